Background: an optimization exercise with open tools, aiming at small area, a short achievable clock period and few clock cycles per item. Do not read the settings as production practice.
Where RTL was checked, it was by simulation tests only, not by an equivalence proof against the original.
The runs stand in the order in which they began. Some may have run side by side, so a run need not build on the results above it, and the first need not be the original design.
Not every run is shown, and edits may drop behaviour that the tests do not exercise.
Only the layout flow was run in runs 3 to 9; the RTL was not checked for function there.
No activity file was given, so power comes from the tool's default toggle rates.

## design/flow/run.sh

```bash
#!/bin/bash
# synth_recipe.tcl (not shown) runs the flow's synth.tcl, then flattens the netlist and writes it again
# the make line also repeats each setting of config.mk as NAME=value (left out here)
make -C /OpenROAD-flow-scripts/flow DESIGN_CONFIG=/design/flow/config.mk WORK_HOME=/design/flow/orfs CLKGATE_MAP_FILE= SYNTH_SCRIPT=/design/flow/synth_recipe.tcl finish
```

## design/flow/constraint.sdc

```tcl
create_clock -name core_clock -period 10.0 [get_ports {clock}]
set_input_delay 2.0000 -clock core_clock [delete_from_list [all_inputs] [get_ports {clock}]]
set_output_delay 2.0000 -clock core_clock [all_outputs]
set_load 0.01 [all_outputs]
```

## design/flow/design.v

```verilog
module snake_body_engine #(
   parameter int MAX_LEN  = 128,
   parameter int X_W      = 8,
   parameter int Y_W      = 7,
   parameter int GRID_W   = 160,
   parameter int GRID_H   = 120,
   parameter int INIT_LEN = 10,
   parameter int INIT_X   = 80,
   parameter int INIT_Y   = 60,
   localparam int LW      = $clog2(MAX_LEN + 1)
) (
   input  logic           clock,
   input  logic           resetn,
   input  logic           step,
   input  logic           dir_valid,
   input  logic [1:0]     dir_in,
   input  logic           grow_valid,
   input  logic [3:0]     grow_amt,
   input  logic [LW-1:0]  rd_idx,
   output logic [X_W-1:0] rd_x,
   output logic [Y_W-1:0] rd_y,
   output logic           rd_valid,
   output logic [X_W-1:0] head_x,
   output logic [Y_W-1:0] head_y,
   output logic [LW-1:0]  length,
   output logic           busy,
   output logic           step_done,
   output logic           endgame
);
   localparam int IW = $clog2(MAX_LEN);
   localparam logic [X_W-1:0] XM = X_W'(GRID_W - 1);
   localparam logic [Y_W-1:0] YM = Y_W'(GRID_H - 1);
   localparam int NC = (MAX_LEN - 1) / 2;   
   logic [X_W-1:0] seg_x [MAX_LEN];
   logic [Y_W-1:0] seg_y [MAX_LEN];
   logic [1:0] dir, dir_pend;
   logic [7:0] pending, sat;
   logic [8:0] sum;
   logic [X_W-1:0] nx;
   logic [Y_W-1:0] ny;
   logic off, full, grows, hit, dead, acc, move;
   logic [NC-1:0] cmp;
   assign head_x = seg_x[0];
   assign head_y = seg_y[0];
   assign busy = 1'b0;
   assign endgame = dead;
   always_comb begin
      sum = {1'b0, pending} + {5'b0, grow_valid ? grow_amt : 4'd0};
      sat = sum[8] ? 8'hff : sum[7:0];
      full = length == LW'(MAX_LEN);
      grows = !full && sat != 8'd0;
      off = (dir_pend == 2'b00 && seg_y[0] == '0) || (dir_pend == 2'b01 && seg_x[0] == XM) ||
            (dir_pend == 2'b10 && seg_x[0] == '0) || (dir_pend == 2'b11 && seg_y[0] == YM);
      nx = dir_pend == 2'b01 ? seg_x[0] + X_W'(1) :
           dir_pend == 2'b10 ? seg_x[0] - X_W'(1) : seg_x[0];
      ny = dir_pend == 2'b11 ? seg_y[0] + Y_W'(1) :
           dir_pend == 2'b00 ? seg_y[0] - Y_W'(1) : seg_y[0];
      for (int c = 0; c < NC; c++)
         cmp[c] = seg_x[2*c+1] == nx && seg_y[2*c+1] == ny &&
                  (length > LW'(2*c+2) || (grows && length == LW'(2*c+2)));
      hit = |cmp;
      acc = step && !dead;
      move = acc && !off;
      rd_valid = rd_idx < length;
      rd_x = seg_x[rd_idx[IW-1:0]];
      rd_y = seg_y[rd_idx[IW-1:0]];
   end
   always_ff @(posedge clock) begin
      if (!resetn || move) begin
         seg_x[0] <= !resetn ? X_W'(INIT_X) : nx;
         seg_y[0] <= !resetn ? Y_W'(INIT_Y) : ny;
         for (int i = 1; i < MAX_LEN; i++) begin
            seg_x[i] <= !resetn && i < INIT_LEN ? X_W'(INIT_X - i) : seg_x[i-1];
            seg_y[i] <= !resetn && i < INIT_LEN ? Y_W'(INIT_Y) : seg_y[i-1];
         end
      end
   end
   always_ff @(posedge clock) begin
      if (!resetn) begin
         dir <= 2'b01;
         dir_pend <= 2'b01;
         length <= LW'(INIT_LEN);
         pending <= '0;
         step_done <= 1'b0;
         dead <= 1'b0;
      end else begin
         step_done <= move && !hit;
         if (!dead) begin
            if (dir_valid && dir_in != ~dir) dir_pend <= dir_in;
            pending <= sat;
         end
         if (acc) begin
            dir <= dir_pend;
            if (off) dead <= 1'b1;
            else begin
               length <= length + (grows ? LW'(1) : '0);
               pending <= full ? '0 : grows ? sat - 8'd1 : sat;
               if (hit) dead <= 1'b1;
            end
         end
      end
   end
endmodule
```

## design/flow/config.mk

```make
export PLATFORM = sky130hd
export DESIGN_NAME = snake_body_engine
export DESIGN_NICKNAME = snake_body_engine
export VERILOG_FILES = /design/flow/design.v
export SDC_FILE = /design/flow/constraint.sdc
export NUM_CORES = 4
export LEC_CHECK = 0
export CAP_MARGIN = 40
export CORE_MARGIN = 2
export CORE_UTILIZATION = 50
export SETUP_SLACK_MARGIN = 4
export SLEW_MARGIN = 40
```

==> results of run 1 <==
## synthesized netlist by cell type (all sizes together) (82+ instances only)
cell and count:
buf 110, and2 82, a22oi 502, a22o 222, xnor2 686, nand2b 96
a21oi 112, nor3 118, xnor3 82, nand2 167, nor4 131, edfxtp 1920
a221oi 232, clkbuf 264, o21ai 105, xor2 167, nor2 313, nand3 170
nand4 225
## metrics by stage
step,hold WS [ps],worst slack (ps),instance area (µm²)
after global placement,429.3,1103,96130
after detailed placement,434.0,1109,97570
after CTS,438.7,3231,109500
after floorplan,425.2,-7276,89290
## what timing repair did
item                                    CTS
pin swaps                               211
hold endpoints to repair                  0
endpoints found under the setup margin   23
cloned                                    1
gates resized for setup                 559
setup buffers                           325
## kinds of logic after synthesis
| group | synth area share |
|---|---|
| buffers and inverters | 0.01855 |
| other | 0.00004201 |
| adder cells (fa/ha/maj) | 0.002888 |
| flip-flops | 0.6509 |
| AO/OA/AOI/OAI | 0.1295 |
| XOR/XNOR | 0.1055 |
| multiplexers | 0.003490 |
| AND/OR/NAND/NOR | 0.08913 |
## how the worst max path moves through the flow
stage / from / slack, ps / depth (start not counted) / to
global placement: rd_idx[4] / 1100 / 12 / rd_y[3]
CTS: rd_idx[3] / 3230 / 13 / rd_y[3]
floorplan: step / -7280 / 7 / pending[3]
detailed placement: grow_valid / 1110 / 20 / step_done
## per-layer routing
metal | overflow | track usage
met3 | 2 | 0.6700
met2 | 63 | 0.8913
met4 | 36 | 0.7412
met1 | 3 | 0.7770
met5 | 1 | 0.3611
## power groups by stage
stage,combinational [µW],sequential (µW),clock (µW)
after CTS,3810,11300,7660
after detailed placement,3580,11400,0
after global placement,3520,11400,0
after floorplan,1740,10900,0
==> flow_summary.json, run 1 <==
{
  "outcome": "did not finish",
  "failed_stage": "5_1_grt",
  "error": "[ERROR GRT-0232] Routing congestion too high. Check the congestion heatmap in the GUI.",
  "dieWidth_um": 426.5,
  "worstEndpointType": "output port",
  "overflow": 105,
  "root_buffer": "clkbuf_16",
  "avgSynthCellArea_um2": 14.14,
  "synth_top_area_cell": "edfxtp_1",
  "initial_core_util": 0.5019,
  "numCtsBuffers": 194,
  "worst_endpoint": "rd_y[3]",
  "ys_seq_area_frac": 0.6509,
  "port-buffer-count": 59,
  "num_rows": 155,
  "routabilityCongestion": 1.301,
  "yosys_warnings": 3,
  "clk_path_buf_depth": 3,
  "netlist.area_leader.share": 0.6459,
  "syn_nets": 6351,
  "syn_inst": 6312,
  "async_reset_ff_frac": 0,
  "synth_seq_cells": 1942,
  "hpwlAfterDp_mm": 474.2,
  "cts_hold_buffers": 0,
  "clkSinkCount": 1942,
  "synthFlopType": "edfxtp_1",
  "die_h_um": 426.5,
  "ios": 61,
  "synthDistinctLibCells": 96,
  "grt_max_degree": 132,
  "placedCellCount": 8832,
  "synth_edf_count": 1920,
  "grt_usage": 0.7695,
  "htreeDepth": 4,
  "ys_top_cells_by_area": "edfxtp_1 (65%), xnor2_1 (6.7%), a22oi_1 (4.2%)",
  "syn_area_um2": 89260
}
Testbench counts, summed over its fixed seeds: cycles 3,212, steps 3,200.
==> run 2: changes to the inputs <==
--- a/design/flow/config.mk
+++ b/design/flow/config.mk
@@ -5,8 +5,9 @@
 export SDC_FILE = /design/flow/constraint.sdc
 export NUM_CORES = 4
 export LEC_CHECK = 0
+export ABC_AREA = 1
 export CAP_MARGIN = 40
 export CORE_MARGIN = 2
-export CORE_UTILIZATION = 50
+export CORE_UTILIZATION = 35
 export SETUP_SLACK_MARGIN = 4
 export SLEW_MARGIN = 40
==> run 2 against run 1 <==
Effect of this change:
- now clean on timing, DRC and antenna
- synthesized cell count rose by 39%
- synthesized area rose by 2.4%
==> flow_summary.json, run 2 <==
{
  "grt_first_pass_wirelength_mm": 562.0,
  "cpLargestDelayFamily": "simple AND/OR/NAND/NOR gates",
  "die_h_um": 515.0,
  "grt_setup_unrepaired": "true",
  "r2r_end": "dead",
  "worstHoldPathType": "reg -> reg",
  "ios": 61,
  "root_buffer": "clkbuf_16",
  "finish.instance_area_um2": 108900,
  "path_depth": 14,
  "top_layer": "met5",
  "final-setup-viol-count": 0,
  "clk_path_buf_depth": 3,
  "cp-start-kind": "input pin",
  "drc_errors": 0,
  "reg2reg_depth": 24,
  "fill_cells": 24560,
  "max_stage_delay_ps": 640,
  "syn_area_um2": 91390,
  "yosys_warnings": 3,
  "p_leak_uw": 0.04311,
  "crit_path_cell_trace": "buf_16 > inv_8 > nand2_8 > nor2_4 > buf_6 > nand2_4 > clkinvlp_4 > buf_6 > a221o_1 > nor4_4 > nand4_1 > nor4_4 > o211ai_1 > buf_2",
  "ir_drop_mv": 0.1553,
  "initial_core_util": 0.3519,
  "vias": 75880,
  "hold_viol_final": 0,
  "dieArea_um2": 265200,
  "crit_fanout": 5,
  "synthDistinctLibCells": 56,
  "regMostFlops": "seg_x",
  "slew_viol_final": 0,
  "synth_edf_count": 1920,
  "fin_crit_sh": 0.7331,
  "insertion_delay_ps": 910,
  "met2_length_mm": 177.2,
  "synthFlopType": "edfxtp_1",
  "numCtsBuffers": 211,
  "num_rows": 187,
  "routed_wl_mm": 417.4,
  "port-buffer-count": 59,
  "required_ps": 8000,
  "relSlewSlack": 0.3017,
  "detailedPlace.worstSlack_ps": 253.1,
  "wl_per_cell_um": 32.68,
  "clkTransAtPathRegs_ps": 60,
  "reg.largest.list": "seg_x (1024), seg_y (896)",
  "cp_num_buf_inv": 6,
  "avgSynthCellArea_um2": 10.39,
  "grt_usage": 0.3044,
  "htreeDepth": 4,
  "stdcell_count": 12770,
  "outcome": "no timing/DRC/antenna violations",
  "crit_path_start": "rd_idx[3]",
  "synth_top_area_cell": "edfxtp_1",
  "ys_top_cells_by_area": "edfxtp_1 (63%), nand2_1 (8.4%), nand3_1 (4.1%)",
  "clkSinkCount": 1942,
  "crit_type": "in -> out",
  "drt-met1-wl_mm": 152.6,
  "core_area_um2": 259700,
  "largest_reg_flops": 1024,
  "clock.fmax_mhz": 136.4,
  "hpwlAfterDp_mm": 283.7,
  "cp_slowest_cell": "nor4_4",
  "max_slew.worst_pin.slew_ps": 1037,
  "async_reset_ff_frac": 0,
  "overflow": 0,
  "fin_crit_ps": 7331,
  "avgViaCountPerCell": 5.941,
  "cellPowerDensity_nw_per_um2": 202.3,
  "fin_skew_ps": 83.59,
  "syn_nets": 8837,
  "netlist.area_leader.share": 0.6309,
  "grt_pass1_vias": 69790,
  "syn_to_final_growth_pct": 19.19,
  "dr.pass1.iters": 7,
  "yosys-top-cells-count": "nand2_1 (2038), edfxtp_1 (1920), inv_1 (994)",
  "grt_max_degree": 155,
  "routabilityCongestion": 1.020,
  "antenna_found_initial": 31,
  "placedCellCount": 12110,
  "cts_tree": "built",
  "dr.first_iter.drc_count": 12990,
  "endpoint": "rd_x[2]",
  "cp.arrival_ps": 5330,
  "syn_inst": 8798,
  "ys_seq_area_frac": 0.6357,
  "synth_seq_cells": 1942,
  "dieWidth_um": 515.0,
  "yosysMostFrequentCell": "nand2_1",
  "drv_cap": 0,
  "fin_nets": 9201,
  "drive_above_1_share": 0.1364,
  "crit_path_end_kind": "output port",
  "worst_slack_ps": 2669,
  "wl_met3_mm": 51.58,
  "timing.reg2reg.setup_slack_ps": 4170,
  "worstReg2RegStart": "seg_y[0][1]",
  "final_common_cell": "nand2_1",
  "placed_cell_area_um2": 96740,
  "final_cell_mix": "nand2_1 (1953), edfxtp_1 (1920), inv_1 (929)",
  "drtAntennaViolNets": 0
}
[run 2: per-stage QoR]
stage | hold slack, ps | setup TNS, ps | util | power [µW]
final | 426.9 | 0 | 0.4194 | 22040
after global routing | 437.2 | 0 | 0.4192 | 22520
after CTS | 416.1 | 0 | 0.4135 | 21820
after detailed placement | 431.7 | 0 | 0.3725 | 13950
after global placement | 428.6 | -61.99 | 0.3712 | 13920
after floorplan | 426.4 | - | - | 12680
[run 2: logic make-up (layout without fill, tap and decap cells)]
group	after synthesis	count (layout)	share of synthesized area
buffers and inverters	1394	1935	0.06330
AND/OR/NAND/NOR	3931	3932	0.1844
XOR/XNOR	335	335	0.03211
flip-flops	1942	1942	0.6357
other	1	30	0.00004103
adder cells (fa/ha/maj)	20	20	0.002820
AO/OA/AOI/OAI	1175	1175	0.08161
[run 2: how the worst min path moves through the flow]
stage                            start            end  slack (ps)  cells past startpoint
after floorplan           seg_x[99][2]  seg_x[100][2]         430                      0
after global placement    seg_y[76][5]   seg_y[77][5]         430                      0
after detailed placement  seg_x[43][5]   seg_x[44][5]         430                      0
after CTS                 seg_y[24][5]   seg_y[25][5]         420                      0
after global routing      seg_y[24][5]   seg_y[25][5]         440                      0
final                     seg_y[24][5]   seg_y[25][5]         430                      0
[run 2: final cells by class]
class | instances | area (µm²) | share of cell area
sequential | 1942 | 58100 | 0.5333
multi-input combinational | 5463 | 30220 | 0.2775
clock buffer | 240 | 5410 | 0.04967
timing repair buffer | 524 | 5379 | 0.04938
tap | 3402 | 4257 | 0.03908
inverter | 1019 | 4090 | 0.03755
clock inverter | 151 | 1393 | 0.01278
antenna | 29 | 72.57 | 0.0006662
timing repair inverter | 1 | 7.507 | 0.00006892
[run 2: layer usage]
layer / vias up / global-route usage
met1: 37230 / 0.3854
met2: 5893 / 0.4436
met4: 18 / 0.2253
li1: 31400 / -
met3: 1342 / 0.08463
met5: - / 0
[run 2: where the power goes]
group | internal, µW | switching (µW)
Sequential | 10000 | 766
Clock | 4340 | 3550
Combinational | 859 | 2520
Total | 15200 | 6840
[run 2: timing repair]
| action | in CTS | in global routing |
|---|---|---|
| gates cloned | 10 | 3 |
| setup endpoints to repair | 18 | 17 |
| setup buffers | 176 | 48 |
| hold buffers | 0 | 0 |
| resized for setup | 567 | 191 |
| pin swaps | 141 | 132 |
==> run 3: changes to the inputs <==
--- a/design/flow/design.v
+++ b/design/flow/design.v
@@ -36,8 +36,9 @@
    logic [1:0] dir, dir_pend;
    logic [7:0] pending, sat;
    logic [8:0] sum;
-   logic [X_W-1:0] nx;
-   logic [Y_W-1:0] ny;
+   logic [X_W-1:0] nx, hx_n;       
+   logic [Y_W-1:0] ny, hy_n;
+   logic [1:0] dp_n;
    logic off, full, grows, hit, dead, acc, move;
    logic [NC-1:0] cmp;
    assign head_x = seg_x[0];
@@ -49,18 +50,16 @@
       sat = sum[8] ? 8'hff : sum[7:0];
       full = length == LW'(MAX_LEN);
       grows = !full && sat != 8'd0;
-      off = (dir_pend == 2'b00 && seg_y[0] == '0) || (dir_pend == 2'b01 && seg_x[0] == XM) ||
-            (dir_pend == 2'b10 && seg_x[0] == '0) || (dir_pend == 2'b11 && seg_y[0] == YM);
-      nx = dir_pend == 2'b01 ? seg_x[0] + X_W'(1) :
-           dir_pend == 2'b10 ? seg_x[0] - X_W'(1) : seg_x[0];
-      ny = dir_pend == 2'b11 ? seg_y[0] + Y_W'(1) :
-           dir_pend == 2'b00 ? seg_y[0] - Y_W'(1) : seg_y[0];
-      for (int c = 0; c < NC; c++)
+      cmp[0] = dir_pend == ~dir;
+      for (int c = 1; c < NC; c++)
          cmp[c] = seg_x[2*c+1] == nx && seg_y[2*c+1] == ny &&
                   (length > LW'(2*c+2) || (grows && length == LW'(2*c+2)));
       hit = |cmp;
       acc = step && !dead;
       move = acc && !off;
+      hx_n = move ? nx : seg_x[0];
+      hy_n = move ? ny : seg_y[0];
+      dp_n = !dead && dir_valid && dir_in != ~dir ? dir_in : dir_pend;
       rd_valid = rd_idx < length;
       rd_x = seg_x[rd_idx[IW-1:0]];
       rd_y = seg_y[rd_idx[IW-1:0]];
@@ -79,6 +78,9 @@
       if (!resetn) begin
          dir <= 2'b01;
          dir_pend <= 2'b01;
+         nx <= X_W'(INIT_X + 1);
+         ny <= Y_W'(INIT_Y);
+         off <= 1'b0;
          length <= LW'(INIT_LEN);
          pending <= '0;
          step_done <= 1'b0;
@@ -86,7 +88,13 @@
       end else begin
          step_done <= move && !hit;
          if (!dead) begin
-            if (dir_valid && dir_in != ~dir) dir_pend <= dir_in;
+            nx <= dp_n == 2'b01 ? hx_n + X_W'(1) : dp_n == 2'b10 ? hx_n - X_W'(1) : hx_n;
+            ny <= dp_n == 2'b11 ? hy_n + Y_W'(1) : dp_n == 2'b00 ? hy_n - Y_W'(1) : hy_n;
+            off <= (dp_n == 2'b00 && hy_n == '0) || (dp_n == 2'b01 && hx_n == XM) ||
+                   (dp_n == 2'b10 && hx_n == '0) || (dp_n == 2'b11 && hy_n == YM);
+         end
+         if (!dead) begin
+            dir_pend <= dp_n;
             pending <= sat;
          end
          if (acc) begin
--- a/design/flow/config.mk
+++ b/design/flow/config.mk
@@ -9,5 +9,7 @@
 export CAP_MARGIN = 40
 export CORE_MARGIN = 2
 export CORE_UTILIZATION = 35
+export CTS_BUF_LIST = sky130_fd_sc_hd__clkbuf_8
+export CTS_CLUSTER_SIZE = 20
 export SETUP_SLACK_MARGIN = 4
 export SLEW_MARGIN = 40
==> run 3 against run 2 <==
Effect of this change:
- critical endpoint is now rd_y[1]
- critical path depth rose by 3
- register-to-register slack improved by 1500 ps
- utilization rose by 0.50 points
==> flow_summary.json, run 3 <==
{
  "cp.arrival_ps": 5470,
  "yosysMostFrequentCell": "edfxtp_1",
  "avgViaCountPerCell": 5.984,
  "cellPowerDensity_nw_per_um2": 214.3,
  "wl_per_cell_um": 40.63,
  "dieArea_um2": 257800,
  "yosys_warnings": 3,
  "dr.pass1.iters": 9,
  "grt_first_pass_wirelength_mm": 624.8,
  "num_rows": 184,
  "worstHoldPathType": "reg -> reg",
  "fin_skew_ps": 110.5,
  "post-route-util": 0.4245,
  "max_slew.worst_pin.slew_ps": 961.3,
  "core_area_um2": 251900,
  "detailedPlace.worstSlack_ps": 733.3,
  "relSlewSlack": 0.3523,
  "async_reset_ff_frac": 0,
  "synthDistinctLibCells": 65,
  "cts_tree": "built",
  "vias": 70990,
  "htreeDepth": 5,
  "syn_to_final_growth_pct": 20.35,
  "grt_usage": 0.3648,
  "final-setup-viol-count": 0,
  "ys_seq_area_frac": 0.6576,
  "hold-worst-slack_ps": 402.2,
  "ios": 61,
  "port-buffer-count": 59,
  "required_ps": 8000,
  "dieWidth_um": 507.8,
  "hold_viol_final": 0,
  "grt_setup_unrepaired": "true",
  "crit_fanout": 5,
  "drive_above_1_share": 0.1737,
  "grt_pass1_vias": 65800,
  "final_cell_mix": "edfxtp_1 (1920), nand2_1 (1365), inv_1 (757)",
  "netlist.area_leader.share": 0.6491,
  "hpwlAfterDp_mm": 366.7,
  "crit_path_end_kind": "output port",
  "synth_top_area_cell": "edfxtp_1",
  "synthFlopType": "edfxtp_1",
  "syn_nets": 7626,
  "regMostFlops": "seg_x",
  "grt_max_degree": 158,
  "routed_wl_mm": 482.0,
  "ir_drop_mv": 0.1273,
  "clk_path_buf_depth": 4,
  "fin_crit_sh": 0.7466,
  "syn_inst": 7586,
  "antenna_found_initial": 80,
  "largest_reg_flops": 1024,
  "p_leak_uw": 0.04006,
  "fin_crit_ps": 7466,
  "insertion_delay_ps": 1170,
  "crit_type": "in -> out",
  "dr.first_iter.drc_count": 11810,
  "syn_area_um2": 88830,
  "numCtsBuffers": 359,
  "slew_viol_final": 0,
  "initial_core_util": 0.3527,
  "synth_edf_count": 1920,
  "avgSynthCellArea_um2": 11.71,
  "tns_ps": 0,
  "worst_slack_ps": 2534,
  "clkSinkCount": 1958,
  "cts_hold_buffers": 0,
  "routabilityCongestion": 1.110,
  "synth_seq_cells": 1958,
  "drv_cap": 0,
  "reg.largest.list": "seg_x (1024), seg_y (896)",
  "final_common_cell": "edfxtp_1",
  "drtAntennaViolNets": 0,
  "overflow": 0,
  "cp-start-kind": "input pin",
  "drc_errors": 0,
  "root_buffer": "clkbuf_8",
  "clkTransAtPathRegs_ps": 60,
  "yosys-top-cells-count": "edfxtp_1 (1920), nand2_1 (1475), inv_1 (702)",
  "outcome": "no timing/DRC/antenna violations",
  "die_h_um": 507.8,
  "ys_top_cells_by_area": "edfxtp_1 (65%), nand2_1 (6.2%), xnor2_1 (4.9%)",
  "clock.fmax_mhz": 133.9,
  "fin_nets": 8270
}
[run 3: changes by cell type after synthesis, sizes merged, moves of 63 or more]
cell	delta
nor3	+68
nor4	+68
o2111ai	+63
a221oi	-90
nand2	-591
xnor2	+424
o21ai	-433
nand3	-272
inv	-289
nand4	+119
nor2	-385
xor2	+96
[run 3: cell type report]
class,instances,area [µm²]
fill,23850,145000
sequential,1958,58470
multi-input combinational,4564,28640
timing repair buffer,619,6374
clock buffer,362,4982
tap,3348,4189
inverter,727,2947
clock inverter,256,1226
antenna,28,70.07
timing repair inverter,1,5.005
[run 3: cells by family after synthesis]
| group | after synthesis | synth area share |
|---|---|---|
| xor+xnor | 855 | 0.08430 |
| flops | 1958 | 0.6576 |
| fa+ha+maj | 21 | 0.003042 |
| simple gates | 2926 | 0.1478 |
| buf+inv | 1066 | 0.04761 |
| compound gates | 758 | 0.05952 |
| mux | 1 | 0.0001127 |
| other cells | 1 | 0.00004222 |
[run 3: per-layer routing]
layer | wire length, µm | GRT usage | part of all wire | vias up
li1 | - | - | - | 28380
met1 | 187000 | 0.4774 | 0.39 | 36150
met2 | 201600 | 0.5234 | 0.42 | 5294
met3 | 58740 | 0.1223 | 0.12 | 1121
met4 | 34330 | 0.2161 | 0.071 | 46
met5 | 316 | 0 | 0.00066 | -
[run 3: worst max-delay path: stages]
cell	delay, ps
buf_12	120
inv_12	70
nor3_4	40
buf_12	140
buf_8	140
nand2_4	60
clkinvlp_4	250
buf_6	210
a22o_1	230
a221oi_2	210
nand4_1	340
nor2_1	200
nand4_1	540
nor2_2	360
buf_6	170
nand3b_1	150
buf_2	190
[run 3: worst paths after layout]
check | from | to | slack [ps] | depth (start not counted)
setup / recovery | rd_idx[5] | rd_y[1] | 2530 | 17
hold / removal | seg_y[122][6] | seg_y[123][6] | 400 | 0
hold reg to reg | seg_y[122][6] | seg_y[123][6] | 400 | 0
setup reg to reg | pending[0] | step_done | 5670 | 21
[run 3: power by group]
| group | internal (µW) | switching, µW |
|---|---|---|
| Clock | 3510 | 3570 |
| Sequential | 10600 | 1620 |
| Combinational | 1190 | 2400 |
| Total | 15300 | 7590 |
[run 3: through the flow]
stage	total power (µW)	cells	instance area [µm²]
global placement	15570	10950	94890
detailed placement	15630	10960	95330
global route	23460	11840	106800
floorplan	13630	7586	88910
CTS	22730	11790	106000
finish	22910	11860	106900
[run 3: timing repair]
item | CTS | global route
endpoints found under the setup margin | 16 | 16
gates resized for setup | 654 | 111
pin swaps | 140 | 86
setup buffers | 208 | 35
cloned | 9 | 3
==> run 4: changes to the inputs <==
--- a/design/flow/config.mk
+++ b/design/flow/config.mk
@@ -8,8 +8,6 @@
 export ABC_AREA = 1
 export CAP_MARGIN = 40
 export CORE_MARGIN = 2
-export CORE_UTILIZATION = 35
-export CTS_BUF_LIST = sky130_fd_sc_hd__clkbuf_8
-export CTS_CLUSTER_SIZE = 20
+export CORE_UTILIZATION = 45
 export SETUP_SLACK_MARGIN = 4
 export SLEW_MARGIN = 40
==> run 4 against run 3 <==
Effect of this change:
- sequential share of layout area is essentially flat
- setup slack gained 58 ps
- critical path depth shrank 3
- sequential power is essentially flat
- still clean on timing, DRC and antenna
- global-route usage grew 9.7 points
==> flow_summary.json, run 4 <==
{
  "outcome": "no timing/DRC/antenna violations",
  "routabilityCongestion": 1.117,
  "drc_errors": 0,
  "wl_per_cell_um": 42.97,
  "cellPowerDensity_nw_per_um2": 219.9,
  "antenna_found_initial": 70,
  "synth_edf_count": 1920,
  "final-setup-viol-count": 0,
  "syn_inst": 7586,
  "fin_nets": 8152,
  "syn_area_um2": 88830,
  "grt_usage": 0.4623,
  "clock.fmax_mhz": 135.0,
  "whs_path_depth": 0,
  "detailedPlace.worstSlack_ps": 393.0,
  "worstHoldPathType": "reg -> reg",
  "clk_path_buf_depth": 3,
  "ys_seq_area_frac": 0.6576,
  "reg2reg_depth": 17,
  "final_common_cell": "edfxtp_1",
  "routed_wl_mm": 471.2,
  "hold_viol_final": 0,
  "fin_crit_ps": 7408,
  "syn_to_final_growth_pct": 20.38,
  "cts_hold_buffers": 0,
  "finish.instance_area_um2": 106900,
  "synthFlopType": "edfxtp_1",
  "crit_path_end_kind": "output port",
  "core_area_um2": 196800,
  "final_cell_mix": "edfxtp_1 (1920), nand2_1 (1378), inv_1 (635)",
  "die_h_um": 448.3,
  "overflow": 0,
  "grt_first_pass_wirelength_mm": 609.6,
  "drive_above_1_share": 0.1611,
  "max_slew.worst_pin.slew_ps": 1024,
  "cp-start-kind": "input pin",
  "dr.pass1.iters": 6,
  "avgSynthCellArea_um2": 11.71,
  "worst_slack_ps": 2592,
  "cp_slowest_cell": "nor4_4",
  "async_reset_ff_frac": 0,
  "synth_seq_cells": 1958,
  "fin_crit_sh": 0.7408,
  "dieArea_um2": 201000,
  "vias": 70520,
  "power_uw": 23520,
  "drtAntennaViolNets": 0,
  "htreeDepth": 4,
  "post-route-util": 0.5434,
  "insertion_delay_ps": 890,
  "netlist.area_leader.share": 0.6491,
  "required_ps": 8000,
  "ir_drop_mv": 0.1833,
  "max_stage_delay_ps": 570,
  "slew_viol_final": 0,
  "crit_type": "in -> out",
  "hpwlAfterDp_mm": 354.6,
  "clkTransAtPathRegs_ps": 60,
  "syn_nets": 7626,
  "initial_core_util": 0.4514,
  "reg.largest.list": "seg_x (1024), seg_y (896)",
  "regMostFlops": "seg_x",
  "relSlewSlack": 0.3100,
  "placed_cell_area_um2": 94370,
  "clkSinkCount": 1958,
  "avgViaCountPerCell": 6.430,
  "largest_reg_flops": 1024,
  "crit_path_cell_trace": "buf_12 > inv_8 > nor3_4 > buf_12 > buf_16 > buf_2 > nand2_1 > clkinvlp_4 > a221oi_2 > nand4_1 > nor4_4 > and3_4 > nand4_1 > buf_2",
  "grt_setup_unrepaired": "true",
  "root_buffer": "clkbuf_16",
  "yosys-top-cells-count": "edfxtp_1 (1920), nand2_1 (1475), inv_1 (702)",
  "dr.first_iter.drc_count": 12050,
  "port-buffer-count": 59,
  "yosysMostFrequentCell": "edfxtp_1",
  "synthDistinctLibCells": 65,
  "fin_skew_ps": 58.65,
  "yosys_warnings": 3,
  "synth_top_area_cell": "edfxtp_1",
  "num_rows": 163,
  "cts_tree": "built",
  "ys_top_cells_by_area": "edfxtp_1 (65%), nand2_1 (6.2%), xnor2_1 (4.9%)",
  "numCtsBuffers": 209,
  "p_leak_uw": 0.03990,
  "cp.arrival_ps": 5410,
  "grt_max_degree": 167,
  "ios": 61,
  "crit_fanout": 5,
  "grt_pass1_vias": 64800,
  "dieWidth_um": 448.3,
  "tns_ps": 0,
  "drv_cap": 0,
  "fill_cells": 17050
}
[run 4: per-stage QoR]
stage	std cells	hold WS, ps
after global placement	10220	427.7
final	10970	421.1
after global routing	10940	416.7
after CTS	10870	411.5
after detailed placement	10240	431.7
after floorplan	7586	421.9
[run 4: cells by family after synthesis]
group | after synthesis | share of synthesized area
compound gates | 758 | 0.05952
xor+xnor | 855 | 0.08430
fa+ha+maj | 21 | 0.003042
buf+inv | 1066 | 0.04761
flops | 1958 | 0.6576
mux | 1 | 0.0001127
other cells | 1 | 0.00004222
simple gates | 2926 | 0.1478
[run 4: worst paths after layout]
check / startpoint / slack, ps / endpoint
min: seg_x[118][7] / 420 / seg_x[119][7]
min reg2reg: seg_x[118][7] / 420 / seg_x[119][7]
max: rd_idx[4] / 2590 / rd_y[4]
max reg2reg: nx[1] / 5170 / dead
[run 4: repair_timing]
action | in CTS | in global routing
gates resized for setup | 620 | 109
gates cloned | 14 | 1
setup buffers | 233 | 51
setup endpoints to repair | 16 | 17
pin swaps | 123 | 87
[run 4: worst max-delay path, delay by kind of cell]
family	cells	cell delay, ps
simple gates	6	1930
buf+inv	7	1080
compound gates	1	350
[run 4: cell type report]
| type | instances | area (µm²) | area share |
|---|---|---|---|
| clock buffer | 257 | 5495 | 0.05139 |
| inverter | 727 | 2989 | 0.02795 |
| tap | 2640 | 3303 | 0.03089 |
| multi-input combinational | 4564 | 28500 | 0.2665 |
| antenna | 41 | 102.6 | 0.0009594 |
| timing repair buffer | 652 | 6898 | 0.06450 |
| clock inverter | 128 | 1176 | 0.01100 |
| sequential | 1958 | 58470 | 0.5468 |
[run 4: routing by layer]
layer | routed length, µm | vias up | global-route usage | share of wire
li1 | - | 28120 | - | -
met1 | 169100 | 35540 | 0.5787 | 0.36
met2 | 194900 | 5525 | 0.6565 | 0.41
met3 | 60440 | 1280 | 0.1507 | 0.13
met4 | 46430 | 48 | 0.3687 | 0.099
met5 | 330 | - | 0 | 0.00070
[run 4: report_power, final]
group | leakage (µW) | total [µW] | switching [µW] | internal, µW
Combinational | 0.0171 | 3610 | 2400 | 1210
Clock | 0.00325 | 7800 | 3470 | 4340
Sequential | 0.0195 | 12100 | 1490 | 10600
Total | 0.0399 | 23500 | 7360 | 16200
==> run 5: changes to the inputs <==
--- a/design/flow/config.mk
+++ b/design/flow/config.mk
@@ -9,5 +9,5 @@
 export CAP_MARGIN = 40
 export CORE_MARGIN = 2
 export CORE_UTILIZATION = 45
-export SETUP_SLACK_MARGIN = 4
+export SETUP_SLACK_MARGIN = 1
 export SLEW_MARGIN = 40
==> run 5 against run 4 <==
Effect of this change:
- critical endpoint unchanged
- final cell count down 2.7%
- synthesized cell count unchanged
- highest routed layer unchanged
- die area did not move
- first-iteration DRC count shrank 0.14%
- utilization is 2.7 points lower
- still clean on timing, DRC and antenna
- sequential cell count unchanged
==> flow_summary.json, run 5 <==
{
  "syn_inst": 7586,
  "synth_seq_cells": 1958,
  "crit_path_cell_trace": "clkdlybuf4s50_1 > inv_1 > nand2_1 > nor2_2 > buf_4 > nand2_1 > inv_1 > a221oi_1 > nand4_1 > nor4_4 > and3_1 > nand4_1 > clkdlybuf4s50_1",
  "synth_top_area_cell": "edfxtp_1",
  "synthDistinctLibCells": 65,
  "clkSinkCount": 1958,
  "final-setup-viol-count": 0,
  "netlist.area_leader.share": 0.6491,
  "yosys_warnings": 3,
  "max_stage_delay_ps": 680,
  "grt_first_pass_wirelength_mm": 592.1,
  "use_met2": 0.6472,
  "dieArea_um2": 201000,
  "cp_slowest_cell": "clkdlybuf4s50_1",
  "clk_path_buf_depth": 3,
  "drive_above_1_share": 0.09609,
  "async_reset_ff_frac": 0,
  "numCtsBuffers": 209,
  "clock.fmax_mhz": 109.0,
  "yosysMostFrequentCell": "edfxtp_1",
  "max_slew.worst_pin.slew_ps": 1037,
  "p_int_uw": 16080,
  "final_cell_mix": "edfxtp_1 (1920), nand2_1 (1462), inv_1 (695)",
  "clkTransAtPathRegs_ps": 60,
  "reg.largest.list": "seg_x (1024), seg_y (896)",
  "hpwlAfterDp_mm": 354.6,
  "root_buffer": "clkbuf_16",
  "required_ps": 8000,
  "sw_frac_of_total": 0.3111,
  "avgSynthCellArea_um2": 11.71,
  "yosys-top-cells-count": "edfxtp_1 (1920), nand2_1 (1475), inv_1 (702)",
  "cp-start-kind": "input pin",
  "synth_edf_count": 1920,
  "fin_crit_ps": 9175,
  "insertion_delay_ps": 890,
  "cp_num_buf_inv": 5,
  "dieWidth_um": 448.3,
  "dr.pass1.iters": 6,
  "outcome": "no timing/DRC/antenna violations",
  "avgViaCountPerCell": 6.419,
  "cts_tree": "built",
  "syn_nets": 7626,
  "syn_area_um2": 88830,
  "worstHoldPathType": "reg -> reg",
  "syn_to_final_growth_pct": 14.30,
  "grt_max_degree": 167,
  "largest_reg_flops": 1024,
  "antenna_found_initial": 71,
  "vias": 68520,
  "timing.reg2reg.setup_slack_ps": 5160,
  "grt_pass1_vias": 62950,
  "die_h_um": 448.3,
  "drc_errors": 0,
  "port-buffer-count": 59,
  "drtAntennaViolNets": 0,
  "fin_skew_ps": 56.93,
  "cp.arrival_ps": 7170,
  "hold-worst-slack_ps": 426.9,
  "worst_slack_ps": 825.3,
  "ios": 61,
  "synthFlopType": "edfxtp_1",
  "p_comb_frac": 0.149,
  "ys_top_cells_by_area": "edfxtp_1 (65%), nand2_1 (6.2%), xnor2_1 (4.9%)",
  "relSlewSlack": 0.3063,
  "p_leak_uw": 0.03760,
  "final_common_cell": "edfxtp_1",
  "busiest_layer": "met2",
  "cpLargestDelayFamily": "simple AND/OR/NAND/NOR gates",
  "post-route-util": 0.5159,
  "detailedPlace.worstSlack_ps": 393.0,
  "p_switching_uw": 7263,
  "power_frac_clock": 0.334,
  "num_rows": 163,
  "fin_crit_sh": 0.9175,
  "overflow": 0,
  "fin_nets": 7869,
  "crit_fanout": 15,
  "drv_cap": 0,
  "slew_viol_final": 0,
  "cellPowerDensity_nw_per_um2": 229.9,
  "use_met3": 0.1416,
  "regMostFlops": "seg_x",
  "ys_seq_area_frac": 0.6576,
  "routabilityCongestion": 1.117,
  "htreeDepth": 4,
  "initial_core_util": 0.4514,
  "ir_drop_mv": 0.1838,
  "crit_path_end_kind": "output port",
  "core_area_um2": 196800,
  "grt_usage": 0.4485,
  "routed_wl_mm": 457.3,
  "hold_viol_final": 0,
  "wl_per_cell_um": 42.83,
  "p_seq_frac": 0.517,
  "dr.first_iter.drc_count": 12040,
  "grt_setup_unrepaired": "false",
  "crit_type": "in -> out",
  "grt_util_met1": 0.5679
}
==> run 5: cell counts after synthesis <==
No cell type changed its count.
==> run 5: cell type report <==
type | instances | area [µm²]
antenna | 32 | 80.08
inverter | 727 | 2739
timing repair buffer | 370 | 3521
fill | 17450 | 95280
clock inverter | 128 | 1176
multi-input combinational | 4563 | 26750
tap | 2640 | 3303
sequential | 1958 | 58470
clock buffer | 257 | 5495
==> run 5: worst paths after layout <==
kind	depth (start not counted)	start	endpoint
max	13	rd_idx[1]	rd_y[4]
min	0	seg_x[118][7]	seg_x[119][7]
max reg2reg	17	nx[1]	dead
min reg2reg	0	seg_x[118][7]	seg_x[119][7]
==> run 5: cells by family (layout without fill, tap and decap cells) <==
group / count (synthesis) / after routing / synth area share
AND/OR/NAND/NOR: 2926 / 2927 / 0.1478
multiplexers: 1 / 1 / 0.0001127
AO/OA/AOI/OAI: 758 / 758 / 0.05952
flip-flops: 1958 / 1958 / 0.6576
XOR/XNOR: 855 / 855 / 0.08430
buffers and inverters: 1066 / 1482 / 0.04761
other: 1 / 33 / 0.00004222
adder cells (fa/ha/maj): 21 / 21 / 0.003042
==> run 5: metrics by stage <==
stage | cells | TNS [ps] | total power [µW] | area (µm²)
floorplan | 7586 | -939960 | 13630 | 88910
global placement | 10220 | -6066 | 15420 | 93850
detailed placement | 10240 | 0 | 15480 | 94370
CTS | 10630 | 0 | 23150 | 101200
global route | 10640 | 0 | 23830 | 101500
finish | 10680 | 0 | 23340 | 101500
==> run 5: worst register-to-register path: stages, from the launching register on <==
cell and delay, ps:
dfxtp_4 710, buf_4 560, buf_4 820, xnor2_1 210
nand4_1 220, nor2_1 320, nand4_1 670, a21oi_1 500
nand2_1 110, nand2_1 70, nor2_1 40, nand2_1 70
nor2_1 40, nand2_1 90, nor2_1 80, nand2_1 60
nand2_1 40, a21oi_1 110
==> run 5: per-layer routing <==
| layer | vias to the layer above | wire length (µm) |
|---|---|---|
| met1 | 34720 | 167800 |
| met2 | 5128 | 193600 |
| met4 | 56 | 40010 |
| li1 | 27500 | - |
| met5 | - | 382 |
| met3 | 1117 | 55500 |
==> run 5: repair_timing <==
action,4_1_cts,5_1_grt
hold endpoints to repair,0,0
hold buffers,0,0
setup buffers,4,7
setup endpoints to repair,8,5
pin swaps,3,0
gates resized for setup,12,5
gates cloned,1,0
==> run 5: power groups by stage <==
stage	logic (µW)	clock network, µW	registers (µW)
finish	3480	7790	12100
global route	3610	8110	12100
CTS	3380	7790	12000
detailed placement	3350	0	12100
global placement	3310	0	12100
floorplan	2100	0	11500
==> run 6: changes to the inputs <==
==> design/flow/flow/run.sh (new file) <==
#!/bin/bash
cp standard.sh standard.sh.txt
export CTS_ARGS="-sink_clustering_enable -repair_clock_nets -dont_use_dummy_load"
bash standard.sh > standard.log 2>&1
==> design/flow/standard.sh (new file) <==
#!/bin/bash
# synth_recipe.tcl (not shown) runs the flow's synth.tcl, then flattens the netlist and writes it again
# the make line also repeats each setting of config.mk as NAME=value (left out here)
make -C /OpenROAD-flow-scripts/flow DESIGN_CONFIG=/design/flow/config.mk WORK_HOME=/design/flow/orfs CLKGATE_MAP_FILE= SYNTH_SCRIPT=/design/flow/synth_recipe.tcl "${@:-finish}"
--- a/design/flow/config.mk
+++ b/design/flow/config.mk
@@ -9,5 +9,5 @@
 export CAP_MARGIN = 40
 export CORE_MARGIN = 2
 export CORE_UTILIZATION = 45
-export SETUP_SLACK_MARGIN = 1
+export SETUP_SLACK_MARGIN = 4
 export SLEW_MARGIN = 40
removed: design/flow/run.sh
==> run 6 against run 5 <==
Effect of this change:
- largest cell class unchanged
- global-route usage up 1.3 points
- setup slack better by 1800 ps
- still clean
- combinational power up 3%
==> flow_summary.json, run 6 <==
{
  "regMostFlops": "seg_x",
  "dr.first_iter.drc_count": 12630,
  "synth_seq_cells": 1958,
  "required_ps": 8000,
  "detailedPlace.worstSlack_ps": 393.0,
  "crit_type": "in -> out",
  "dieWidth_um": 448.3,
  "drc_errors": 0,
  "slew_viol_final": 0,
  "p_seq_frac": 0.539,
  "antenna_found_initial": 74,
  "avgSynthCellArea_um2": 11.71,
  "clkTransAtPathRegs_ps": 60,
  "drtAntennaViolNets": 0,
  "cts_hold_buffers": 0,
  "clk_path_buf_depth": 3,
  "cellPowerDensity_nw_per_um2": 213.9,
  "ys_seq_area_frac": 0.6576,
  "sw_frac_of_total": 0.3122,
  "fin_crit_sh": 0.7349,
  "worstHoldPathType": "reg -> reg",
  "crit_fanout": 6,
  "initial_core_util": 0.4514,
  "syn_inst": 7586,
  "syn_area_um2": 88830,
  "synth_top_area_cell": "edfxtp_1",
  "grt_setup_unrepaired": "true",
  "grt_max_degree": 167,
  "synth_edf_count": 1920,
  "crit_path_end_kind": "output port",
  "p_comb_frac": 0.160,
  "insertion_delay_ps": 890,
  "fin_skew_ps": 95.17,
  "p_switching_uw": 7010,
  "drive_above_1_share": 0.1516,
  "fin_crit_ps": 7349,
  "drv_cap": 0,
  "synthFlopType": "edfxtp_1",
  "yosysMostFrequentCell": "edfxtp_1",
  "routed_wl_mm": 470.5,
  "syn_to_final_growth_pct": 18.19,
  "htreeDepth": 4,
  "final-setup-viol-count": 0,
  "wl_per_cell_um": 43.77,
  "hold_viol_final": 0,
  "overflow": 0,
  "reg.largest.list": "seg_x (1024), seg_y (896)",
  "num_rows": 163,
  "grt_first_pass_wirelength_mm": 608.0,
  "p_int_uw": 15440,
  "final_common_cell": "edfxtp_1",
  "cp-start-kind": "input pin",
  "clock.fmax_mhz": 136.1,
  "max_slew.worst_pin.slew_ps": 1043,
  "root_buffer": "clkbuf_16",
  "final_cell_mix": "edfxtp_1 (1920), nand2_1 (1381), inv_1 (636)",
  "dieArea_um2": 201000,
  "ys_top_cells_by_area": "edfxtp_1 (65%), nand2_1 (6.2%), xnor2_1 (4.9%)",
  "synthDistinctLibCells": 65,
  "cp.arrival_ps": 5350,
  "grt_usage": 0.4610,
  "syn_nets": 7626,
  "cts_tree": "built",
  "async_reset_ff_frac": 0,
  "netlist.area_leader.share": 0.6491,
  "numCtsBuffers": 209,
  "post-route-util": 0.5335,
  "ir_drop_mv": 0.1864,
  "p_leak_uw": 0.03887,
  "grt_pass1_vias": 64480,
  "hpwlAfterDp_mm": 354.6,
  "yosys-top-cells-count": "edfxtp_1 (1920), nand2_1 (1475), inv_1 (702)",
  "core_area_um2": 196800,
  "dr.pass1.iters": 6,
  "worst_slack_ps": 2651,
  "largest_reg_flops": 1024,
  "power_frac_clock": 0.300,
  "die_h_um": 448.3,
  "clkSinkCount": 1958,
  "relSlewSlack": 0.3033,
  "port-buffer-count": 59,
  "outcome": "no timing/DRC/antenna violations",
  "yosys_warnings": 3,
  "ios": 61,
  "vias": 70420,
  "routabilityCongestion": 1.117,
  "avgViaCountPerCell": 6.551,
  "fin_nets": 8117
}
[run 6: changes by cell type in the layout (fill, tap and decap cells not counted), sizes merged, moves of 3 or more]
| cell | before | now |
|---|---|---|
| clkdlybuf4s50 | 57 | 35 |
| diode | 32 | 35 |
| inv | 724 | 670 |
| clkinvlp | 4 | 51 |
| clkbuf | 257 | 211 |
| bufbuf | 0 | 10 |
| buf | 312 | 567 |
| clkinv | 110 | 7 |
| bufinv | 17 | 0 |
[run 6: kinds of logic after synthesis]
group | synth area share
DFF | 0.6576
buffers and inverters | 0.04761
muxes | 0.0001127
AOI/OAI and AO/OA | 0.05952
xor gates and xnor gates | 0.08430
adders and majority gates | 0.003042
other | 0.00004222
and+or+nand+nor | 0.1478
[run 6: path summary, 6_finish.rpt]
kind / startpoint / to / slack [ps] / cells past startpoint
max: rd_idx[4] / rd_y[4] / 2650 / 14
min: seg_x[60][2] / seg_x[61][2] / 400 / 0
max reg2reg: nx[1] / dead / 5170 / 17
min reg2reg: seg_x[60][2] / seg_x[61][2] / 400 / 0
[run 6: power by group through the flow]
stage	registers, µW	clock network (µW)	logic (µW)
6_report	12100	6740	3600
5_1_grt	12100	7040	3730
4_1_cts	12000	6740	3480
3_5_place_dp	12100	0	3350
3_3_place_gp	12100	0	3310
2_1_floorplan	11500	0	2100
[run 6: per-stage QoR]
stage                     cells  hold WS [ps]  total power, µW  setup TNS [ps]  area, µm²
after floorplan            7586         421.9            13630         -939960      88910
after global placement    10220         427.7            15420           -6066      93850
after detailed placement  10240         431.7            15480               0      94370
after CTS                 10680         387.3            22220               0     104200
after global routing      10720         397.7            22890               0     104900
final                     10750         403.2            22450               0     105000
[run 6: layout make-up]
cell class / count / area (µm²)
well taps: 2640 / 3303
clock buffers: 209 / 5230
flip-flops and latches: 1958 / 58470
inverters: 727 / 2983
multi-input cells: 4564 / 28430
repair buffers: 616 / 6476
diodes: 35 / 87.58
fillers: 17200 / 91820
repair inverters: 1 / 7.507
[run 6: per-layer routing]
metal,GRT usage,share of wire,vias up
met5,0,0.00059,-
met4,0.3513,0.093,40
met3,0.1421,0.13,1258
met2,0.6610,0.42,5757
met1,0.5836,0.36,35480
li1,-,-,27890
[run 6: timing repair]
item / CTS / global route
setup buffers: 224 / 26
gates resized for setup: 602 / 74
pin swaps: 128 / 80
gates cloned: 13 / 0
setup endpoints to repair: 16 / 18
[run 6: critical path, cell delays in order]
cell,delay [ps]
buf_12,110
inv_8,50
nand2_8,60
nor2_4,70
buf_12,160
nand2_4,80
clkinvlp_4,150
buf_12,180
a221oi_4,290
nand4_1,380
nor4_4,700
and3_4,390
nand4_1,380
buf_2,290
==> run 7: changes to the inputs <==
--- a/design/flow/design.v
+++ b/design/flow/design.v
@@ -52,7 +52,8 @@
       grows = !full && sat != 8'd0;
       cmp[0] = dir_pend == ~dir;
       for (int c = 1; c < NC; c++)
-         cmp[c] = seg_x[2*c+1] == nx && seg_y[2*c+1] == ny &&
+         cmp[c] = &(~(seg_x[2*c+1] ^ nx) | ~X_W'((1 << $clog2(2*c+3)) - 1)) &&
+                  &(~(seg_y[2*c+1] ^ ny) | ~Y_W'((1 << $clog2(2*c+3)) - 2)) &&
                   (length > LW'(2*c+2) || (grows && length == LW'(2*c+2)));
       hit = |cmp;
       acc = step && !dead;
==> design/flow/run.sh (new file) <==
#!/bin/bash
# synth_recipe.tcl (not shown) runs the flow's synth.tcl, then flattens the netlist and writes it again
# the make line also repeats each setting of config.mk as NAME=value (left out here)
make -C /OpenROAD-flow-scripts/flow DESIGN_CONFIG=/design/flow/config.mk WORK_HOME=/design/flow/orfs CLKGATE_MAP_FILE= SYNTH_SCRIPT=/design/flow/synth_recipe.tcl finish
removed: design/flow/flow/run.sh
removed: design/flow/standard.sh
==> run 7 against run 6 <==
Effect of this change:
- still clean on timing, DRC and antenna
- global-route usage fell by 14 points
- first-iteration DRC count decreased by 31%
- worst hold slack improved by 20 ps
- final cell count down 15%
- setup slack improved by 360 ps
- critical path type unchanged
- critical endpoint is now rd_y[0]
==> flow_summary.json, run 7 <==
{
  "cts_hold_buffers": 0,
  "hpwlAfterDp_mm": 198.7,
  "drtAntennaViolNets": 0,
  "root_buffer": "clkbuf_16",
  "yosys_warnings": 3,
  "r2r_end": "seg_y[51][3]",
  "crit_fanout": 21,
  "synth_seq_cells": 1958,
  "antenna_found_initial": 12,
  "grt_setup_unrepaired": "true",
  "routabilityCongestion": 1.089,
  "drc_errors": 0,
  "drive_above_1_share": 0.1589,
  "relSlewSlack": 0.3988,
  "syn_to_final_growth_pct": 19.72,
  "cp.arrival_ps": 4980,
  "reg2reg_depth": 9,
  "dieWidth_um": 426.1,
  "initial_core_util": 0.4542,
  "cp-start-kind": "input pin",
  "detailedPlace.worstSlack_ps": 927.9,
  "grt_usage": 0.3180,
  "cellPowerDensity_nw_per_um2": 264.0,
  "slew_viol_final": 0,
  "endpoint": "rd_y[0]",
  "fin_nets": 6697,
  "fin_crit_ps": 6984,
  "synth_edf_count": 1920,
  "drt-met1-wl_mm": 113.7,
  "insertion_delay_ps": 890,
  "outcome": "no timing/DRC/antenna violations",
  "die_h_um": 426.1,
  "clock.fmax_mhz": 143.2,
  "tns_ps": 0,
  "hold_viol_final": 0,
  "yosysMostFrequentCell": "edfxtp_1",
  "worst_slack_ps": 3016,
  "max_slew.worst_pin.slew_ps": 895.3,
  "wl_met3_mm": 33.30,
  "wl_per_cell_um": 31.88,
  "crit_type": "in -> out",
  "num_rows": 154,
  "avgSynthCellArea_um2": 12.79,
  "drv_cap": 0,
  "reg.largest.list": "seg_x (1024), seg_y (896)",
  "netlist.area_leader.share": 0.7192,
  "syn_nets": 6309,
  "synthFlopType": "edfxtp_1",
  "final-setup-viol-count": 0,
  "top_layer": "met5",
  "clkTransAtPathRegs_ps": 60,
  "syn_area_um2": 80160,
  "dr.first_iter.drc_count": 8761,
  "numCtsBuffers": 201,
  "worstHoldPathType": "reg -> reg",
  "regMostFlops": "seg_x",
  "core_area_um2": 176500,
  "ys_seq_area_frac": 0.7287,
  "worstReg2RegStart": "dead",
  "yosys-top-cells-count": "edfxtp_1 (1920), nand2_1 (1230), inv_1 (640)",
  "async_reset_ff_frac": 0,
  "synthDistinctLibCells": 59,
  "dr.pass1.iters": 6,
  "fin_crit_sh": 0.6984,
  "routed_wl_mm": 292.7,
  "port-buffer-count": 59,
  "htreeDepth": 4,
  "clk_path_buf_depth": 3,
  "ios": 61,
  "crit_path_start": "rd_idx[3]",
  "timing.reg2reg.setup_slack_ps": 5720,
  "dieArea_um2": 181500,
  "p_leak_uw": 0.03604,
  "required_ps": 8000,
  "ys_top_cells_by_area": "edfxtp_1 (72%), nand2_1 (5.8%), inv_1 (3.0%)",
  "largest_reg_flops": 1024,
  "synth_top_area_cell": "edfxtp_1",
  "syn_inst": 6269,
  "final_cell_mix": "edfxtp_1 (1920), nand2_1 (1136), inv_1 (601)",
  "grt_max_degree": 156,
  "clkSinkCount": 1958,
  "grt_first_pass_wirelength_mm": 404.9,
  "crit_path_end_kind": "output port",
  "met2_length_mm": 125.8,
  "fin_skew_ps": 53.90,
  "final_common_cell": "edfxtp_1",
  "ir_drop_mv": 0.1881,
  "vias": 56070,
  "overflow": 0,
  "grt_pass1_vias": 52560,
  "cts_tree": "built",
  "avgViaCountPerCell": 6.109,
  "min-delay-start": "seg_x[64][7]"
}
## run 7: repair_timing
action                                  CTS  global route
resized for setup                       594           179
gates cloned                              9             3
pin swaps                               126            97
endpoints found under the setup margin   16            16
setup buffers                           149            43
## run 7: worst min-delay path by stage
stage,endpoint,slack (ps),depth (start not counted)
final,seg_x[65][7],420,0
after global routing,seg_y[101][1],430,0
after CTS,seg_y[35][3],420,0
after detailed placement,seg_y[94][1],430,0
after global placement,seg_y[107][3],430,0
after floorplan,seg_x[123][5],420,0
## run 7: routing by layer
layer / vias to the layer above / GRT usage
met5: - / 0
met4: 10 / 0.1854
met3: 724 / 0.08258
met2: 3626 / 0.4591
met1: 28120 / 0.4349
li1: 23600 / -
## run 7: metrics by stage
step                      area [µm²]  total power (µW)  std cells    util  hold slack [ps]
after detailed placement       84510             17530       8587  0.4788            431.8
after global routing           95940             26090       9170  0.5436            432.0
after CTS                      94650             25180       9121  0.5363            419.0
final                          95970             25330       9179  0.5437            422.9
after floorplan                80230             15910       6269       -            418.0
after global placement         84240             17410       8581  0.4773            428.3
## run 7: logic make-up after synthesis
family | count (synthesis) | share of synthesized area
DFF | 1958 | 0.7287
adders and majority gates | 21 | 0.003371
buffers and inverters | 930 | 0.04484
and+or+nand+nor | 2381 | 0.1308
other | 1 | 0.00004678
AOI/OAI and AO/OA | 769 | 0.06933
xor gates and xnor gates | 209 | 0.02284
## run 7: cell type report
type / count / area, µm²
Fill cell: 14720 / 80530
Sequential cell: 1958 / 58430
Multi-Input combinational cell: 3382 / 20380
Clock buffer: 255 / 5318
Timing Repair Buffer: 435 / 4828
Tap cell: 2340 / 2928
Inverter: 679 / 2833
Clock inverter: 121 / 1231
Antenna cell: 9 / 22.52
## run 7: critical path: stages
cell	delay, ps
buf_12	130
inv_8	90
nand2_8	80
nor2_4	420
buf_12	260
nand2_1	200
inv_8	220
nand2_1	150
o2111ai_1	200
nor4_2	90
nand4_1	100
nor3_1	60
a21oi_2	310
clkdlybuf4s50_1	600
## run 7: power by group
part	switching, µW	leakage, µW	internal, µW
Sequential	2070	0.0195	12600
Combinational	2200	0.0134	875
Clock	3320	0.00316	4220
==> run 8: changes to the inputs <==
==> design/flow/flow/run.sh (new file) <==
#!/bin/bash
cp standard.sh standard.sh.txt
export CTS_ARGS="-sink_clustering_enable -repair_clock_nets -dont_use_dummy_load"
bash standard.sh > standard.log 2>&1
==> design/flow/standard.sh (new file) <==
#!/bin/bash
# synth_recipe.tcl (not shown) runs the flow's synth.tcl, then flattens the netlist and writes it again
# the make line also repeats each setting of config.mk as NAME=value (left out here)
make -C /OpenROAD-flow-scripts/flow DESIGN_CONFIG=/design/flow/config.mk WORK_HOME=/design/flow/orfs CLKGATE_MAP_FILE= SYNTH_SCRIPT=/design/flow/synth_recipe.tcl "${@:-finish}"
--- a/design/flow/config.mk
+++ b/design/flow/config.mk
@@ -9,5 +9,7 @@
 export CAP_MARGIN = 40
 export CORE_MARGIN = 2
 export CORE_UTILIZATION = 45
+export CTS_CLUSTER_DIAMETER = 120
+export CTS_CLUSTER_SIZE = 40
 export SETUP_SLACK_MARGIN = 4
 export SLEW_MARGIN = 40
removed: design/flow/run.sh
==> run 8 against run 7 <==
Effect of this change:
- synthesized cell count did not move
- register-to-register slack barely moved
- clock-buffer cell count fell by 54
- design area fell by 1.9%
- first-iteration DRC count fell by 0.59%
- global-route usage rose by 0.099 points
- synthesized area did not move
- combinational power barely moved
- via count fell by 0.70%
- still clean on timing, DRC and antenna
- maximum frequency rose by 1.4%
- worst hold slack got worse by 54 ps
==> flow_summary.json, run 8 <==
{
  "outcome": "no timing/DRC/antenna violations",
  "synth_xor_area_frac": 0.02284,
  "worstHoldPathType": "reg -> reg",
  "fin_crit_sh": 0.6888,
  "crit_type": "in -> out",
  "reg2reg_depth": 9,
  "grt_setup_unrepaired": "true",
  "syn_inst": 6269,
  "whs_path_depth": 0,
  "cpLargestDelayFamily": "buffers and inverters",
  "synth_top_area_cell": "edfxtp_1",
  "synth_compound_gate_area_share": 0.06933,
  "overflow": 0,
  "finish.instance_area_um2": 94130,
  "dieWidth_um": 426.1,
  "netlist.area_leader.share": 0.7192,
  "drv_cap": 0,
  "dr.pass1.iters": 6,
  "slew_viol_final": 0,
  "synth_edf_count": 1920,
  "syn_to_final_growth_pct": 17.42,
  "cp-start-kind": "input pin",
  "detailedPlace.worstSlack_ps": 927.9,
  "dieArea_um2": 181500,
  "min-delay-start": "seg_x[64][7]",
  "max_stage_delay_ps": 460,
  "wl_per_cell_um": 32.56,
  "drive_above_1_share": 0.1482,
  "crit_fanout": 6,
  "dr.first_iter.drc_count": 8709,
  "vias": 55680,
  "num_rows": 154,
  "routed_wl_mm": 292.4,
  "max_slew.worst_pin.slew_ps": 912.2,
  "min_to": "seg_x[65][7]",
  "cellPowerDensity_nw_per_um2": 257.1,
  "r2r_end": "seg_x[57][0]",
  "ys_top_cells_by_area": "edfxtp_1 (72%), nand2_1 (5.8%), inv_1 (3.0%)",
  "drtAntennaViolNets": 0,
  "antenna_found_initial": 16,
  "timing.reg2reg.setup_slack_ps": 5710,
  "post-route-util": 0.5333,
  "reg.largest.list": "seg_x (1024), seg_y (896)",
  "yosysMostFrequentCell": "edfxtp_1",
  "ir_drop_mv": 0.1856,
  "worstReg2RegStart": "dead",
  "cp_num_buf_inv": 8,
  "avgSynthCellArea_um2": 12.79,
  "cts_hold_buffers": 0,
  "synthSimpleGateAreaFrac": 0.1308,
  "die_h_um": 426.1,
  "placedCellCount": 8587,
  "cts_tree": "built",
  "drc_errors": 0,
  "placed_cell_area_um2": 84510,
  "relSlewSlack": 0.3875,
  "syn_area_um2": 80160,
  "routabilityCongestion": 1.089,
  "yosys.area_share.adder": 0.003371,
  "grt_max_degree": 156,
  "stdcell_count": 8982,
  "numCtsBuffers": 201,
  "ios": 61,
  "crit_path_frequent_cell": "buf_6",
  "hold_viol_final": 0,
  "final_common_cell": "edfxtp_1",
  "yosys-top-cells-count": "edfxtp_1 (1920), nand2_1 (1230), inv_1 (640)",
  "synthMuxAreaShare": 0,
  "largest_reg_flops": 1024,
  "async_reset_ff_frac": 0,
  "required_ps": 8000,
  "hpwlAfterDp_mm": 198.7,
  "clk_path_buf_depth": 3,
  "clock.fmax_mhz": 145.2,
  "cp_slowest_cell": "nor4_4",
  "synth_seq_cells": 1958,
  "ys_seq_area_frac": 0.7287,
  "crit_path_end_kind": "output port",
  "grt_first_pass_wirelength_mm": 405.7,
  "fin_crit_ps": 6888,
  "core_area_um2": 176500,
  "regMostFlops": "seg_x",
  "cp.arrival_ps": 4890,
  "yosys_warnings": 3,
  "grt_usage": 0.3190,
  "insertion_delay_ps": 870,
  "root_buffer": "clkbuf_16",
  "grt_pass1_vias": 52500,
  "synthDistinctLibCells": 59,
  "synth_comb_area_leader": "simple AND/OR/NAND/NOR gates",
  "clkSinkCount": 1958,
  "fin_skew_ps": 96.22,
  "htreeDepth": 4,
  "synthFlopType": "edfxtp_1",
  "port-buffer-count": 59,
  "worst_slack_ps": 3112,
  "syn_nets": 6309,
  "initial_core_util": 0.4542,
  "clkTransAtPathRegs_ps": 60,
  "final-setup-viol-count": 0,
  "crit_path_cell_trace": "buf_16 > inv_8 > nand2_4 > nor2_4 > buf_12 > nand2_4 > clkinvlp_4 > buf_6 > a22o_1 > a221oi_2 > nand3_4 > nor4_4 > buf_6 > buf_6 > o2111ai_4 > buf_2",
  "fin_nets": 6676,
  "p_leak_uw": 0.03525,
  "final_cell_mix": "edfxtp_1 (1920), nand2_1 (1147), inv_1 (601)",
  "avgViaCountPerCell": 6.199
}
-- run 8: cell types whose count changed in the layout (fill, tap and decap cells not counted), sizes merged, moves of 6 or more --
cell | previous run | this run
bufinv | 17 | 0
buf | 388 | 366
clkinv | 96 | 5
bufbuf | 5 | 11
clkbuf | 259 | 201
clkinvlp | 32 | 21
-- run 8: what timing repair did --
action	in CTS	in global routing
setup buffers	150	20
pin swaps	136	87
setup endpoints to repair	16	15
gates cloned	13	0
gates resized for setup	646	95
-- run 8: stage by stage --
step	TNS (ps)	power, µW	hold slack (ps)
2_1_floorplan	-795320	15910	418.0
3_3_place_gp	0	17410	428.3
3_5_place_dp	0	17530	431.8
4_1_cts	0	24070	367.7
5_1_grt	0	24930	374.0
6_report	0	24200	368.7
-- run 8: routing by layer --
| metal | routed length [µm] | global-route usage |
|---|---|---|
| met1 | 113800 | 0.4358 |
| met2 | 124900 | 0.4612 |
| met3 | 33140 | 0.08244 |
| met4 | 20500 | 0.1860 |
| met5 | 80 | 0 |
-- run 8: how the worst max path moves through the flow --
| stage | from | to | slack [ps] | depth (start not counted) |
|---|---|---|---|---|
| after floorplan | step | pending[0] | -850 | 9 |
| after global placement | rd_idx[1] | rd_y[5] | 530 | 15 |
| after detailed placement | rd_idx[2] | rd_x[2] | 930 | 13 |
| after CTS | rd_idx[4] | rd_x[2] | 3110 | 14 |
| after global routing | rd_idx[3] | rd_x[2] | 3100 | 14 |
| final | rd_idx[6] | rd_x[2] | 3110 | 16 |
-- run 8: final cells by class --
cell class              count  area [µm²]
multi-input cells        3382       20290
inverters                 679        2808
diodes                      8       20.02
clock buffers             201        5030
fillers                 14800       82370
flip-flops and latches   1958       58430
well taps                2340        2928
repair buffers            414        4627
-- run 8: cells by family (layout without fill, tap and decap cells) --
family                     count (synthesis)  after routing
DFF                                     1958           1958
xor gates and xnor gates                 209            209
other                                      1              9
adders and majority gates                 21             21
AOI/OAI and AO/OA                        769            769
buffers and inverters                    930           1294
and+or+nand+nor                         2381           2382
-- run 8: where the power goes --
group | switching, µW | internal (µW) | total, µW
logic | 2200 | 873 | 3070
clock network | 2930 | 3490 | 6420
registers | 2060 | 12600 | 14700
-- run 8: worst register-to-register path, cell delays in order, from the launching register on --
cell and delay, ps:
dfxtp_1 510, inv_2 570, nand2_8 110, nor2_4 360
inv_2 370, nand2_8 250, buf_16 310, buf_16 350
buf_12 480, buf_16 500
==> run 9: changes to the inputs <==
==> design/flow/flow/run.sh (replaced) <==
#!/bin/bash
export BUFFER_PORTS_ARGS="-buffer_cell sky130_fd_sc_hd__buf_4"
export CTS_ARGS="-sink_clustering_enable -repair_clock_nets -dont_use_dummy_load"
bash standard.sh > standard.log 2>&1
--- a/design/flow/config.mk
+++ b/design/flow/config.mk
@@ -9,7 +9,5 @@
 export CAP_MARGIN = 40
 export CORE_MARGIN = 2
 export CORE_UTILIZATION = 45
-export CTS_CLUSTER_DIAMETER = 120
-export CTS_CLUSTER_SIZE = 40
 export SETUP_SLACK_MARGIN = 4
 export SLEW_MARGIN = 40
==> run 9 against run 8 <==
Effect of this change:
- still clean on timing, DRC and antenna
- synthesized area is the same
- die area is the same
- clock skew shrank 31 ps
- sequential share of layout area grew 0.093 points
- total power is essentially flat
- wire length grew 2.0%
- sequential cell count is the same
- non-clock buffer count shrank 6
- global-route usage grew 0.59 points
==> flow_summary.json, run 9 <==
{
  "dr.pass1.iters": 6,
  "numCtsBuffers": 203,
  "required_ps": 8000,
  "clkTransAtPathRegs_ps": 60,
  "insertion_delay_ps": 850,
  "syn_inst": 6269,
  "hold_viol_final": 0,
  "worstHoldPathType": "reg -> reg",
  "synth_top_area_cell": "edfxtp_1",
  "htreeDepth": 4,
  "initial_core_util": 0.4542,
  "num_rows": 154,
  "post-route-util": 0.5325,
  "grt_pass1_vias": 52280,
  "final_common_cell": "edfxtp_1",
  "final_cell_mix": "edfxtp_1 (1920), nand2_1 (1155), inv_1 (603)",
  "ir_drop_mv": 0.1935,
  "largest_reg_flops": 1024,
  "drive_above_1_share": 0.1512,
  "min-delay-start": "seg_y[31][4]",
  "max_slew.worst_pin.slew_ps": 959.1,
  "ios": 61,
  "syn_area_um2": 80160,
  "die_h_um": 426.1,
  "fin_crit_sh": 0.7038,
  "drtAntennaViolNets": 0,
  "fin_nets": 6676,
  "async_reset_ff_frac": 0,
  "ys_top_cells_by_area": "edfxtp_1 (72%), nand2_1 (5.8%), inv_1 (3.0%)",
  "fill_cells": 14880,
  "hpwlAfterDp_mm": 201.3,
  "whs_path_depth": 0,
  "yosysMostFrequentCell": "edfxtp_1",
  "regMostFlops": "seg_x",
  "crit_fanout": 12,
  "wl_per_cell_um": 33.23,
  "cts_tree": "built",
  "relSlewSlack": 0.3584,
  "dieWidth_um": 426.1,
  "reg.largest.list": "seg_x (1024), seg_y (896)",
  "timing.reg2reg.setup_slack_ps": 5770,
  "reg2reg_depth": 8,
  "vias": 55850,
  "outcome": "no timing/DRC/antenna violations",
  "grt_first_pass_wirelength_mm": 411.0,
  "syn_nets": 6309,
  "worstReg2RegStart": "dead",
  "crit_type": "in -> out",
  "min_to": "seg_y[32][4]",
  "r2r_end": "seg_x[74][5]",
  "p_leak_uw": 0.03509,
  "crit_path_end_kind": "output port",
  "clock.fmax_mhz": 142.1,
  "port-buffer-count": 59,
  "avgViaCountPerCell": 6.221,
  "routed_wl_mm": 298.3,
  "synth_edf_count": 1920,
  "ys_seq_area_frac": 0.7287,
  "synthDistinctLibCells": 59,
  "final-setup-viol-count": 0,
  "dr.first_iter.drc_count": 8308,
  "netlist.area_leader.share": 0.7192,
  "avgSynthCellArea_um2": 12.79,
  "cp.arrival_ps": 5040,
  "syn_to_final_growth_pct": 17.25,
  "core_area_um2": 176500,
  "grt_usage": 0.3249,
  "cp-start-kind": "input pin",
  "routabilityCongestion": 1.092,
  "drc_errors": 0,
  "root_buffer": "clkbuf_16",
  "hold-worst-slack_ps": 399.2,
  "placedCellCount": 8563,
  "yosys-top-cells-count": "edfxtp_1 (1920), nand2_1 (1230), inv_1 (640)",
  "clkSinkCount": 1958,
  "fin_skew_ps": 65.18,
  "synthFlopType": "edfxtp_1",
  "antenna_found_initial": 17,
  "stdcell_count": 8977,
  "grt_max_degree": 162,
  "fin_crit_ps": 7038,
  "dieArea_um2": 181500,
  "clk_path_buf_depth": 3,
  "cellPowerDensity_nw_per_um2": 257.7,
  "grt_setup_unrepaired": "true",
  "yosys_warnings": 3,
  "power_uw": 24220,
  "synth_seq_cells": 1958,
  "drv_cap": 0,
  "overflow": 0,
  "slew_viol_final": 0
}
-- run 9: critical path: stages --
cell	delay, ps
buf_12	100
clkinvlp_4	140
nand2_4	130
buf_4	130
nor2_4	90
nand2_4	120
buf_12	150
o21ai_1	100
nor4_2	440
nand4_1	510
nor4_4	430
buf_4	170
nand4_1	230
buf_4	260
-- run 9: worst max path at each step --
stage	startpoint	cells after the start	slack, ps	end
2_1_floorplan	step	9	-850	pending[0]
6_report	rd_idx[0]	14	2960	rd_x[7]
5_1_grt	rd_idx[0]	18	2890	rd_x[7]
3_5_place_dp	rd_idx[1]	14	1640	rd_y[5]
3_3_place_gp	rd_idx[2]	14	580	rd_y[2]
4_1_cts	rd_idx[0]	16	2990	rd_y[2]
-- run 9: layout make-up --
| cell class | count | area (µm²) | area share |
|---|---|---|---|
| diodes | 3 | 7.507 | 0.00007988 |
| repair buffers | 408 | 4387 | 0.04667 |
| clock buffers | 203 | 5080 | 0.05405 |
| multi-input cells | 3384 | 20410 | 0.2171 |
| flip-flops and latches | 1958 | 58430 | 0.6217 |
| well taps | 2340 | 2928 | 0.03115 |
| repair inverters | 2 | 12.51 | 0.0001331 |
| inverters | 679 | 2736 | 0.02911 |
-- run 9: repair_timing --
| item | CTS | global route |
|---|---|---|
| pin swaps | 140 | 63 |
| gates resized for setup | 490 | 63 |
| endpoints found under the setup margin | 15 | 15 |
| hold buffers | 0 | 0 |
| cloned | 17 | 0 |
| setup buffers | 159 | 27 |
-- run 9: routing by layer --
metal | global-route usage | vias up | part of all wire
met5 | 0 | - | 0.00042
met4 | 0.1925 | 20 | 0.071
met3 | 0.07862 | 714 | 0.11
met2 | 0.4683 | 3537 | 0.43
met1 | 0.4476 | 28190 | 0.39
li1 | - | 23380 | -
-- run 9: report_power, final --
part           switching [µW]  total [µW]  internal [µW]
Clock                    2960        6490           3530
Combinational            2160        3030            866
Sequential               2060       14700          12600
-- run 9: kinds of logic after synthesis --
family                     count (synthesis)  synth area share
adders and majority gates                 21          0.003371
and+or+nand+nor                         2381            0.1308
other                                      1        0.00004678
AOI/OAI and AO/OA                        769           0.06933
DFF                                     1958            0.7287
xor gates and xnor gates                 209           0.02284
buffers and inverters                    930           0.04484
-- run 9: per-stage QoR --
step	instance area (µm²)	worst slack, ps	TNS [ps]
4_1_cts	93230	2990	0
5_1_grt	93980	2887	0
6_report	93990	2962	0
3_3_place_gp	83900	581.9	0
3_5_place_dp	84210	1641	0
2_1_floorplan	80230	-850.2	-795320
==> run 10: changes to the inputs <==
--- a/design/flow/design.v
+++ b/design/flow/design.v
@@ -39,7 +39,7 @@
    logic [X_W-1:0] nx, hx_n;       
    logic [Y_W-1:0] ny, hy_n;
    logic [1:0] dp_n;
-   logic off, full, grows, hit, dead, acc, move;
+   logic off, full, grows, hit, dead, acc, move, eq;
    logic [NC-1:0] cmp;
    assign head_x = seg_x[0];
    assign head_y = seg_y[0];
@@ -51,10 +51,14 @@
       full = length == LW'(MAX_LEN);
       grows = !full && sat != 8'd0;
       cmp[0] = dir_pend == ~dir;
-      for (int c = 1; c < NC; c++)
-         cmp[c] = &(~(seg_x[2*c+1] ^ nx) | ~X_W'((1 << $clog2(2*c+3)) - 1)) &&
-                  &(~(seg_y[2*c+1] ^ ny) | ~Y_W'((1 << $clog2(2*c+3)) - 2)) &&
-                  (length > LW'(2*c+2) || (grows && length == LW'(2*c+2)));
+      for (int c = 1; c < NC; c++) begin
+         eq = 1'b1;
+         for (int b = 0; b < X_W; b++)
+            if ((1 << b) < 2*c+3 && seg_x[2*c+1][b] != nx[b]) eq = 1'b0;
+         for (int b = 1; b < Y_W; b++)
+            if ((1 << b) < 2*c+3 && seg_y[2*c+1][b] != ny[b]) eq = 1'b0;
+         cmp[c] = eq && (length > LW'(2*c+2) || (grows && length == LW'(2*c+2)));
+      end
       hit = |cmp;
       acc = step && !dead;
       move = acc && !off;
==> design/flow/flow/run.sh (replaced) <==
#!/bin/bash
cp standard.sh standard.sh.txt
export CTS_ARGS="-sink_clustering_enable -repair_clock_nets -dont_use_dummy_load"
bash standard.sh > standard.log 2>&1
--- a/design/flow/config.mk
+++ b/design/flow/config.mk
@@ -9,5 +9,7 @@
 export CAP_MARGIN = 40
 export CORE_MARGIN = 2
 export CORE_UTILIZATION = 45
+export CTS_CLUSTER_DIAMETER = 120
+export CTS_CLUSTER_SIZE = 40
 export SETUP_SLACK_MARGIN = 4
 export SLEW_MARGIN = 40
==> run 10 against run 9 <==
Effect of this change:
- via count increased by 13%
- clock power about the same
- final cell count increased by 13%
- clock-buffer cell count grew 2
- total power increased by 12%
- register-to-register slack worse by 420 ps
- combinational power grew 82%
- non-clock buffer count is 76 higher
- worst hold slack better by 1.4 ps
==> flow_summary.json, run 10 <==
{
  "hold_viol_final": 0,
  "cts_tree": "built",
  "num_rows": 160,
  "regMostFlops": "seg_x",
  "crit_type": "in -> out",
  "drc_errors": 0,
  "overflow": 0,
  "initial_core_util": 0.4527,
  "cp.arrival_ps": 5460,
  "htreeDepth": 4,
  "tns_ps": 0,
  "wl_per_cell_um": 30.27,
  "largest_reg_flops": 1024,
  "synth_xor_area_frac": 0.04761,
  "yosys.area_share.adder": 0.003139,
  "ys_seq_area_frac": 0.6785,
  "crit_fanout": 10,
  "clock.fmax_mhz": 134.0,
  "max_slew.worst_pin.slew_ps": 1401,
  "routabilityCongestion": 0.9899,
  "fin_skew_ps": 54.83,
  "multiInputGateArea_um2": 25190,
  "fill_cells": 16260,
  "drv_cap": 0,
  "dr.first_iter.drc_count": 9663,
  "die_h_um": 441.4,
  "async_reset_ff_frac": 0,
  "root_buffer": "clkbuf_16",
  "outcome": "no timing/DRC/antenna violations",
  "avgViaCountPerCell": 6.240,
  "syn_nets": 7290,
  "worst_slack_ps": 2536,
  "crit_path_cell_trace": "buf_12 > inv_8 > nand2_4 > nor2_4 > buf_12 > buf_8 > nand2_8 > clkinvlp_4 > a221oi_2 > nand4_1 > nor2_2 > nand4_1 > nor4_4 > buf_4 > o21ai_0 > buf_2",
  "grt_setup_unrepaired": "true",
  "yosysMostFrequentCell": "edfxtp_1",
  "synth_edf_count": 1920,
  "max_stage_delay_ps": 580,
  "reg.largest.list": "seg_x (1024), seg_y (896)",
  "fin_crit_ps": 7464,
  "p_leak_uw": 0.03686,
  "vias": 63090,
  "netlist.area_leader.share": 0.6697,
  "cpLargestDelayFamily": "simple AND/OR/NAND/NOR gates",
  "syn_area_um2": 86100,
  "syn_to_final_growth_pct": 15.95,
  "synthDistinctLibCells": 55,
  "ys_top_cells_by_area": "edfxtp_1 (67%), nand2_1 (4.9%), nand3_1 (3.8%)",
  "antenna_found_initial": 11,
  "synthFlopType": "edfxtp_1",
  "grt_first_pass_wirelength_mm": 426.9,
  "port-buffer-count": 59,
  "drive_above_1_share": 0.1363,
  "synthSimpleGateAreaFrac": 0.1364,
  "grt_max_degree": 157,
  "synth_seq_cells": 1958,
  "avgSynthCellArea_um2": 11.88,
  "dieArea_um2": 194800,
  "required_ps": 8000,
  "worstHoldPathType": "reg -> reg",
  "syn_inst": 7250,
  "relSlewSlack": 0.06310,
  "hpwlAfterDp_mm": 206.0,
  "dr.pass1.iters": 7,
  "clkSinkCount": 1958,
  "detailedPlace.worstSlack_ps": 492.5,
  "core_area_um2": 190200,
  "clk_path_buf_depth": 3,
  "slew_viol_final": 0,
  "final-setup-viol-count": 0,
  "ios": 61,
  "fin_crit_sh": 0.7464,
  "cellPowerDensity_nw_per_um2": 271.3,
  "final-seq-area_um2": 58460,
  "crit_path_end_kind": "output port",
  "dieWidth_um": 441.4,
  "yosys-top-cells-count": "edfxtp_1 (1920), nand2_1 (1123), inv_1 (738)",
  "synthMuxAreaShare": 0,
  "final_common_cell": "edfxtp_1",
  "cp_num_buf_inv": 7,
  "insertion_delay_ps": 860,
  "post-route-util": 0.5249,
  "yosys_warnings": 3,
  "grt_pass1_vias": 58680,
  "clkTransAtPathRegs_ps": 60,
  "final_cell_mix": "edfxtp_1 (1920), nand2_1 (1062), inv_1 (679)",
  "synth_comb_area_leader": "simple AND/OR/NAND/NOR gates",
  "synth_top_area_cell": "edfxtp_1",
  "cp-start-kind": "input pin",
  "routed_wl_mm": 306.0,
  "cp_slowest_cell": "nand4_1",
  "ir_drop_mv": 0.2092,
  "synth_compound_gate_area_share": 0.08426,
  "fin_nets": 7633,
  "power_uw": 27080,
  "grt_usage": 0.3057,
  "numCtsBuffers": 205,
  "drtAntennaViolNets": 0
}
run 10: changes by cell type after synthesis, moves of 107 or more:
cell and change:
nand2_1 -107, nand3_1 +185, o22ai_1 +116, xnor2_1 +143
o21ai_0 +211, xor2_1 +116
run 10: kinds of logic after synthesis:
family / count (synthesis)
fa+ha+maj: 21
buf+inv: 1116
flops: 1958
other cells: 1
compound gates: 1075
simple gates: 2611
xor+xnor: 468
run 10: area by class of cell:
| class | count | area share |
|---|---|---|
| multi-input cells | 4181 | 0.2523 |
| clock buffers | 205 | 0.05139 |
| inverters | 760 | 0.03111 |
| flip-flops and latches | 1958 | 0.5856 |
| repair inverters | 3 | 0.0001755 |
| diodes | 8 | 0.0002005 |
| well taps | 2511 | 0.03147 |
| repair buffers | 484 | 0.04772 |
run 10: where the power goes:
part	internal [µW]	switching, µW
logic	1710	3810
clock network	3560	2960
registers	12700	2370
total	17900	9140
run 10: path summary, 6_finish.rpt:
path           startpoint           end  slack [ps]  cells past startpoint
min reg2reg  seg_x[90][6]  seg_x[91][6]         400                      0
min          seg_x[90][6]  seg_x[91][6]         400                      0
max reg2reg     length[3]          dead        5350                     15
max             rd_idx[4]       rd_x[6]        2540                     16
run 10: what timing repair did:
action | CTS | global route
gates resized for setup | 479 | 105
pin swaps | 134 | 91
setup buffers | 163 | 60
hold buffers | 0 | 0
gates cloned | 11 | 9
endpoints found under the setup margin | 17 | 17
run 10: through the flow:
| step | cell area [µm²] | hold WS, ps | instances |
|---|---|---|---|
| after floorplan | 86170 | 426.4 | 7250 |
| after global placement | 90060 | 427.2 | 9634 |
| after detailed placement | 90440 | 431.9 | 9653 |
| after CTS | 98670 | 392.6 | 10030 |
| after global routing | 99810 | 409.4 | 10100 |
| final | 99830 | 400.6 | 10110 |
run 10: layer usage:
layer	global-route usage	wire [µm]
met1	0.4238	118800
met4	0.1313	14420
met3	0.07649	37550
met2	0.4580	135200
met5	0	42
Testbench counts for the RTL of run 10, summed over its fixed seeds: cycles 3,212, steps 3,200.
==> run 11: changes to the inputs <==
==> design/flow/flow/run.sh (replaced) <==
#!/bin/bash
export CTS_ARGS="-sink_clustering_enable -repair_clock_nets -dont_use_dummy_load -sink_clustering_size 30 -sink_clustering_max_diameter 100"
bash standard.sh > standard.log 2>&1
--- a/design/flow/config.mk
+++ b/design/flow/config.mk
@@ -9,7 +9,5 @@
 export CAP_MARGIN = 40
 export CORE_MARGIN = 2
 export CORE_UTILIZATION = 45
-export CTS_CLUSTER_DIAMETER = 120
-export CTS_CLUSTER_SIZE = 40
 export SETUP_SLACK_MARGIN = 4
 export SLEW_MARGIN = 40
==> run 11 against run 10 <==
Effect of this change:
- still clean on timing, DRC and antenna
- die area stayed put
- non-clock buffer count grew 20
- combinational power barely moved
- wire length shrank 1.8%
- largest cell class unchanged
- largest power group unchanged
==> flow_summary.json, run 11 <==
{
  "outcome": "no timing/DRC/antenna violations",
  "routabilityCongestion": 0.9899,
  "grt_usage": 0.2996,
  "fin_nets": 7529,
  "cts_tree": "built",
  "grt_pass1_vias": 57670,
  "yosys-top-cells-count": "edfxtp_1 (1920), nand2_1 (1123), inv_1 (738)",
  "insertion_delay_ps": 760,
  "routed_wl_mm": 300.6,
  "syn_nets": 7290,
  "dr.first_iter.drc_count": 9736,
  "cp-start-kind": "input pin",
  "yosysMostFrequentCell": "edfxtp_1",
  "fin_crit_ps": 7361,
  "final-setup-viol-count": 0,
  "regMostFlops": "seg_x",
  "clock.fmax_mhz": 135.9,
  "synth_seq_cells": 1958,
  "initial_core_util": 0.4527,
  "relSlewSlack": 0.09419,
  "drc_errors": 0,
  "vias": 62320,
  "numCtsBuffers": 79,
  "fin_skew_ps": 60.40,
  "root_buffer": "clkbuf_16",
  "crit_path_end_kind": "output port",
  "ios": 61,
  "core_area_um2": 190200,
  "final_cell_mix": "edfxtp_1 (1920), nand2_1 (1051), inv_1 (679)",
  "required_ps": 8000,
  "dieArea_um2": 194800,
  "synth_top_area_cell": "edfxtp_1",
  "num_rows": 160,
  "htreeDepth": 3,
  "stdcell_count": 10010,
  "min_to": "seg_x[59][0]",
  "min-delay-start": "seg_x[58][0]",
  "clkTransAtPathRegs_ps": 120,
  "reg.largest.list": "seg_x (1024), seg_y (896)",
  "power_uw": 24410,
  "placedCellCount": 9653,
  "worst_slack_ps": 2639,
  "synthDistinctLibCells": 55,
  "grt_max_degree": 157,
  "hold_viol_final": 0,
  "netlist.area_leader.share": 0.6697,
  "largest_reg_flops": 1024,
  "worstHoldPathType": "reg -> reg",
  "synth_edf_count": 1920,
  "clk_path_buf_depth": 3,
  "syn_inst": 7250,
  "die_h_um": 441.4,
  "worstReg2RegStart": "length[3]",
  "crit_type": "in -> out",
  "grt_first_pass_wirelength_mm": 419.6,
  "slew_viol_final": 0,
  "detailedPlace.worstSlack_ps": 492.5,
  "antenna_found_initial": 18,
  "wl_per_cell_um": 30.04,
  "hold-worst-slack_ps": 409.9,
  "crit_fanout": 5,
  "reg2reg_depth": 15,
  "post-route-util": 0.5111,
  "ys_top_cells_by_area": "edfxtp_1 (67%), nand2_1 (4.9%), nand3_1 (3.8%)",
  "ir_drop_mv": 0.1672,
  "cp.arrival_ps": 5360,
  "drive_above_1_share": 0.1277,
  "grt_setup_unrepaired": "true",
  "dieWidth_um": 441.4,
  "cp_slowest_cell": "nor4_4",
  "whs_path_depth": 0,
  "cts_hold_buffers": 0,
  "async_reset_ff_frac": 0,
  "drtAntennaViolNets": 0,
  "r2r_end": "dead",
  "synthFlopType": "edfxtp_1",
  "dr.pass1.iters": 7,
  "crit_path_cell_trace": "buf_12 > inv_4 > nand2_8 > nor2_4 > nand2_1 > clkinvlp_4 > a22o_1 > nor2_1 > nand4_1 > nor2_1 > nand4_1 > nor4_4 > buf_6 > buf_6 > o21ai_2 > buf_2",
  "timing.reg2reg.setup_slack_ps": 5420,
  "final_common_cell": "edfxtp_1",
  "yosys_warnings": 3,
  "syn_area_um2": 86100,
  "avgViaCountPerCell": 6.229,
  "cellPowerDensity_nw_per_um2": 251.2,
  "overflow": 0,
  "fin_crit_sh": 0.7361,
  "ys_seq_area_frac": 0.6785,
  "clkSinkCount": 1958,
  "p_leak_uw": 0.03565,
  "avgSynthCellArea_um2": 11.88,
  "max_stage_delay_ps": 710,
  "hpwlAfterDp_mm": 206.0,
  "port-buffer-count": 59,
  "max_slew.worst_pin.slew_ps": 1355,
  "drv_cap": 0,
  "syn_to_final_growth_pct": 12.90
}
[run 11: cell types whose count changed in the layout (fill, tap and decap cells not counted), sizes merged]
| cell | previous run | this run |
|---|---|---|
| clkbuf | 208 | 81 |
| buf | 439 | 461 |
| bufbuf | 5 | 3 |
| clkinv | 12 | 14 |
| clkinvlp | 50 | 51 |
| diode | 8 | 7 |
| dlygate4sd2 | 2 | 3 |
| nand2 | 1129 | 1128 |
[run 11: critical path, delay by kind of cell]
| family | cells | cell delay, ps |
|---|---|---|
| and+or+nand+nor | 8 | 2120 |
| buffers and inverters | 6 | 920 |
| AOI/OAI and AO/OA | 2 | 300 |
[run 11: layout make-up]
cell class                 instances  area, µm²
antenna                            7      17.52
fill                           16540      92980
timing repair buffer             504       5052
sequential                      1958      58460
clock buffer                      79       1977
inverter                         760       3117
multi-input combinational       4180      25400
tap                             2511       3142
timing repair inverter             6      40.04
[run 11: where the power goes]
| part | internal, µW | leakage, µW | switching, µW |
|---|---|---|---|
| clock | 1430 | 0.000974 | 2490 |
| combinational | 1700 | 0.0152 | 3790 |
| sequential | 12600 | 0.0195 | 2370 |
| total | 15800 | 0.0357 | 8650 |
[run 11: routing by layer]
layer	wire, µm	GRT usage	share of wire
met5	93	0	0.00031
met4	13940	0.1205	0.046
met3	36290	0.06661	0.12
met2	132700	0.4513	0.44
met1	117500	0.4220	0.39
[run 11: worst max-delay path by stage]
stage	startpoint	end	slack [ps]	cells past startpoint
floorplan	step	seg_x[0][0]	-440	6
global placement	rd_idx[5]	rd_x[7]	-750	14
global route	rd_idx[4]	rd_y[0]	2570	17
CTS	rd_idx[4]	rd_x[7]	2820	17
finish	rd_idx[0]	rd_y[0]	2640	16
detailed placement	rd_idx[6]	rd_y[0]	490	14
[run 11: timing repair]
item,CTS,global route
pin swaps,149,72
resized for setup,565,73
setup endpoints to repair,19,21
gates cloned,9,8
setup buffers,198,49
endpoints found under the hold margin,0,0
[run 11: cell families after synthesis]
logic type               Yosys count  share of synthesized area
other                              1                 0.00004356
adder cells (fa/ha/maj)           21                   0.003139
buffers and inverters           1116                    0.05004
XOR/XNOR                         468                    0.04761
AND/OR/NAND/NOR                 2611                     0.1364
AO/OA/AOI/OAI                   1075                    0.08426
flip-flops                      1958                     0.6785
[run 11: metrics by stage]
| step | instance area [µm²] | TNS [ps] |
|---|---|---|
| floorplan | 86170 | -848490 |
| global placement | 90060 | -1807 |
| detailed placement | 90440 | 0 |
| CTS | 96270 | 0 |
| global route | 97190 | 0 |
| finish | 97200 | 0 |
==> run 12: changes to the inputs <==
==> design/flow/flow/run.sh (replaced) <==
#!/bin/bash
cp standard.sh standard.sh.txt
export CTS_ARGS="-sink_clustering_enable -repair_clock_nets -dont_use_dummy_load"
bash standard.sh > standard.log 2>&1
--- a/design/flow/config.mk
+++ b/design/flow/config.mk
@@ -6,6 +6,7 @@
 export NUM_CORES = 4
 export LEC_CHECK = 0
 export ABC_AREA = 1
+export ABC_CLOCK_PERIOD_IN_PS = 2000
 export CAP_MARGIN = 40
 export CORE_MARGIN = 2
 export CORE_UTILIZATION = 45
==> run 12 against run 11 <==
Effect of this change:
- sequential power about the same
- design area increased by 2.7%
- non-clock buffer count decreased by 20
- first-iteration DRC count decreased by 0.75%
- worst hold slack got worse by 9.3 ps
- sequential share of layout area decreased by 1.6 points
- still clean on timing, DRC and antenna
==> flow_summary.json, run 12 <==
{
  "fill_cells": 16260,
  "grt_first_pass_wirelength_mm": 426.9,
  "die_h_um": 441.4,
  "hpwlAfterDp_mm": 206.0,
  "clkTransAtPathRegs_ps": 60,
  "routed_wl_mm": 306.0,
  "crit_fanout": 10,
  "synth_comb_area_leader": "simple AND/OR/NAND/NOR gates",
  "syn_inst": 7250,
  "synthMuxAreaShare": 0,
  "crit_type": "in -> out",
  "crit_path_end_kind": "output port",
  "syn_area_um2": 86100,
  "numCtsBuffers": 205,
  "yosys.area_share.adder": 0.003139,
  "hold_viol_final": 0,
  "drtAntennaViolNets": 0,
  "drive_above_1_share": 0.1363,
  "yosys_warnings": 3,
  "fin_skew_ps": 54.83,
  "netlist.area_leader.share": 0.6697,
  "clk_path_buf_depth": 3,
  "num_rows": 160,
  "required_ps": 8000,
  "power_uw": 27080,
  "core_area_um2": 190200,
  "dieWidth_um": 441.4,
  "synth_top_area_cell": "edfxtp_1",
  "clock.fmax_mhz": 134.0,
  "max_slew.worst_pin.slew_ps": 1401,
  "final-setup-viol-count": 0,
  "grt_setup_unrepaired": "true",
  "detailedPlace.worstSlack_ps": 492.5,
  "synth_xor_area_frac": 0.04761,
  "ios": 61,
  "vias": 63090,
  "overflow": 0,
  "final_cell_mix": "edfxtp_1 (1920), nand2_1 (1062), inv_1 (679)",
  "dr.first_iter.drc_count": 9663,
  "ir_drop_mv": 0.2092,
  "dr.pass1.iters": 7,
  "largest_reg_flops": 1024,
  "fin_nets": 7633,
  "cts_tree": "built",
  "ys_seq_area_frac": 0.6785,
  "fin_crit_ps": 7464,
  "drv_cap": 0,
  "final-seq-area_um2": 58460,
  "avgViaCountPerCell": 6.240,
  "synth_compound_gate_area_share": 0.08426,
  "htreeDepth": 4,
  "async_reset_ff_frac": 0,
  "regMostFlops": "seg_x",
  "p_leak_uw": 0.03686,
  "synthSimpleGateAreaFrac": 0.1364,
  "syn_nets": 7290,
  "drc_errors": 0,
  "synth_edf_count": 1920,
  "avgSynthCellArea_um2": 11.88,
  "dieArea_um2": 194800,
  "reg.largest.list": "seg_x (1024), seg_y (896)",
  "insertion_delay_ps": 860,
  "final_common_cell": "edfxtp_1",
  "worst_slack_ps": 2536,
  "relSlewSlack": 0.06310,
  "initial_core_util": 0.4527,
  "outcome": "no timing/DRC/antenna violations",
  "worstHoldPathType": "reg -> reg",
  "root_buffer": "clkbuf_16",
  "cp-start-kind": "input pin",
  "post-route-util": 0.5249,
  "hold-worst-slack_ps": 400.6,
  "grt_pass1_vias": 58680,
  "synthFlopType": "edfxtp_1",
  "grt_usage": 0.3057,
  "routabilityCongestion": 0.9899,
  "multiInputGateArea_um2": 25190,
  "wl_per_cell_um": 30.27,
  "syn_to_final_growth_pct": 15.95,
  "fin_crit_sh": 0.7464,
  "antenna_found_initial": 11,
  "yosys-top-cells-count": "edfxtp_1 (1920), nand2_1 (1123), inv_1 (738)",
  "cp.arrival_ps": 5460,
  "port-buffer-count": 59,
  "yosysMostFrequentCell": "edfxtp_1",
  "clkSinkCount": 1958,
  "synth_seq_cells": 1958,
  "ys_top_cells_by_area": "edfxtp_1 (67%), nand2_1 (4.9%), nand3_1 (3.8%)",
  "synthDistinctLibCells": 55,
  "slew_viol_final": 0,
  "cellPowerDensity_nw_per_um2": 271.3,
  "grt_max_degree": 157
}
## run 12: changes by cell type in the layout (fill, tap and decap cells not counted), sizes merged, moves of 2 or more
cell	change
buf	-22
clkbuf	+127
bufbuf	+2
clkinv	-2
## run 12: logic make-up after synthesis
kind of cell / count (synthesis)
adder cells (fa/ha/maj): 21
flip-flops: 1958
other: 1
AO/OA/AOI/OAI: 1075
XOR/XNOR: 468
AND/OR/NAND/NOR: 2611
buffers and inverters: 1116
## run 12: what timing repair did
| action | in CTS | in global routing |
|---|---|---|
| pin swaps | 134 | 91 |
| hold buffers | 0 | 0 |
| cloned | 11 | 9 |
| resized for setup | 479 | 105 |
| endpoints found under the setup margin | 17 | 17 |
| setup buffers | 163 | 60 |
## run 12: area by class of cell
class / instances / area share
flip-flops and latches: 1958 / 0.5856
multi-input cells: 4181 / 0.2523
diodes: 8 / 0.0002005
inverters: 760 / 0.03111
repair buffers: 484 / 0.04772
clock buffers: 205 / 0.05139
well taps: 2511 / 0.03147
repair inverters: 3 / 0.0001755
## run 12: per-layer routing
layer	track usage	vias up	wire, µm
li1	-	26870	-
met1	0.4238	31250	118800
met2	0.4580	4292	135200
met3	0.07649	667	37550
met4	0.1313	6	14420
met5	0	-	42
## run 12: per-stage QoR
| stage | TNS [ps] | cell area [µm²] | cells |
|---|---|---|---|
| 3_3_place_gp | -1807 | 90060 | 9634 |
| 4_1_cts | 0 | 98670 | 10030 |
| 2_1_floorplan | -848490 | 86170 | 7250 |
| 3_5_place_dp | 0 | 90440 | 9653 |
| 6_report | 0 | 99830 | 10110 |
| 5_1_grt | 0 | 99810 | 10100 |
## run 12: path summary, 6_finish.rpt
check | startpoint | slack [ps] | cells past startpoint | endpoint
setup reg to reg | length[3] | 5350 | 15 | dead
hold / removal | seg_x[90][6] | 400 | 0 | seg_x[91][6]
hold reg to reg | seg_x[90][6] | 400 | 0 | seg_x[91][6]
setup / recovery | rd_idx[4] | 2540 | 16 | rd_x[6]
## run 12: report_power, final
| part | switching [µW] | internal (µW) |
|---|---|---|
| clock network | 2960 | 3560 |
| registers | 2370 | 12700 |
| logic | 3810 | 1710 |
## run 12: critical path, stage by stage
cell	delay [ps]
buf_12	120
inv_8	40
nand2_4	70
nor2_4	80
buf_12	160
buf_8	160
nand2_8	90
clkinvlp_4	160
a221oi_2	330
nand4_1	300
nor2_2	260
nand4_1	580
nor4_4	540
buf_4	230
o21ai_0	100
buf_2	180
==> run 13: changes to the inputs <==
--- a/design/flow/config.mk
+++ b/design/flow/config.mk
@@ -6,9 +6,8 @@
 export NUM_CORES = 4
 export LEC_CHECK = 0
 export ABC_AREA = 1
-export ABC_CLOCK_PERIOD_IN_PS = 2000
-export CAP_MARGIN = 40
+export CAP_MARGIN = 10
 export CORE_MARGIN = 2
 export CORE_UTILIZATION = 45
 export SETUP_SLACK_MARGIN = 4
-export SLEW_MARGIN = 40
+export SLEW_MARGIN = 10
==> run 13 against run 12 <==
Effect of this change:
- still clean
- design area grew 0.27%
- clock power about the same
- clock-buffer cell count shrank 1
- via count is essentially flat
- non-clock buffer count is 40 higher
- sequential cell count did not move
- final cell count up 0.38%
==> flow_summary.json, run 13 <==
{
  "async_reset_ff_frac": 0,
  "avgViaCountPerCell": 6.211,
  "ios": 61,
  "ys_seq_area_frac": 0.6785,
  "power_uw": 27050,
  "die_h_um": 441.4,
  "whs_path_depth": 0,
  "cp-start-kind": "input pin",
  "clk_path_buf_depth": 3,
  "syn_area_um2": 86100,
  "vias": 63030,
  "max_stage_delay_ps": 620,
  "worstHoldPathType": "reg -> reg",
  "syn_to_final_growth_pct": 16.26,
  "relSlewSlack": 0.07620,
  "dieWidth_um": 441.4,
  "grt_usage": 0.3062,
  "num_rows": 160,
  "antenna_found_initial": 16,
  "grt_setup_unrepaired": "true",
  "crit_path_frequent_cell": "clkinvlp_4",
  "synth_edf_count": 1920,
  "final_common_cell": "edfxtp_1",
  "crit_fanout": 102,
  "netlist.area_leader.share": 0.6697,
  "grt_first_pass_wirelength_mm": 427.8,
  "yosys_warnings": 3,
  "cellPowerDensity_nw_per_um2": 270.2,
  "fin_skew_ps": 66.15,
  "drtAntennaViolNets": 0,
  "hold_viol_final": 0,
  "max_slew.worst_pin.slew_ps": 1382,
  "reg.largest.list": "seg_x (1024), seg_y (896)",
  "cts_tree": "built",
  "root_buffer": "clkbuf_16",
  "core_area_um2": 190200,
  "cp_slowest_cell": "nor4_4",
  "routed_wl_mm": 305.9,
  "fin_crit_sh": 0.7305,
  "drive_above_1_share": 0.1444,
  "dr.pass1.iters": 9,
  "ir_drop_mv": 0.1947,
  "cp.arrival_ps": 5310,
  "drv_cap": 0,
  "dr.first_iter.drc_count": 9774,
  "initial_core_util": 0.4527,
  "fin_crit_ps": 7305,
  "crit_path_end_kind": "output port",
  "fin_nets": 7675,
  "syn_inst": 7250,
  "grt_pass1_vias": 59040,
  "worstReg2RegStart": "length[3]",
  "reg2reg_depth": 15,
  "avgSynthCellArea_um2": 11.88,
  "r2r_end": "dead",
  "grt_max_degree": 191,
  "drc_errors": 0,
  "syn_nets": 7290,
  "hpwlAfterDp_mm": 204.7,
  "outcome": "no timing/DRC/antenna violations",
  "final-setup-viol-count": 0,
  "detailedPlace.worstSlack_ps": 629.8,
  "port-buffer-count": 59,
  "numCtsBuffers": 204,
  "overflow": 0,
  "clkTransAtPathRegs_ps": 60,
  "timing.reg2reg.setup_slack_ps": 5370,
  "final_cell_mix": "edfxtp_1 (1920), nand2_1 (1059), inv_1 (676)",
  "insertion_delay_ps": 870,
  "clock.fmax_mhz": 136.9,
  "largest_reg_flops": 1024,
  "synthDistinctLibCells": 55,
  "synth_top_area_cell": "edfxtp_1",
  "routabilityCongestion": 0.9899,
  "cts_hold_buffers": 0,
  "endpoint": "rd_y[4]",
  "crit_type": "in -> out",
  "clkSinkCount": 1958,
  "crit_path_start": "rd_idx[5]",
  "ys_top_cells_by_area": "edfxtp_1 (67%), nand2_1 (4.9%), nand3_1 (3.8%)",
  "p_leak_uw": 0.03708,
  "slew_viol_final": 0,
  "synthFlopType": "edfxtp_1",
  "worst_slack_ps": 2695,
  "dieArea_um2": 194800,
  "htreeDepth": 4,
  "regMostFlops": "seg_x",
  "yosys-top-cells-count": "edfxtp_1 (1920), nand2_1 (1123), inv_1 (738)",
  "synth_seq_cells": 1958,
  "cp_num_buf_inv": 7,
  "crit_path_cell_trace": "buf_16 > clkinvlp_4 > buf_6 > nor3_2 > buf_12 > nand2_1 > clkinvlp_4 > buf_4 > a221oi_2 > nand4_1 > nor4_4 > o21ai_1 > clkbuf_2",
  "path_depth": 13,
  "required_ps": 8000,
  "wl_per_cell_um": 30.15,
  "yosysMostFrequentCell": "edfxtp_1",
  "cpLargestDelayFamily": "simple AND/OR/NAND/NOR gates"
}
[run 13: changes by cell type in the layout (fill, tap and decap cells not counted), sizes merged]
cell	change
buf	+39
diode	-4
inv	-4
clkinvlp	+3
nor2	+3
bufbuf	+1
clkbuf	-1
clkinv	+1
[run 13: worst reg2reg max path, cell delays in order, from the launching register on]
cell	delay [ps]
dfxtp_1	530
nor2_1	180
buf_4	210
inv_2	120
nor2_1	150
nand4_1	1060
nand2_4	840
a21oi_1	220
nor2_1	180
nand2_1	70
nor2_1	150
nand2_1	320
nor2_4	280
nand2_1	70
nand2_1	60
a21oi_1	60
[run 13: worst min path at each step]
stage | endpoint | slack, ps | from
after floorplan | seg_x[104][3] | 430 | seg_x[103][3]
after global placement | seg_x[31][3] | 430 | seg_x[30][3]
after detailed placement | seg_x[43][4] | 430 | seg_x[42][4]
after CTS | seg_x[17][4] | 390 | seg_x[16][4]
after global routing | seg_y[29][4] | 410 | seg_y[28][4]
final | seg_x[16][7] | 400 | seg_x[15][7]
[run 13: area by class of cell]
cell class | count | area [µm²]
multi-input combinational | 4184 | 25350
timing repair buffer | 524 | 4906
sequential | 1958 | 58460
timing repair inverter | 3 | 20.02
fill | 16220 | 90090
antenna | 4 | 10.01
clock buffer | 204 | 5105
inverter | 760 | 3108
tap | 2511 | 3142
[run 13: power breakdown]
group          total, µW  switching [µW]  internal [µW]
Combinational       5490            3800           1690
Sequential         15100            2380          12700
Clock               6490            2950           3540
Total              27000            9130          17900
[run 13: stage by stage]
step / TNS (ps) / hold slack [ps] / instance area [µm²] / utilization / std cells
6_report: 0 / 400.7 / 100100 / 0.5263 / 10150
5_1_grt: 0 / 406.5 / 100100 / 0.5263 / 10150
4_1_cts: 0 / 393.9 / 98980 / 0.5204 / 10070
3_5_place_dp: 0 / 431.7 / 90130 / 0.4739 / 9639
3_3_place_gp: -1807 / 427.2 / 90060 / 0.4735 / 9634
2_1_floorplan: -848490 / 426.4 / 86170 / - / 7250
[run 13: what timing repair did]
item,4_1_cts,5_1_grt
gates cloned,13,5
setup buffers,212,71
setup endpoints to repair,18,20
pin swaps,145,83
resized for setup,508,107
[run 13: logic make-up (layout without fill, tap and decap cells)]
group,Yosys count,in the layout,synth area share
xor gates and xnor gates,468,468,0.04761
DFF,1958,1958,0.6785
other,1,5,0.00004356
and+or+nand+nor,2611,2619,0.1364
adders and majority gates,21,21,0.003139
buffers and inverters,1116,1491,0.05004
AOI/OAI and AO/OA,1075,1075,0.08426
[run 13: metal layers]
metal	track usage	vias to the layer above	wire (µm)
met2	0.4589	4208	134900
met4	0.1341	16	15180
met1	0.4171	31130	117600
li1	-	26940	-
met5	0	-	98
met3	0.08607	732	38170
==> run 14: changes to the inputs <==
==> design/flow/flow/run.sh (replaced) <==
#!/bin/bash
export CTS_ARGS="-sink_clustering_enable -repair_clock_nets -dont_use_dummy_load -sink_clustering_size 25 -sink_clustering_max_diameter 60"
bash standard.sh MATCH_CELL_FOOTPRINT=0 finish > standard.log 2>&1
--- a/design/flow/config.mk
+++ b/design/flow/config.mk
@@ -6,8 +6,8 @@
 export NUM_CORES = 4
 export LEC_CHECK = 0
 export ABC_AREA = 1
-export CAP_MARGIN = 10
+export CAP_MARGIN = 40
 export CORE_MARGIN = 2
 export CORE_UTILIZATION = 45
 export SETUP_SLACK_MARGIN = 4
-export SLEW_MARGIN = 10
+export SLEW_MARGIN = 40
==> run 14 against run 13 <==
Effect of this change:
- critical endpoint unchanged
- critical path type unchanged
- final cell count decreased by 0.34%
- clock power down 18%
- register-to-register slack better by 260 ps
- critical path depth shrank 1
- total power fell by 3.7%
- largest power group unchanged
==> flow_summary.json, run 14 <==
{
  "outcome": "no timing/DRC/antenna violations",
  "htreeDepth": 4,
  "syn_inst": 7250,
  "grt_first_pass_wirelength_mm": 440.8,
  "syn_to_final_growth_pct": 15.81,
  "fin_crit_ps": 7297,
  "cp-start-kind": "input pin",
  "ios": 61,
  "netlist.area_leader.share": 0.6697,
  "synthDistinctLibCells": 55,
  "hpwlAfterDp_mm": 212.9,
  "ys_seq_area_frac": 0.6785,
  "p_leak_uw": 0.03683,
  "avgSynthCellArea_um2": 11.88,
  "hold_viol_final": 0,
  "num_rows": 160,
  "syn_nets": 7290,
  "cts_tree": "built",
  "crit_path_end_kind": "output port",
  "ir_drop_mv": 0.1705,
  "reg2reg_depth": 19,
  "timing.reg2reg.setup_slack_ps": 5630,
  "core_area_um2": 190200,
  "drv_cap": 0,
  "synth_edf_count": 1920,
  "min-delay-start": "seg_x[62][2]",
  "drtAntennaViolNets": 0,
  "regMostFlops": "seg_x",
  "dr.first_iter.drc_count": 10600,
  "root_buffer": "clkbuf_16",
  "synthFlopType": "edfxtp_1",
  "initial_core_util": 0.4527,
  "whs_path_depth": 0,
  "drive_above_1_share": 0.1431,
  "final_cell_mix": "edfxtp_1 (1920), nand2_1 (1054), inv_1 (673)",
  "ys_top_cells_by_area": "edfxtp_1 (67%), nand2_1 (4.9%), nand3_1 (3.8%)",
  "grt_pass1_vias": 58790,
  "grt_max_degree": 170,
  "clock.fmax_mhz": 137.1,
  "placedCellCount": 9624,
  "min_to": "seg_x[63][2]",
  "clk_path_buf_depth": 3,
  "antenna_found_initial": 15,
  "die_h_um": 441.4,
  "dieWidth_um": 441.4,
  "yosys_warnings": 3,
  "largest_reg_flops": 1024,
  "synth_seq_cells": 1958,
  "clkSinkCount": 1958,
  "r2r_end": "dead",
  "async_reset_ff_frac": 0,
  "cellPowerDensity_nw_per_um2": 261.1,
  "worstReg2RegStart": "length[7]",
  "crit_type": "in -> out",
  "stdcell_count": 10110,
  "routed_wl_mm": 319.2,
  "clkTransAtPathRegs_ps": 90,
  "crit_fanout": 102,
  "fill_cells": 16210,
  "drc_errors": 0,
  "syn_area_um2": 86100,
  "required_ps": 8000,
  "grt_usage": 0.3190,
  "fin_crit_sh": 0.7297,
  "final-setup-viol-count": 0,
  "numCtsBuffers": 145,
  "dr.pass1.iters": 6,
  "wl_per_cell_um": 31.56,
  "slew_viol_final": 0,
  "worstHoldPathType": "reg -> reg",
  "grt_setup_unrepaired": "true",
  "cp.arrival_ps": 5300,
  "synth_top_area_cell": "edfxtp_1",
  "crit_path_start": "rd_idx[4]",
  "max_slew.worst_pin.slew_ps": 931.0,
  "relSlewSlack": 0.3727,
  "dieArea_um2": 194800,
  "yosysMostFrequentCell": "edfxtp_1",
  "final_common_cell": "edfxtp_1",
  "port-buffer-count": 59,
  "insertion_delay_ps": 850,
  "avgViaCountPerCell": 6.277,
  "yosys-top-cells-count": "edfxtp_1 (1920), nand2_1 (1123), inv_1 (738)",
  "vias": 63480,
  "cts_hold_buffers": 0,
  "routabilityCongestion": 0.9917,
  "power_uw": 26040,
  "fin_nets": 7638,
  "fin_skew_ps": 69.98,
  "reg.largest.list": "seg_x (1024), seg_y (896)",
  "overflow": 0
}
-- run 14: worst max-delay path by stage --
stage | to | slack, ps | depth (start not counted)
after CTS | rd_x[7] | 2980 | 15
after global placement | rd_y[2] | -60 | 12
after floorplan | seg_x[0][0] | -410 | 6
after detailed placement | rd_x[2] | 490 | 13
after global routing | rd_y[5] | 2790 | 16
final | rd_y[4] | 2700 | 12
-- run 14: repair_timing --
action | CTS | global route
setup buffers | 240 | 74
endpoints found under the setup margin | 16 | 24
pin swaps | 165 | 97
gates resized for setup | 574 | 109
cloned | 14 | 4
hold endpoints to repair | 0 | 0
-- run 14: final cells by class --
type,count,area [µm²],share of cell area
diodes,6,15.01,0.0001506
repair buffers,550,5669,0.05686
repair inverters,1,5.005,0.00005019
flip-flops and latches,1958,58460,0.5863
multi-input cells,4182,25660,0.2574
clock buffers,145,3628,0.03639
well taps,2511,3142,0.03151
inverters,760,3124,0.03133
-- run 14: power breakdown --
part           total, µW  internal [µW]  switching [µW]  leakage [µW]
clock network       5310           2560            2750       0.00179
logic               5480           1700            3780        0.0156
registers          15300          12700            2600        0.0195
-- run 14: critical path, stage by stage --
cell and delay, ps:
buf_16 130, inv_8 70, nor3_2 50, buf_12 180, nand2_1 280, clkinvlp_4 140
buf_12 160, a221oi_1 560, nand4_1 640, nor4_4 550, o21ai_2 140, buf_2 170
-- run 14: metal layers --
metal | part of all wire | vias up | track usage
met5 | 0.00019 | - | 0
met4 | 0.068 | 10 | 0.1769
li1 | - | 26870 | -
met2 | 0.42 | 4374 | 0.4612
met3 | 0.13 | 766 | 0.08497
met1 | 0.38 | 31460 | 0.4376
-- run 14: cells by family (layout without fill, tap and decap cells) --
group                      after synthesis  in the layout  share of synthesized area
AOI/OAI and AO/OA                     1075           1075                    0.08426
buffers and inverters                 1116           1456                    0.05004
other                                    1              7                 0.00004356
and+or+nand+nor                       2611           2617                     0.1364
xor gates and xnor gates               468            468                    0.04761
adders and majority gates               21             21                   0.003139
DFF                                   1958           1958                     0.6785
-- run 14: per-stage QoR --
| step | utilization | setup TNS (ps) | area (µm²) | setup slack [ps] | hold WS (ps) |
|---|---|---|---|---|---|
| 2_1_floorplan | - | -785710 | 86160 | -408.8 | 426.4 |
| 3_3_place_gp | 0.4731 | -56.68 | 89970 | -56.68 | 428.3 |
| 3_5_place_dp | 0.4749 | 0 | 90310 | 486.4 | 432.3 |
| 4_1_cts | 0.5173 | 0 | 98390 | 2977 | 380.6 |
| 5_1_grt | 0.5242 | 0 | 99700 | 2786 | 381.8 |
| 6_report | 0.5243 | 0 | 99710 | 2704 | 380.1 |
==> run 15: changes to the inputs <==
==> design/flow/flow/run.sh (replaced) <==
#!/bin/bash
set -e
W=$PWD
cat > $W/flow_synth.tcl <<T
proc abc {args} {
  set i [lsearch -exact \$args -script]
  if {\$i >= 0} { set args [lreplace \$args \$i [expr {\$i + 1}] -script $W/flow/abc_map.script] }
  yosys abc {*}\$args
}
source $W/synth_recipe.tcl
T
export CTS_ARGS="-sink_clustering_enable -repair_clock_nets -dont_use_dummy_load -sink_clustering_size 25 -sink_clustering_max_diameter 60"
bash standard.sh SYNTH_SCRIPT=$W/flow_synth.tcl MATCH_CELL_FOOTPRINT=0 finish > standard.log 2>&1
==> design/flow/flow/abc_map.script (new file) <==
strash
&get -n
&fraig -x
&put
scorr
dc2
dretime
strash
&get -n
&dch -f
&nf
&put
--- a/design/flow/config.mk
+++ b/design/flow/config.mk
@@ -8,6 +8,7 @@
 export ABC_AREA = 1
 export CAP_MARGIN = 40
 export CORE_MARGIN = 2
-export CORE_UTILIZATION = 45
+export CORE_UTILIZATION = 50
+export PLACE_DENSITY = 0.7
 export SETUP_SLACK_MARGIN = 4
 export SLEW_MARGIN = 40
==> run 15 against run 14 <==
Effect of this change:
- wire length up 32%
- combinational power about the same
- synthesized area down 8.2%
- utilization up 7.0 points
- synthesized cell count down 33%
==> flow_summary.json, run 15 <==
{
  "synth_seq_cells": 1958,
  "ys_seq_area_frac": 0.7389,
  "p_leak_uw": 0.03148,
  "overflow": 0,
  "cp_num_buf_inv": 7,
  "cts_hold_buffers": 0,
  "avgViaCountPerCell": 8.093,
  "crit_fanout": 5,
  "hpwlAfterDp_mm": 304.9,
  "final-setup-viol-count": 0,
  "netlist.area_leader.share": 0.7293,
  "fin_skew_ps": 95.20,
  "clock.fmax_mhz": 126.0,
  "syn_inst": 4874,
  "required_ps": 8000,
  "synth_edf_count": 1920,
  "core_area_um2": 156600,
  "post-route-util": 0.5944,
  "drive_above_1_share": 0.1769,
  "final_common_cell": "edfxtp_1",
  "routed_wl_mm": 421.1,
  "grt_max_degree": 180,
  "regMostFlops": "seg_x",
  "routabilityCongestion": 1.111,
  "async_reset_ff_frac": 0,
  "drv_cap": 0,
  "die_h_um": 401.6,
  "synthFlopType": "edfxtp_1",
  "final_cell_mix": "edfxtp_1 (1920), a222oi_1 (421), buf_4 (418)",
  "power_uw": 26900,
  "wl_per_cell_um": 54.29,
  "stdcell_count": 7757,
  "fill_cells": 11980,
  "outcome": "no timing/DRC/antenna violations",
  "ios": 61,
  "tns_ps": 0,
  "synth_top_area_cell": "edfxtp_1",
  "grt_first_pass_wirelength_mm": 537.7,
  "fin_crit_ps": 7935,
  "drc_errors": 0,
  "syn_area_um2": 79050,
  "reg.largest.list": "seg_x (1024), seg_y (896)",
  "yosys_warnings": 3,
  "antenna_found_initial": 42,
  "clkSinkCount": 1958,
  "cp-start-kind": "input pin",
  "max_slew.worst_pin.slew_ps": 1035,
  "placedCellCount": 7378,
  "hold_viol_final": 0,
  "initial_core_util": 0.5049,
  "syn_nets": 4914,
  "dieArea_um2": 161300,
  "relSlewSlack": 0.3077,
  "vias": 62780,
  "root_buffer": "clkbuf_16",
  "largest_reg_flops": 1024,
  "max_stage_delay_ps": 840,
  "num_rows": 145,
  "drtAntennaViolNets": 0,
  "grt_setup_unrepaired": "true",
  "finish.instance_area_um2": 93070,
  "clk_path_buf_depth": 3,
  "dr.pass1.iters": 17,
  "insertion_delay_ps": 820,
  "cellPowerDensity_nw_per_um2": 289.1,
  "ir_drop_mv": 0.1893,
  "numCtsBuffers": 143,
  "ys_top_cells_by_area": "edfxtp_1 (73%), a222oi_1 (5.3%), xor2_1 (2.9%)",
  "yosys-top-cells-count": "edfxtp_1 (1920), a222oi_1 (421), xor2_1 (259)",
  "crit_path_frequent_cell": "buf_12",
  "worstHoldPathType": "reg -> reg",
  "clkTransAtPathRegs_ps": 90,
  "avgSynthCellArea_um2": 16.22,
  "cpLargestDelayFamily": "simple AND/OR/NAND/NOR gates",
  "grt_pass1_vias": 55440,
  "port-buffer-count": 59,
  "placed_cell_area_um2": 85780,
  "fin_nets": 5716,
  "crit_path_end_kind": "output port",
  "syn_to_final_growth_pct": 17.73,
  "fin_crit_sh": 0.7935,
  "dieWidth_um": 401.6,
  "cp.arrival_ps": 5930,
  "yosysMostFrequentCell": "edfxtp_1",
  "slew_viol_final": 0,
  "crit_type": "in -> out",
  "cp_slowest_cell": "nand4_1",
  "cts_tree": "built",
  "grt_usage": 0.5105,
  "crit_path_cell_trace": "buf_12 > buf_12 > nand3b_1 > buf_4 > buf_6 > buf_6 > nor2_4 > buf_12 > a222oi_1 > nand4_1 > a221o_1 > nor4_4 > nand4_1 > buf_2",
  "synthDistinctLibCells": 65,
  "htreeDepth": 4,
  "dr.first_iter.drc_count": 16820
}
run 15: changes by cell type in the layout (fill, tap and decap cells not counted), moves of 201 or more:
cell	change
a222oi_1	+421
a22oi_1	+201
inv_1	-673
nand2_1	-869
nand3_1	-524
o21ai_0	-345
run 15: worst reg2reg max path, delay by kind of cell, from the launching register on:
kind	cells	cell delay, ps
AO/OA/AOI/OAI	4	1790
buffers and inverters	2	900
flip-flops	1	320
AND/OR/NAND/NOR	5	2360
run 15: layout make-up:
cell class | instances | area (µm²) | share of cell area
clock buffers | 143 | 3578 | 0.03845
repair buffers | 657 | 6137 | 0.06594
diodes | 25 | 62.56 | 0.0006722
inverters | 122 | 465.4 | 0.005001
multi-input cells | 2794 | 21800 | 0.2342
well taps | 2058 | 2575 | 0.02767
flip-flops and latches | 1958 | 58450 | 0.6280
run 15: cell families (layout without fill, tap and decap cells):
| kind of cell | count (synthesis) | after routing | synth area share |
|---|---|---|---|
| AOI/OAI and AO/OA | 1231 | 1231 | 0.1303 |
| xor gates and xnor gates | 436 | 436 | 0.04830 |
| adders and majority gates | 21 | 21 | 0.003419 |
| buffers and inverters | 123 | 922 | 0.005888 |
| DFF | 1958 | 1958 | 0.7389 |
| muxes | 20 | 20 | 0.002532 |
| other | 1 | 26 | 0.00004744 |
| and+or+nand+nor | 1084 | 1085 | 0.07059 |
run 15: per-layer routing:
layer | track usage | part of all wire | vias to the layer above
li1 | - | - | 22480
met1 | 0.6450 | 0.33 | 31610
met2 | 0.6655 | 0.39 | 7224
met3 | 0.2856 | 0.19 | 1420
met4 | 0.3319 | 0.085 | 40
met5 | 0.01487 | 0.0017 | -
run 15: timing repair:
action	4_1_cts	5_1_grt
resized for setup	425	62
setup buffers	160	34
pin swaps	144	70
setup endpoints to repair	26	18
cloned	2	1
run 15: path summary, 6_finish.rpt:
check,startpoint,endpoint,slack [ps],depth (start not counted)
min reg2reg,seg_y[102][5],seg_y[103][5],400,0
max reg2reg,length[3],dead,4550,11
max,rd_idx[4],rd_y[2],2070,14
min,seg_y[102][5],seg_y[103][5],400,0
run 15: power breakdown:
group	leakage (µW)	switching, µW	internal [µW]	total, µW
clock network	0.00176	2770	2520	5290
registers	0.0195	3480	12700	16100
logic	0.0102	3820	1650	5480
run 15: per-stage QoR:
stage                     hold slack [ps]  setup WS, ps
after floorplan                     421.9        -23650
final                               403.2          2065
after CTS                           390.6          2613
after detailed placement            432.4         148.9
after global routing                419.1          2338
after global placement              426.6         -1191
==> run 16: changes to the inputs <==
--- a/design/flow/config.mk
+++ b/design/flow/config.mk
@@ -8,7 +8,6 @@
 export ABC_AREA = 1
 export CAP_MARGIN = 40
 export CORE_MARGIN = 2
-export CORE_UTILIZATION = 50
-export PLACE_DENSITY = 0.7
+export CORE_UTILIZATION = 45
 export SETUP_SLACK_MARGIN = 4
 export SLEW_MARGIN = 40
==> run 16 against run 15 <==
Effect of this change:
- sequential cell count stayed put
- total power is 0.28% lower
- first-iteration DRC count is 6.8% lower
- maximum frequency increased by 5.2%
- wire length rose by 1.6%
- synthesized area is the same
- critical path depth stayed put
- die area grew 11%
- design area is 1.2% higher
- worst hold slack barely moved
- highest routed layer unchanged
==> flow_summary.json, run 16 <==
{
  "cellPowerDensity_nw_per_um2": 284.8,
  "dieArea_um2": 179000,
  "synthDistinctLibCells": 65,
  "yosys_warnings": 3,
  "ir_drop_mv": 0.1475,
  "slew_viol_final": 0,
  "netlist.area_leader.share": 0.7293,
  "final-setup-viol-count": 0,
  "hpwlAfterDp_mm": 318.0,
  "clock.fmax_mhz": 132.6,
  "detailedPlace.worstSlack_ps": 577.5,
  "post-route-util": 0.5407,
  "drtAntennaViolNets": 0,
  "fin_crit_sh": 0.7544,
  "num_rows": 153,
  "largest_reg_flops": 1024,
  "cts_hold_buffers": 0,
  "drv_cap": 0,
  "grt_setup_unrepaired": "true",
  "cp-start-kind": "input pin",
  "regMostFlops": "seg_x",
  "final_common_cell": "edfxtp_1",
  "root_buffer": "clkbuf_16",
  "ios": 61,
  "insertion_delay_ps": 870,
  "p_leak_uw": 0.03190,
  "initial_core_util": 0.4538,
  "crit_fanout": 8,
  "async_reset_ff_frac": 0,
  "grt_usage": 0.4662,
  "port-buffer-count": 59,
  "placed_cell_area_um2": 86620,
  "cp.arrival_ps": 5540,
  "avgSynthCellArea_um2": 16.22,
  "required_ps": 8000,
  "clkSinkCount": 1958,
  "syn_to_final_growth_pct": 19.16,
  "core_area_um2": 174200,
  "worstHoldPathType": "reg -> reg",
  "grt_first_pass_wirelength_mm": 546.1,
  "dieWidth_um": 423.1,
  "clk_path_buf_depth": 3,
  "syn_inst": 4874,
  "routabilityCongestion": 1.120,
  "drc_errors": 0,
  "yosys-top-cells-count": "edfxtp_1 (1920), a222oi_1 (421), xor2_1 (259)",
  "overflow": 0,
  "crit_path_end_kind": "output port",
  "vias": 61950,
  "final_cell_mix": "edfxtp_1 (1920), buf_4 (507), a222oi_1 (421)",
  "grt_pass1_vias": 55010,
  "clkTransAtPathRegs_ps": 90,
  "hold_viol_final": 0,
  "finish.instance_area_um2": 94200,
  "outcome": "no timing/DRC/antenna violations",
  "ys_seq_area_frac": 0.7389,
  "worst_slack_ps": 2456,
  "synthFlopType": "edfxtp_1",
  "wl_per_cell_um": 52.68,
  "syn_nets": 4914,
  "reg.largest.list": "seg_x (1024), seg_y (896)",
  "yosysMostFrequentCell": "edfxtp_1",
  "synth_edf_count": 1920,
  "routed_wl_mm": 428.0,
  "hold-worst-slack_ps": 403.2,
  "avgViaCountPerCell": 7.625,
  "ys_top_cells_by_area": "edfxtp_1 (73%), a222oi_1 (5.3%), xor2_1 (2.9%)",
  "numCtsBuffers": 145,
  "max_slew.worst_pin.slew_ps": 1031,
  "fin_skew_ps": 73.00,
  "die_h_um": 423.1,
  "dr.pass1.iters": 14,
  "crit_type": "in -> out",
  "dr.first_iter.drc_count": 15680,
  "synth_seq_cells": 1958,
  "cts_tree": "built",
  "antenna_found_initial": 44,
  "grt_max_degree": 163,
  "htreeDepth": 4,
  "tns_ps": 0,
  "synth_top_area_cell": "edfxtp_1",
  "fin_nets": 5813,
  "fin_crit_ps": 7544,
  "drive_above_1_share": 0.1916,
  "relSlewSlack": 0.3057,
  "syn_area_um2": 79050
}
## run 16: cell counts after synthesis
Identical to the previous run, type by type.
## run 16: cell families after synthesis
kind of cell | count (synthesis) | share of synthesized area
flip-flops | 1958 | 0.7389
AO/OA/AOI/OAI | 1231 | 0.1303
AND/OR/NAND/NOR | 1084 | 0.07059
XOR/XNOR | 436 | 0.04830
buffers and inverters | 123 | 0.005888
adder cells (fa/ha/maj) | 21 | 0.003419
multiplexers | 20 | 0.002532
other | 1 | 0.00004744
## run 16: worst paths after layout
kind	from	end	slack, ps	cells past startpoint
worst max-delay path	rd_idx[0]	rd_y[4]	2460	14
worst min-delay path	seg_y[96][1]	seg_y[97][1]	400	0
worst max register to register	ny[6]	dead	4950	13
worst min register to register	seg_y[96][1]	seg_y[97][1]	400	0
## run 16: area by class of cell
cell class                 count  area (µm²)
inverter                     122       461.7
clock buffer                 145        3628
sequential                  1958       58450
timing repair buffer         752        6868
antenna                       28       70.07
multi-input combinational   2794       21810
fill                       14280       80010
tap                         2325        2909
## run 16: power by group
group / total [µW] / switching (µW) / leakage [µW] / internal, µW
clock: 5350 / 2790 / 0.00179 / 2560
combinational: 5400 / 3700 / 0.0106 / 1700
sequential: 16100 / 3430 / 0.0195 / 12700
## run 16: repair_timing
action,CTS,global route
gates cloned,1,2
setup buffers,163,65
setup endpoints to repair,27,18
gates resized for setup,418,68
pin swaps,134,79
## run 16: stage by stage
stage	power [µW]	cells
6_report	26830	8124
3_3_place_gp	20640	7658
4_1_cts	26180	8018
2_1_floorplan	18170	4874
3_5_place_dp	20720	7709
5_1_grt	27120	8099
## run 16: layer usage
metal | global-route usage | vias up | share of wire
met5 | 0.01237 | - | 0.00071
met4 | 0.2909 | 24 | 0.083
met3 | 0.2271 | 1248 | 0.17
met2 | 0.6309 | 6244 | 0.40
met1 | 0.5945 | 31730 | 0.35
li1 | - | 22700 | -
## run 16: worst max-delay path, stage by stage
cell and delay, ps:
buf_12 120, buf_4 130, nor2b_4 60, nand2_4 100, buf_4 180, nor2_1 70
buf_6 130, a222oi_1 770, nand4_1 560, nor4_2 400, buf_4 150, nand4_1 400
buf_4 310, buf_6 120
==> run 17: changes to the inputs <==
--- a/design/flow/config.mk
+++ b/design/flow/config.mk
@@ -9,5 +9,5 @@
 export CAP_MARGIN = 40
 export CORE_MARGIN = 2
 export CORE_UTILIZATION = 45
-export SETUP_SLACK_MARGIN = 4
+export SETUP_SLACK_MARGIN = 3
 export SLEW_MARGIN = 40
==> run 17 against run 16 <==
Effect of this change:
- still clean
- setup slack improved by 63 ps
- non-clock buffer count fell by 32
- clock skew about the same
==> flow_summary.json, run 17 <==
{
  "num_rows": 153,
  "syn_to_final_growth_pct": 18.49,
  "core_area_um2": 174200,
  "synth_seq_cells": 1958,
  "drive_above_1_share": 0.1839,
  "drv_cap": 0,
  "yosysMostFrequentCell": "edfxtp_1",
  "routed_wl_mm": 426.2,
  "synthSimpleGateAreaFrac": 0.07059,
  "netlist.area_leader.share": 0.7293,
  "synthMuxAreaShare": 0.002532,
  "cts_hold_buffers": 0,
  "syn_inst": 4874,
  "final_cell_mix": "edfxtp_1 (1920), buf_4 (490), a222oi_1 (421)",
  "final-setup-viol-count": 0,
  "p_leak_uw": 0.03164,
  "min-delay-start": "seg_y[100][5]",
  "ir_drop_mv": 0.1497,
  "crit_type": "in -> out",
  "fin_skew_ps": 73.12,
  "routabilityCongestion": 1.120,
  "vias": 61880,
  "syn_nets": 4914,
  "grt_usage": 0.4651,
  "hpwlAfterDp_mm": 318.0,
  "synthDistinctLibCells": 65,
  "relSlewSlack": 0.2566,
  "drc_errors": 0,
  "crit_path_start": "rd_idx[5]",
  "syn_area_um2": 79050,
  "yosys_warnings": 3,
  "grt_setup_unrepaired": "true",
  "avgViaCountPerCell": 7.643,
  "cp-start-kind": "input pin",
  "crit_fanout": 14,
  "avgSynthCellArea_um2": 16.22,
  "insertion_delay_ps": 870,
  "required_ps": 8000,
  "cts_tree": "built",
  "yosys.area_share.adder": 0.003419,
  "fin_nets": 5780,
  "initial_core_util": 0.4538,
  "clock.fmax_mhz": 133.7,
  "final_common_cell": "edfxtp_1",
  "worstHoldPathType": "reg -> reg",
  "cellPowerDensity_nw_per_um2": 285.6,
  "ys_top_cells_by_area": "edfxtp_1 (73%), a222oi_1 (5.3%), xor2_1 (2.9%)",
  "dr.first_iter.drc_count": 15230,
  "cp.arrival_ps": 5480,
  "power_uw": 26750,
  "antenna_found_initial": 50,
  "fin_crit_ps": 7481,
  "grt_first_pass_wirelength_mm": 544.7,
  "synthFlopType": "edfxtp_1",
  "fin_crit_sh": 0.7481,
  "max_slew.worst_pin.slew_ps": 1103,
  "regMostFlops": "seg_x",
  "dr.pass1.iters": 14,
  "clkTransAtPathRegs_ps": 80,
  "htreeDepth": 4,
  "synth_edf_count": 1920,
  "grt_pass1_vias": 54680,
  "worstReg2RegStart": "pending[0]",
  "grt_max_degree": 163,
  "drtAntennaViolNets": 0,
  "async_reset_ff_frac": 0,
  "slew_viol_final": 0,
  "root_buffer": "clkbuf_16",
  "ios": 61,
  "numCtsBuffers": 145,
  "synth_top_area_cell": "edfxtp_1",
  "synth_compound_gate_area_share": 0.1303,
  "dieWidth_um": 423.1,
  "hold_viol_final": 0,
  "synth_xor_area_frac": 0.04830,
  "die_h_um": 423.1,
  "fill_cells": 14350,
  "clk_path_buf_depth": 3,
  "synth_comb_area_leader": "compound AO/OA/AOI/OAI gates",
  "dieArea_um2": 179000,
  "clkSinkCount": 1958,
  "yosys-top-cells-count": "edfxtp_1 (1920), a222oi_1 (421), xor2_1 (259)",
  "crit_path_end_kind": "output port",
  "outcome": "no timing/DRC/antenna violations",
  "reg.largest.list": "seg_x (1024), seg_y (896)",
  "ys_seq_area_frac": 0.7389,
  "post-route-util": 0.5377,
  "port-buffer-count": 59,
  "wl_per_cell_um": 52.65,
  "largest_reg_flops": 1024,
  "overflow": 0
}
run 17: layer usage:
layer  global-route usage  up-vias  part of all wire
li1                     -    22620                 -
met1               0.5927    31700              0.35
met2               0.6302     6285              0.40
met3               0.2266     1236              0.17
met4               0.2870       42             0.079
met5              0.02339        -            0.0027
run 17: cells by family (layout without fill, tap and decap cells):
kind of cell,Yosys count,in the layout
buffers and inverters,123,987
other,1,34
DFF,1958,1958
xor gates and xnor gates,436,436
and+or+nand+nor,1084,1084
adders and majority gates,21,21
muxes,20,20
AOI/OAI and AO/OA,1231,1231
run 17: critical path, stage by stage:
cell	delay [ps]
buf_12	120
nand3_2	320
nor2_2	220
buf_4	300
a222oi_1	640
nand3_2	380
or4_4	740
nor4_4	200
buf_4	170
nand4_1	150
clkbuf_2	200
run 17: where the power goes:
group	internal (µW)	total, µW	switching [µW]
registers	12700	16100	3430
logic	1640	5310	3660
clock network	2560	5360	2800
total	16900	26800	9890
run 17: final cells by class:
class,count,area [µm²],area share
Sequential cell,1958,58450,0.6240
Multi-Input combinational cell,2793,21670,0.2313
Timing Repair Buffer,720,6470,0.06907
Clock buffer,145,3628,0.03874
Tap cell,2325,2909,0.03106
Inverter,122,461.7,0.004929
Antenna cell,33,82.58,0.0008816
run 17: path summary, 6_finish.rpt:
check                                      to  slack [ps]  cells past startpoint
worst max register to register           dead        4480                     19
worst min-delay path            seg_y[101][5]         410                      0
worst max-delay path                  rd_y[5]        2520                     11
worst min register to register  seg_y[101][5]         410                      0
run 17: repair_timing:
action | CTS | global route
setup buffers | 128 | 66
resized for setup | 351 | 80
pin swaps | 103 | 94
gates cloned | 0 | 1
endpoints found under the hold margin | 0 | 0
endpoints found under the setup margin | 18 | 17
run 17: per-stage QoR:
stage / setup TNS, ps / instance area (µm²) / hold slack [ps] / cells / setup WS [ps]
floorplan: - / 79080 / 421.9 / 4874 / -23650
global placement: -617.5 / 85980 / 427.2 / 7658 / -617.5
detailed placement: 0 / 86620 / 432.5 / 7709 / 577.5
CTS: 0 / 92540 / 396.0 / 7982 / 2647
global route: 0 / 93590 / 395.3 / 8066 / 2595
finish: 0 / 93670 / 408.4 / 8096 / 2519

-- what the ideal ports hide --
Ports are ideal in the flow. The routed layouts listed here were re-timed in OpenROAD. Step 1: set_driving_cell puts a clkbuf_16 on clock and a buf_2 on each other input, an assumption about the parent block. Step 2 moves the port delays by t, midway between the first and last clock arrival at a register: inputs arrive t later, outputs are due t later. That takes back most of the time a late clock gives input paths. Slacks: ideal ports / drivers / drivers and shift; pairs: ideal ports / drivers.
run	t, ns	setup WS [ns]	hold slack, ns	slew at the worst register clock pin (ns)	cell pins on the clock port's net
run 2	0.956	2.669 / 2.478 / 2.478	0.427 / 0.427 / 0.427	0.07 / 0.07	1
run 3	1.224	2.534 / 2.477 / 2.477	0.402 / 0.402 / 0.402	0.08 / 0.08	1
run 4	0.967	2.592 / 2.544 / 2.544	0.421 / 0.421 / 0.421	0.07 / 0.07	1
run 5	0.955	0.825 / 0.803 / 0.803	0.427 / 0.427 / 0.427	0.07 / 0.07	1
run 6	0.949	2.651 / 2.590 / 2.590	0.403 / 0.403 / 0.403	0.07 / 0.07	1
run 7	0.945	3.016 / 2.928 / 2.928	0.423 / 0.423 / 0.423	0.07 / 0.07	1
run 8	0.907	3.112 / 3.010 / 3.010	0.369 / 0.369 / 0.369	0.07 / 0.07	1
run 9	0.899	2.962 / 2.893 / 2.893	0.399 / 0.399 / 0.399	0.07 / 0.07	1
run 10	0.925	2.536 / 2.466 / 2.466	0.401 / 0.401 / 0.401	0.06 / 0.06	1
run 11	0.836	2.639 / 2.575 / 2.575	0.410 / 0.410 / 0.410	0.12 / 0.12	1
run 12	0.925	2.536 / 2.466 / 2.466	0.401 / 0.401 / 0.401	0.06 / 0.06	1
run 13	0.939	2.695 / 2.606 / 2.606	0.401 / 0.401 / 0.401	0.07 / 0.07	1
run 14	0.908	2.704 / 2.601 / 2.601	0.380 / 0.380 / 0.380	0.10 / 0.10	1
run 15	0.867	2.065 / 1.894 / 1.894	0.403 / 0.403 / 0.403	0.10 / 0.10	1
run 16	0.929	2.456 / 2.385 / 2.385	0.403 / 0.403 / 0.403	0.10 / 0.10	1
run 17	0.926	2.519 / 2.465 / 2.204	0.408 / 0.408 / 0.408	0.10 / 0.10	1
After both steps every run listed still meets setup and hold. The setup slack of run 17, which loses most, moves by -0.054 ns with the drivers and by -0.315 ns with both steps.
